Context: an optimization exercise on an open-source flow, tuned for small area. The choices shown serve that exercise and are no tape-out recipe. RTL that was checked went through simulation tests only; none was proved equivalent to the original. Runs are listed by start time; runs that overlapped did not see each other's results, and the first one shown may already differ from the original design. Not every run is shown, and edits may drop behaviour that the tests do not exercise. The RTL of runs 1, 2, 4 and 6 was laid out without a check of its function. The flow treats the clock pin as an ideal source, which a real chip does not have. No activity file was given, so power comes from the tool's default toggle rates.

`flow/run.sh`:
```
#!/bin/bash
# synth_recipe.tcl (not shown) runs the flow's synth.tcl, then flattens the netlist and writes it again
# the make line also repeats each setting of config.mk as NAME=value (left out here)
make -C /OpenROAD-flow-scripts/flow DESIGN_CONFIG=/design/flow/config.mk WORK_HOME=/design/flow/orfs CLKGATE_MAP_FILE= SYNTH_SCRIPT=/design/flow/synth_recipe.tcl finish
```
`flow/design.v`:
```
package periph_pkg;
   typedef logic [15:0] bus_addr_t;    
   typedef logic [7:0]  bus_data_t;    
   typedef logic [9:0]  ram_addr_t;    
   typedef logic [7:0]  irq_vec_t;     
   typedef logic [3:0]  sel_vec_t;     
   typedef logic [5:0]  match_t;       
   typedef enum logic [1:0] {
      VEC_CALL,     
      VEC_LOW,      
      VEC_HIGH      
   } vec_state_t;
   localparam int SEL_COUNT = 4;          
   localparam int RAM_DEPTH = 1024;       
   localparam bus_data_t CALL_OPCODE = 8'hCD;    
   localparam int VECTOR_STRIDE = 4;             
   localparam logic [2:0] INT_REG_MASK     = 3'd0;
   localparam logic [2:0] INT_REG_STATUS   = 3'd1;   
   localparam logic [2:0] INT_REG_ACTIVE   = 3'd2;
   localparam logic [2:0] INT_REG_POLARITY = 3'd3;
   localparam logic [2:0] INT_REG_EDGE     = 3'd4;
   localparam logic [2:0] INT_REG_BASE     = 3'd5;   
   localparam logic [2:0] SEL_REG_MAIN = 3'd0;
endpackage
`timescale 1ns/1ps
module select_cell (
   input  logic                  clock,
   input  logic                  reset,
   input  periph_pkg::bus_addr_t addr,
   input  periph_pkg::bus_data_t wdata,
   input  logic                  access,    
   input  logic                  write,
   output periph_pkg::bus_data_t rbyte,     
   output logic                  hit
);
   periph_pkg::bus_data_t mask_q;
   periph_pkg::match_t    comp_q;      
   periph_pkg::match_t    addr_field;  
   logic      is_io;
   logic      enable;
   assign is_io  = mask_q[1];
   assign enable = mask_q[0];
   always_ff @(posedge clock) begin
      if (reset) begin
         mask_q <= '0;    
         comp_q <= '0;
      end else if (access && write) begin
         if (addr[0]) begin
            comp_q <= wdata[7:2];
         end else begin
            mask_q <= wdata;
         end
      end
   end
   assign rbyte = addr[0] ? {comp_q, 2'b00} : mask_q;
   assign addr_field = is_io ? addr[7:2] : addr[15:10];
   assign hit = enable && ((addr_field & mask_q[7:2]) == comp_q);
endmodule
`timescale 1ns/1ps
module select_unit (
   input  logic                  clock,
   input  logic                  reset,
   input  periph_pkg::bus_addr_t addr,
   input  periph_pkg::bus_data_t wdata,
   input  logic                  readio,
   input  logic                  writeio,
   output periph_pkg::bus_data_t rbyte,     
   output periph_pkg::sel_vec_t  sel,
   output logic                  bootstrap
);
   logic [3:0] base_q;         
   logic       window_hit;     
   logic       main_access;
   periph_pkg::bus_data_t  cell_rbyte [periph_pkg::SEL_COUNT];
   periph_pkg::sel_vec_t   cell_hit;
   assign window_hit  = (addr[7:4] == base_q);
   assign main_access = window_hit && (addr[3:1] == periph_pkg::SEL_REG_MAIN);
   always_ff @(posedge clock) begin
      if (reset) begin
         base_q    <= '0;      
         bootstrap <= 1'b1;    
      end else if (writeio && main_access) begin
         base_q    <= wdata[7:4];   
         bootstrap <= wdata[0];
      end
   end
   for (genvar i = 0; i < periph_pkg::SEL_COUNT; i++) begin : g_cell
      localparam logic [2:0] SLOT = 3'(i + 1);
      select_cell u_cell (
         .clock  (clock),
         .reset  (reset),
         .addr   (addr),
         .wdata  (wdata),
         .access (window_hit && (addr[3:1] == SLOT)),
         .write  (writeio),
         .rbyte  (cell_rbyte[i]),
         .hit    (cell_hit[i])
      );
   end
   always_comb begin
      rbyte = '0;
      if (readio && window_hit) begin
         case (addr[3:1])
            3'd0:    rbyte = {base_q, 4'b0000};    
            3'd1:    rbyte = cell_rbyte[0];
            3'd2:    rbyte = cell_rbyte[1];
            3'd3:    rbyte = cell_rbyte[2];
            3'd4:    rbyte = cell_rbyte[3];
            default: rbyte = '0;
         endcase
      end
   end
   assign sel = cell_hit | {2'b00, bootstrap, bootstrap};
endmodule
`timescale 1ns/1ps
module int_controller (
   input  logic                  clock,
   input  logic                  reset,
   input  logic [2:0]            reg_addr,
   input  periph_pkg::bus_data_t wdata,
   input  logic                  read,
   input  logic                  write,
   input  logic                  select,
   input  logic                  inta,
   input  periph_pkg::irq_vec_t  irq_lines,
   output periph_pkg::bus_data_t rbyte,     
   output logic                  intr
);
   periph_pkg::irq_vec_t   mask_q;        
   periph_pkg::irq_vec_t   active_q;      
   periph_pkg::irq_vec_t   polarity_q;    
   periph_pkg::irq_vec_t   edge_q;        
   periph_pkg::bus_data_t  vbase_q;       
   periph_pkg::irq_vec_t   irq_prev;      
   periph_pkg::irq_vec_t   trig_q;        
   periph_pkg::irq_vec_t   trig_now;
   periph_pkg::irq_vec_t   rise;
   periph_pkg::irq_vec_t   fall;
   periph_pkg::irq_vec_t   service_bit;   
   logic [2:0] prio_idx;
   periph_pkg::vec_state_t vec_state;
   logic       reg_write;
   assign reg_write = write && select;
   always_ff @(posedge clock) begin
      irq_prev <= irq_lines;    
   end
   assign rise = irq_lines & ~irq_prev;
   assign fall = ~irq_lines & irq_prev;
   assign trig_now = mask_q & ((~(irq_lines ^ polarity_q) & ~edge_q)    
                             | (rise & polarity_q & edge_q)            
                             | (fall & ~polarity_q & edge_q));         
   always_ff @(posedge clock) begin
      if (reset) begin
         trig_q <= '0;
      end else begin
         trig_q <= trig_now;
      end
   end
   assign service_bit = active_q & (~active_q + 8'd1);    
   always_comb begin
      prio_idx = '0;
      for (int i = 8 - 1; i >= 0; i--) begin
         if (active_q[i]) prio_idx = 3'(i);    
      end
   end
   always_ff @(posedge clock) begin
      if (reset) begin
         mask_q     <= '0;
         polarity_q <= '0;
         edge_q     <= '0;
         vbase_q    <= '0;
      end else if (reg_write) begin
         case (reg_addr)
            periph_pkg::INT_REG_MASK:     mask_q     <= wdata;
            periph_pkg::INT_REG_POLARITY: polarity_q <= wdata;
            periph_pkg::INT_REG_EDGE:     edge_q     <= wdata;
            periph_pkg::INT_REG_BASE:     vbase_q    <= wdata;
            default: ;    
         endcase
      end
   end
   always_ff @(posedge clock) begin
      if (reset) begin
         active_q <= '0;
      end else if (reg_write && reg_addr == periph_pkg::INT_REG_ACTIVE) begin
         active_q <= wdata | trig_q;     
      end else if (inta && vec_state == periph_pkg::VEC_HIGH) begin
         active_q <= (active_q & ~service_bit) | trig_q;
      end else begin
         active_q <= active_q | trig_q;
      end
   end
   always_ff @(posedge clock) begin
      if (reset) begin
         vec_state <= periph_pkg::VEC_CALL;
      end else if (inta) begin
         case (vec_state)
            periph_pkg::VEC_CALL: vec_state <= periph_pkg::VEC_LOW;
            periph_pkg::VEC_LOW:  vec_state <= periph_pkg::VEC_HIGH;
            default:  vec_state <= periph_pkg::VEC_CALL;    
         endcase
      end
   end
   always_comb begin
      rbyte = '0;
      if (read && select) begin
         case (reg_addr)
            periph_pkg::INT_REG_MASK:     rbyte = mask_q;
            periph_pkg::INT_REG_STATUS:   rbyte = irq_lines;    
            periph_pkg::INT_REG_ACTIVE:   rbyte = active_q;
            periph_pkg::INT_REG_POLARITY: rbyte = polarity_q;
            periph_pkg::INT_REG_EDGE:     rbyte = edge_q;
            periph_pkg::INT_REG_BASE:     rbyte = vbase_q;
            default:          rbyte = '0;
         endcase
      end else if (inta) begin
         case (vec_state)
            periph_pkg::VEC_CALL: rbyte = periph_pkg::CALL_OPCODE;
            periph_pkg::VEC_LOW:  rbyte = 8'(prio_idx) * 8'(periph_pkg::VECTOR_STRIDE);
            default:  rbyte = vbase_q;
         endcase
      end
   end
   assign intr = |active_q;    
endmodule
`timescale 1ns/1ps
module shadow_ram (
   input  logic                  clock,
   input  periph_pkg::ram_addr_t addr,
   input  periph_pkg::bus_data_t wdata,
   input  logic                  select,
   input  logic                  read,
   input  logic                  write,
   input  logic                  bootstrap,    
   output periph_pkg::bus_data_t rbyte      
);
   localparam int DEPTH = periph_pkg::RAM_DEPTH;
   logic              phase;            
   logic [8*DEPTH-1:0] store;           
   logic [8*DEPTH-1:0] store_d;
   logic [31:0]       row_hit, row_miss;
   logic [31:0]       col_hit, col_miss;
   logic [DEPTH-1:0]  word_sel;         
   logic [DEPTH-1:0]  word_nsel;
   logic [7:0]        raw;              
   logic [7:0]        wbit;             
   logic              rd_en;
   logic              wr_en;
   assign rd_en = select && read && !bootstrap;
   assign wr_en = select && write;
   always_ff @(posedge clock) begin
      phase <= ~phase;
   end
   always_comb begin
      for (int r = 0; r < 32; r++) row_hit[r] = (addr[9:5] == 5'(r));
      for (int c = 0; c < 32; c++) col_hit[c] = (addr[4:0] == 5'(c));
   end
   assign row_miss = ~row_hit;
   assign col_miss = ~col_hit;
   for (genvar w = 0; w < DEPTH; w++) begin : g_dec
      ram_nand2 u_nsel (.a(row_hit[w / 32]),  .b(col_hit[w % 32]),  .y(word_nsel[w]));
      ram_nor2  u_sel  (.a(row_miss[w / 32]), .b(col_miss[w % 32]), .y(word_sel[w]));
   end
   for (genvar b = 0; b < 8; b++) begin : g_rd
      logic [511:0] l0;    
      logic [127:0] l1;    
      logic [31:0]  l2;    
      logic [7:0]   l3;    
      logic [1:0]   l4;    
      for (genvar i = 0; i < 512; i++) begin : g_l0
         ram_oa22i u_g (.a1(store[16*i+b]), .a2(word_nsel[2*i]),
                        .b1(store[16*i+8+b]), .b2(word_nsel[2*i+1]), .y(l0[i]));
      end
      for (genvar i = 0; i < 128; i++) begin : g_l1
         ram_nor4 u_g (.a(l0[4*i]), .b(l0[4*i+1]), .c(l0[4*i+2]), .d(l0[4*i+3]), .y(l1[i]));
      end
      for (genvar i = 0; i < 32; i++) begin : g_l2
         ram_nand4 u_g (.a(l1[4*i]), .b(l1[4*i+1]), .c(l1[4*i+2]), .d(l1[4*i+3]), .y(l2[i]));
      end
      for (genvar i = 0; i < 8; i++) begin : g_l3
         ram_nor4 u_g (.a(l2[4*i]), .b(l2[4*i+1]), .c(l2[4*i+2]), .d(l2[4*i+3]), .y(l3[i]));
      end
      for (genvar i = 0; i < 2; i++) begin : g_l4
         ram_nand4 u_g (.a(l3[4*i]), .b(l3[4*i+1]), .c(l3[4*i+2]), .d(l3[4*i+3]), .y(l4[i]));
      end
      assign raw[b] = ~(l4[0] | l4[1]);
   end
   assign wbit = wr_en ? (wdata ^ {8{phase}}) : raw;
   for (genvar b = 0; b < 8; b++) begin : g_bit
      for (genvar w = 0; w < DEPTH; w++) begin : g_word
         ram_oa22i u_hold (.a1(store[8*w+b]), .a2(word_sel[w]),
                           .b1(word_nsel[w]), .b2(wbit[b]), .y(store_d[8*w+b]));
      end
   end
   always_ff @(posedge clock) begin
      store <= store_d;
   end
   assign rbyte = rd_en ? (raw ^ {8{phase}}) : '0;
endmodule
module ram_oa22i (
   input  logic a1,
   input  logic a2,
   input  logic b1,
   input  logic b2,
   output logic y
);
   assign y = ~((a1 | a2) & (b1 | b2));
endmodule
module ram_nand2 (
   input  logic a,
   input  logic b,
   output logic y
);
   assign y = ~(a & b);
endmodule
module ram_nor2 (
   input  logic a,
   input  logic b,
   output logic y
);
   assign y = ~(a | b);
endmodule
module ram_nand4 (
   input  logic a,
   input  logic b,
   input  logic c,
   input  logic d,
   output logic y
);
   assign y = ~(a & b & c & d);
endmodule
module ram_nor4 (
   input  logic a,
   input  logic b,
   input  logic c,
   input  logic d,
   output logic y
);
   assign y = ~(a | b | c | d);
endmodule
`timescale 1ns/1ps
module periph_top (
   input  logic                  clock,
   input  logic                  reset,
   input  periph_pkg::bus_addr_t addr,
   input  periph_pkg::bus_data_t wdata,
   input  logic                  readmem,
   input  logic                  writemem,
   input  logic                  readio,
   input  logic                  writeio,
   input  logic                  inta,
   input  periph_pkg::irq_vec_t  irq_lines,
   output periph_pkg::bus_data_t rdata,
   output logic                  intr,
   output periph_pkg::sel_vec_t  sel,
   output logic                  bootstrap
);
   periph_pkg::bus_data_t sel_rdata;    
   periph_pkg::bus_data_t int_rdata;    
   periph_pkg::bus_data_t ram_rdata;    
   select_unit u_select (
      .clock     (clock),
      .reset     (reset),
      .addr      (addr),
      .wdata     (wdata),
      .readio    (readio),
      .writeio   (writeio),
      .rbyte     (sel_rdata),
      .sel       (sel),
      .bootstrap (bootstrap)
   );
   int_controller u_intc (
      .clock     (clock),
      .reset     (reset),
      .reg_addr  (addr[2:0]),
      .wdata     (wdata),
      .read      (readio),
      .write     (writeio),
      .select    (sel[2]),
      .inta      (inta),
      .irq_lines (irq_lines),
      .rbyte     (int_rdata),
      .intr      (intr)
   );
   shadow_ram u_ram (
      .clock     (clock),
      .addr      (addr[9:0]),
      .wdata     (wdata),
      .select    (sel[1]),
      .read      (readmem),
      .write     (writemem),
      .bootstrap (bootstrap),
      .rbyte     (ram_rdata)
   );
   always_ff @(posedge clock) begin
      rdata <= sel_rdata | int_rdata | ram_rdata;
   end
endmodule
```
`flow/config.mk`:
```
export PLATFORM = sky130hd
export DESIGN_NAME = periph_top
export DESIGN_NICKNAME = periph_top
export VERILOG_FILES = /design/flow/design.v
export SDC_FILE = /design/flow/constraint.sdc
export NUM_CORES = 8
export LEC_CHECK = 0
export CAP_MARGIN = 20
export CORE_MARGIN = 2
export CORE_UTILIZATION = 50
export PLACE_DENSITY = 0.6
export SLEW_MARGIN = 20
export SYNTH_HIERARCHICAL = 1
export SYNTH_MEMORY_MAX_BITS = 16384
export SYNTH_MINIMUM_KEEP_SIZE = 0
```
`flow/constraint.sdc`:
```
create_clock -name core_clock -period 10.0 [get_ports {clock}]
set_input_delay 2.0000 -clock core_clock [delete_from_list [all_inputs] [get_ports {clock}]]
set_output_delay 2.0000 -clock core_clock [all_outputs]
set_load 0.01 [all_outputs]
```
==> summary.md, run 1 <==
| Metric | Value |
|---|---|
| Area Growth Syn to Fin | `16.7%` |
| Hold Buf Count CTS | `0` |
| First-pass GRT wire length | `between 1500000 and 2000000 um` |
| Non-filler cells, final | `approximately 34000` |
| Postcts setup bufs | `0` |
| Layout Skew | `approximately 71 ps` |
| Syn_nets | `24900` |
| Sw Ratio | `around a quarter` |
| Fin Hold WS | `between 400 and 500 ps` |
| Global routing usage on met3 | `roughly 8%` |
| FF-to-FF setup slack | `4230 ps` |
| Status | `finished clean` |
| Slew HR | `a little over an eighth` |
| Core Region | `roughly 540000 sq um` |
| Fraction of registers with async set/reset | `0%` |
| Gr ovfl total | `0` |
| Met2 GRT Util | `between 50% and 60%` |
| Net Switching | `17.9 mW` |
| Vias in the first global route | `219000` |
| Overall Global Routing Usage | `a little over a third` |
| Synthesized instance count | `about 25000` |
| TritonCTS clock tree | `built` |
| IR drop worst, VDD | `0.207 mV` |
| Final hold violations | `0` |
| Post-route ant nets | `0` |
| Initial antenna violation count | `94` |
| Synth unique cells | `54` |
| Startpoint Class | `input port` |
| Setup TNS | `0 ps` |
| Clk latency of the worst-skew pair | `~1200 ps` |
| Drt wl/cell | `about 31 um` |
| Final setup fails | `0` |
| CP max FO | `between 40 and 50` |
| Final instance area | `about 320000 sq um` |
| Die ar. | `around 550000 sq um` |
| WL final | `1050000 um` |
| Sequential area share after synthesis | `between 60 and 70%` |
| Design Power | `approximately 73 mW` |
| DR iter-0 viols | `slightly above 30000` |
| Pwr dens | `229 nW/um^2` |
| Setup repair after global routing missed its margin | `no` |
| Post-layout util | `between 50% and 60%` |
| YS warnings | `12` |
| Final-stage net count | `between 20000 and 30000` |
| GR Util met1 | `between 40 and 50%` |
| Worst Setup Slack, final | `between 700 and 800 ps` |
| Placed cell count | `about 33000` |
| Post-synth top flop | `dfxtp_1` |
| Port Buffer Count | `52` |
| Final slew viol count | `0` |
| Fmax achieved | `around 110 MHz` |
| Placer Congestion | `0.927` |
| Fin crit period | `roughly 9000 ps` |
| CP arrival | `10200 ps` |
| Clk pwr share | `between 40% and 50%` |
| CTS Sinks | `roughly 8300` |
| Post-CTS sizing | `0` |
| Largest net degree at the start of global routing | `between 100 and 150` |
| Dpl cell area | `289000 sq um` |
| Cell Int Power | `54.8 mW` |
| Leakage power total | `about 120 nW` |
| Root Buffer | `clkbuf_16` |
| Cell Area, Synth | `~270000 sq um` |
| Max-cap violations | `0` |
| Mean Syn Cell Area | `approximately 11 sq um` |
| Initial Utilization | `~50%` |
| Max clock buf depth | `4` |
| Via density | `about 7.1` |
| DP Wirelength | `about 660000 um` |
| Combinational cell fraction of total power | `8.3%` |
| Flop pwr share | `around 48%` |
| Number of CTS-inserted buffers | `813` |
| Seq cells post-synth | `8320` |
| Clk slew on worst S/H paths | `roughly 60 ps` |
| # DRC | `0` |
| Worst Tran Pin Value | `approximately 1300 ps` |
| Dpl ws | `between 100 and 150 ps` |
| EDFF count, synth | `0` |
| Vias | `245000` |
| CP Data Required Time | `about 11000 ps` |
| Most Used Layer, Global Route | `met2` |
| # IOs | `53` |
| Die Wd | `approximately 740 um` |
| Ratio of cells with drive above 1 in the final layout | `a little under an eighth` |
| Row count | `270` |
| Die H | `741 um` |
| H-tree depth | `6` |
| Crit Path Category | `in -> reg` |
| Final period utilization | `just over 90%` |
| HP Class | `reg -> reg` |
| Setup crit end kind | `register` |
| Initial DRT Pass Iterations | `8` |
-- cells in the mapped netlist (all sizes together) (5+ instances only) --
library cell	n	area share, %
nor3	13	0.026
and2	10	0.023
buf	29	0.069
and3b	7	0.023
nand2	1133	1.6
nand4	273	0.63
a21oi	47	0.087
mux2	41	0.18
nand3b	13	0.036
mux2i	104	0.38
nor2b	19	0.044
and3	13	0.031
inv	26	0.036
nor3b	9	0.025
xnor2	22	0.071
clkbuf	36	0.050
a211o	9	0.029
mux4	6	0.052
nand2b	16	0.037
nand3	14	0.026
xor2	10	0.032
nor4	1095	5.0
or3	25	0.058
o22ai	12300	28
a2111oi	6	0.019
a221oi	5	0.016
nor2	1189	1.6
a22oi	12	0.033
o21ai	47	0.087
dfxtp	8320	61
or3b	6	0.019
-- worst paths after layout --
path / startpoint / endpoint / depth (start not counted)
setup / recovery: addr[4] / u_ram.store[3562]$_DFF_P_ / 16
hold / removal: u_ram.store[2506]$_DFF_P_ / u_ram.store[2506]$_DFF_P_ / 1
setup reg to reg: u_ram.store[594]$_DFF_P_ / u_ram.store[3562]$_DFF_P_ / 11
hold reg to reg: u_ram.store[2506]$_DFF_P_ / u_ram.store[2506]$_DFF_P_ / 1
-- placed cells by master, fill, tap and decap left out, types with 47 or more instances in the layout --
master and n:
a21oi_1 47, buf_12 219, buf_4 399, bufinv_16 60, clkbuf_1 183, clkbuf_16 826, clkbuf_8 218, clkinv_2 152
dfxtp_1 8320, diode_2 88, mux2i_1 104, nand2_1 1099, nand4_1 272, nor2_1 1122, nor2_4 47, nor4_2 1084
o22ai_1 12300
-- power by group through the flow --
stage               logic, mW  clock network, mW  registers (mW)
CTS                      5.91               31.8            35.0
finish                   6.05               31.7            35.0
global route             6.22               33.2            35.1
global placement         5.79                  0            35.7
detailed placement       5.91                  0            35.7
floorplan                3.51                  0            35.6
-- per-layer routing --
metal | up-vias | part of all wire (%)
met4 | 50 | 5.8
li1 | 108000 | -
met3 | 2485 | 10
met1 | 122000 | 41
met2 | 12900 | 43
met5 | - | 0.031
-- modules after synthesis, one instance, submodules excluded --
| module | area (sq um) | cells inside | flops+latches | copies in the design |
|---|---|---|---|---|
| select_cell | 767 | 82 | 14 | 4 |
| ram_nand2 | 3.75 | 1 | 0 | 1024 |
| shadow_ram | 165000 | 8442 | 8193 | 1 |
| int_controller | 2800 | 310 | 58 | 1 |
| select_unit | 714 | 88 | 5 | 1 |
| ram_nand4 | 6.26 | 1 | 0 | 272 |
| ram_nor4 | 12.5 | 1 | 0 | 1088 |
| ram_nor2 | 3.75 | 1 | 0 | 1024 |
| ram_oa22i | 6.26 | 1 | 0 | 12300 |
| periph_top | 210 | 16 | 8 | 1 |
-- final cells by class --
class                           instances  area (sq um)
Fill cell                           45800        224000
Sequential cell                      8320        167000
Multi-Input combinational cell      16500        106000
Clock buffer                         1227         24400
Tap cell                             7208          9020
Timing Repair Buffer                  670          7890
Clock inverter                        278          3360
Antenna cell                           88           220
Inverter                               26          97.6
-- cells by family after synthesis --
family                    count (synthesis)  synth area share (%)
muxes                                   151                 0.611
xor gates and xnor gates                 32                 0.103
and+or+nand+nor                        3845                  9.27
AOI/OAI and AO/OA                     12400                  28.6
DFF                                    8320                  61.3
buffers and inverters                    91                 0.155
-- worst max-delay path, stage by stage --
cell and delay (ps):
clkdlybuf4s50_1 810, nand2b_1 740, nor2_4 250, buf_12 310, nand2_1 600, o22ai_1 200, nor4_2 560, nand4_1 1070
nor4_2 1020, buf_4 230, nand4_1 520, a211o_1 530, o21ai_4 110, buf_12 210, buf_4 500, o22ai_1 170
-- state kept, by name (all words and copies together), names as in the netlist --
name                           flops
u_ram.store                     8192
u_select.g_cell.u_cell.mask_q     32
u_select.g_cell.u_cell.comp_q     24
rdata                              8
u_intc.active_q                    8
u_intc.edge_q                      8
u_intc.irq_prev                    8
u_intc.mask_q                      8
u_intc.polarity_q                  8
u_intc.trig_q                      8
u_intc.vbase_q                     8
u_select.base_q                    4
u_intc.vec_state                   2
u_ram.phase                        1
u_select.bootstrap                 1
==> run 2: changes to the inputs <==
--- a/flow/design.v
+++ b/flow/design.v
@@ -235,17 +235,17 @@
    output periph_pkg::bus_data_t rbyte      
 );
    localparam int DEPTH = periph_pkg::RAM_DEPTH;
-   logic              phase;            
+   logic               phase;           
    logic [8*DEPTH-1:0] store;           
    logic [8*DEPTH-1:0] store_d;
-   logic [31:0]       row_hit, row_miss;
-   logic [31:0]       col_hit, col_miss;
-   logic [DEPTH-1:0]  word_sel;         
-   logic [DEPTH-1:0]  word_nsel;
-   logic [7:0]        raw;              
-   logic [7:0]        wbit;             
-   logic              rd_en;
-   logic              wr_en;
+   logic [31:0]        row_hit;         
+   logic [31:0]        col_hit;         
+   logic [DEPTH-1:0]   word_sel;        
+   logic [DEPTH-1:0]   word_nsel;
+   logic [7:0]         raw;             
+   logic [7:0]         wbit;            
+   logic               rd_en;
+   logic               wr_en;
    assign rd_en = select && read && !bootstrap;
    assign wr_en = select && write;
    always_ff @(posedge clock) begin
@@ -255,11 +255,9 @@
       for (int r = 0; r < 32; r++) row_hit[r] = (addr[9:5] == 5'(r));
       for (int c = 0; c < 32; c++) col_hit[c] = (addr[4:0] == 5'(c));
    end
-   assign row_miss = ~row_hit;
-   assign col_miss = ~col_hit;
    for (genvar w = 0; w < DEPTH; w++) begin : g_dec
-      ram_nand2 u_nsel (.a(row_hit[w / 32]),  .b(col_hit[w % 32]),  .y(word_nsel[w]));
-      ram_nor2  u_sel  (.a(row_miss[w / 32]), .b(col_miss[w % 32]), .y(word_sel[w]));
+      ram_nand2 u_nsel (.a(row_hit[w / 32]), .b(col_hit[w % 32]), .y(word_nsel[w]));
+      ram_inv   u_sel  (.a(word_nsel[w]), .y(word_sel[w]));
    end
    for (genvar b = 0; b < 8; b++) begin : g_rd
       logic [511:0] l0;    
@@ -268,26 +266,26 @@
       logic [7:0]   l3;    
       logic [1:0]   l4;    
       for (genvar i = 0; i < 512; i++) begin : g_l0
-         ram_oa22i u_g (.a1(store[16*i+b]), .a2(word_nsel[2*i]),
+         ram_oa22i u_g (.a1(store[16*i+b]),   .a2(word_nsel[2*i]),
                         .b1(store[16*i+8+b]), .b2(word_nsel[2*i+1]), .y(l0[i]));
       end
       for (genvar i = 0; i < 128; i++) begin : g_l1
-         ram_nor4 u_g (.a(l0[4*i]), .b(l0[4*i+1]), .c(l0[4*i+2]), .d(l0[4*i+3]), .y(l1[i]));
+         ram_or4 u_g (.a(l0[4*i]), .b(l0[4*i+1]), .c(l0[4*i+2]), .d(l0[4*i+3]), .y(l1[i]));
       end
       for (genvar i = 0; i < 32; i++) begin : g_l2
-         ram_nand4 u_g (.a(l1[4*i]), .b(l1[4*i+1]), .c(l1[4*i+2]), .d(l1[4*i+3]), .y(l2[i]));
+         ram_or4 u_g (.a(l1[4*i]), .b(l1[4*i+1]), .c(l1[4*i+2]), .d(l1[4*i+3]), .y(l2[i]));
       end
       for (genvar i = 0; i < 8; i++) begin : g_l3
-         ram_nor4 u_g (.a(l2[4*i]), .b(l2[4*i+1]), .c(l2[4*i+2]), .d(l2[4*i+3]), .y(l3[i]));
+         ram_or4 u_g (.a(l2[4*i]), .b(l2[4*i+1]), .c(l2[4*i+2]), .d(l2[4*i+3]), .y(l3[i]));
       end
       for (genvar i = 0; i < 2; i++) begin : g_l4
-         ram_nand4 u_g (.a(l3[4*i]), .b(l3[4*i+1]), .c(l3[4*i+2]), .d(l3[4*i+3]), .y(l4[i]));
+         ram_or4 u_g (.a(l3[4*i]), .b(l3[4*i+1]), .c(l3[4*i+2]), .d(l3[4*i+3]), .y(l4[i]));
       end
-      assign raw[b] = ~(l4[0] | l4[1]);
+      ram_nor2 u_raw (.a(l4[0]), .b(l4[1]), .y(raw[b]));
    end
    assign wbit = wr_en ? (wdata ^ {8{phase}}) : raw;
-   for (genvar b = 0; b < 8; b++) begin : g_bit
-      for (genvar w = 0; w < DEPTH; w++) begin : g_word
+   for (genvar w = 0; w < DEPTH; w++) begin : g_word
+      for (genvar b = 0; b < 8; b++) begin : g_bit
          ram_oa22i u_hold (.a1(store[8*w+b]), .a2(word_sel[w]),
                            .b1(word_nsel[w]), .b2(wbit[b]), .y(store_d[8*w+b]));
       end
@@ -306,37 +304,34 @@
 );
    assign y = ~((a1 | a2) & (b1 | b2));
 endmodule
-module ram_nand2 (
+module ram_inv (
    input  logic a,
-   input  logic b,
    output logic y
 );
-   assign y = ~(a & b);
+   assign y = ~a;
 endmodule
-module ram_nor2 (
+module ram_nand2 (
    input  logic a,
    input  logic b,
    output logic y
 );
-   assign y = ~(a | b);
+   assign y = ~(a & b);
 endmodule
-module ram_nand4 (
+module ram_nor2 (
    input  logic a,
    input  logic b,
-   input  logic c,
-   input  logic d,
    output logic y
 );
-   assign y = ~(a & b & c & d);
+   assign y = ~(a | b);
 endmodule
-module ram_nor4 (
+module ram_or4 (
    input  logic a,
    input  logic b,
    input  logic c,
    input  logic d,
    output logic y
 );
-   assign y = ~(a | b | c | d);
+   assign y = a | b | c | d;
 endmodule
 `timescale 1ns/1ps
 module periph_top (
==> flow/config.mk (replaced) <==
export PLATFORM = sky130hd
export DESIGN_NAME = periph_top
export DESIGN_NICKNAME = periph_top
export VERILOG_FILES = /design/flow/design.v
export SDC_FILE = /design/flow/constraint.sdc
export NUM_CORES = 8
export LEC_CHECK = 0
export CAP_MARGIN = 10
export CORE_MARGIN = 2
export CORE_UTILIZATION = 50
export CTS_BUF_LIST = sky130_fd_sc_hd__clkbuf_4
export CTS_CLUSTER_DIAMETER = 50
export CTS_CLUSTER_SIZE = 10
export PLACE_DENSITY = 0.6
export SLEW_MARGIN = 10
export SYNTH_HIERARCHICAL = 1
export SYNTH_MINIMUM_KEEP_SIZE = 0
==> run 2 against run 1 <==
Against the previous run:
- clock skew up 120 ps
- largest power group unchanged
- first-iteration DRC count down 13%
- still clean on timing, DRC and antenna
- final area down 8.0%
==> summary.md, run 2 <==
| Metric | Value |
|---|---|
| Area Growth Syn to Fin | `9.56% (was 16.7%)` |
| Final hold violations | `0 (unchanged)` |
| Worst Tran Pin Value | `1280 ps (was 1300 ps)` |
| FF-to-FF setup slack | `4340 ps (was 4230 ps)` |
| CP Data Required Time | `11600 ps (was 10980 ps)` |
| Seq cells post-synth | `8320 (unchanged)` |
| Post-layout util | `54.9% (was 58.6%)` |
| Synth cell count leaders | `12300 x o22ai_1, 8320 x dfxtp_1, 1360 x or4_1 (was 12300 x o22ai_1, 8320 x dfxtp_1, 1187 x nor2_1)` |
| Dpl ws | `6.05 ps (was 110 ps)` |
| Sequential area share after synthesis | `62.5% (was 61.3%)` |
| Dpl cell area | `283000 sq um (was 289000 sq um)` |
| Fillers | `47400 (was 45800)` |
| Vias | `233000 (was 245000)` |
| Die Wd | `734 um (was 741 um)` |
| Syn_nets | `24800 (was 24900)` |
| WHS Endpoint | `u_ram.store[2688]$_DFF_P_ (was u_ram.store[2506]$_DFF_P_)` |
| YS warnings | `12 (unchanged)` |
| Most frequent cells in the layout | `12300 x o22ai_1, 8320 x dfxtp_1, 1360 x or4_1, 1065 x nand2_1, 1050 x inv_1 (was 12300 x o22ai_1, 8320 x dfxtp_1, 1122 x nor2_1, 1099 x nand2_1, 1084 x nor4_2)` |
| Largest area contributor in the netlist | `dfxtp_1 (unchanged)` |
| TritonCTS clock tree | `built (unchanged)` |
| Setup TNS | `0 ps (unchanged)` |
| Fmax achieved | `119 MHz (was 108 MHz)` |
| Initial DRT Pass Iterations | `8 (unchanged)` |
| Root Buffer | `clkbuf_4 (was clkbuf_16)` |
| R2R depth | `11 (unchanged)` |
| Multi-input gate area | `96000 sq um (was 106000 sq um)` |
| Status | `finished clean (unchanged)` |
| EDFF count, synth | `0 (unchanged)` |
| Leakage power total | `125 nW (was 119 nW)` |
| Row count | `268 (was 270)` |
| Port Buffer Count | `52 (unchanged)` |
| Clk slew on worst S/H paths | `90 ps (was 60 ps)` |
| Reg2reg end | `u_ram.store[2202]$_DFF_P_ (was u_ram.store[3562]$_DFF_P_)` |
| Setup repair after global routing missed its margin | `no (unchanged)` |
| WL final | `913000 um (was 1050000 um)` |
| Largest net degree at the start of global routing | `101 (was 103)` |
| IR drop worst, VDD | `0.159 mV (was 0.207 mV)` |
| Cell Area, Synth | `266000 sq um (was 272000 sq um)` |
| Final period utilization | `83.8% (was 92.2%)` |
| Initial antenna violation count | `107 (was 94)` |
| Yosys top cell area share | `62.5% (was 61.3%)` |
| Worst Setup Slack, final | `1620 ps (was 778 ps)` |
| Gr ovfl total | `0 (unchanged)` |
| Drt wl/cell | `27.2 um (was 30.8 um)` |
| Non-filler cells, final | `33600 (was 34300)` |
| Fin crit period | `8380 ps (was 9220 ps)` |
| Placed cell count | `32400 (was 32700)` |
| # DRC | `0 (unchanged)` |
| Final instance area | `292000 sq um (was 317000 sq um)` |
| Setup crit end kind | `register (unchanged)` |
| Clk latency of the worst-skew pair | `1910 ps (was 1190 ps)` |
| Number of CTS-inserted buffers | `920 (was 813)` |
| Synthesized instance count | `24800 (was 24900)` |
| Final setup fails | `0 (unchanged)` |
| CP arrival | `9980 ps (was 10200 ps)` |
| Post-synth top flop | `dfxtp_1 (unchanged)` |
| Sw Ratio | `26.8% (was 24.6%)` |
| HP Class | `reg -> reg (unchanged)` |
| Leading post-synthesis cells by cell area | `dfxtp_1 63%, o22ai_1 29%, or4_1 3.8%, nand2_1 1.5%, inv_1 1.5% (was dfxtp_1 61%, o22ai_1 28%, nor4_2 5.0%, nor2_1 1.6%, nand2_1 1.6%)` |
| Ratio of cells with drive above 1 in the final layout | `6.72% (was 11.9%)` |
| Postcts setup bufs | `0 (unchanged)` |
| Post-CTS sizing | `0 (unchanged)` |
| Commonest non-fill, non-tap cell in the layout | `o22ai_1 (unchanged)` |
| HP Start | `u_ram.store[2688]$_DFF_P_ (was u_ram.store[2506]$_DFF_P_)` |
| Die ar. | `539000 sq um (was 550000 sq um)` |
| Design Power | `56.3 mW (was 72.7 mW)` |
| # IOs | `53 (unchanged)` |
| Post-route ant nets | `0 (unchanged)` |
| Pwr dens | `193 nW/um^2 (was 229 nW/um^2)` |
| CP max FO | `41 (was 47)` |
| Overall Global Routing Usage | `31.8% (was 36.1%)` |
| Clk pwr share | `27.6% (was 43.5%)` |
| Placer Congestion | `0.870 (was 0.927)` |
| Die H | `734 um (was 741 um)` |
| Max reg flops | `8192 (unchanged)` |
| Cell Int Power | `41.2 mW (was 54.8 mW)` |
| H-tree depth | `6 (unchanged)` |
| FF+latch area | `167000 sq um (unchanged)` |
| Slew HR | `14.7% (was 13.0%)` |
| Largest regs | `u_ram.store x8192, u_select.g_cell.u_cell.mask_q x32, u_select.g_cell.u_cell.comp_q x24 (unchanged)` |
| Startpoint Class | `input port (unchanged)` |
| Vias in the first global route | `209000 (was 219000)` |
| Fin Hold WS | `446 ps (was 441 ps)` |
| DR iter-0 viols | `26600 (was 30400)` |
| Core Region | `532000 sq um (was 541000 sq um)` |
| Hold depth | `1 (unchanged)` |
| Max clock buf depth | `4 (unchanged)` |
| Crit Path Category | `in -> reg (unchanged)` |
| DP Wirelength | `593000 um (was 659000 um)` |
| Reg-to-reg startpoint | `u_ram.store[82]$_DFF_P_ (was u_ram.store[594]$_DFF_P_)` |
| Final-stage net count | `26300 (about the same)` |
| Via density | `6.93 (was 7.14)` |
| First-pass GRT wire length | `1340000 um (was 1510000 um)` |
| Layout Skew | `189 ps (was 70.8 ps)` |
| Hold Buf Count CTS | `0 (unchanged)` |
| Max-cap violations | `0 (unchanged)` |
| Fraction of registers with async set/reset | `0% (unchanged)` |
| Count leader, synth | `o22ai_1 (unchanged)` |
| Flop pwr share | `61.9% (was 48.1%)` |
| Mean Syn Cell Area | `10.7 sq um (was 10.9 sq um)` |
| Final slew viol count | `0 (unchanged)` |
| Initial Utilization | `50.1% (was 50.2%)` |
| Combinational cell fraction of total power | `10.5% (was 8.3%)` |
| Net Switching | `15.1 mW (was 17.9 mW)` |
| CTS Sinks | `8320 (unchanged)` |
| Synth unique cells | `54 (unchanged)` |
| Biggest register | `u_ram.store (unchanged)` |
==> run 2: cell types whose count changed in the layout (fill, tap and decap cells not counted), moves of 218 or more <==
cell and change:
or4_1 +1360, nor2_1 -1009, nand4_1 -272, clkbuf_4 +967
nor4_2 -1080, clkbuf_16 -826, inv_1 +1024, clkbuf_8 -218
==> run 2: cells by family after synthesis <==
group	count (synthesis)	share of synthesized area, %
flops	8320	62.5
xor+xnor	40	0.132
buf+inv	1104	1.58
compound gates	12400	29.2
mux	151	0.623
simple gates	2741	5.96
==> run 2: power by group through the flow <==
stage          Sequential (mW)  Combinational [mW]  Clock (mW)
2_1_floorplan             35.5                3.44           0
3_3_place_gp              35.5                5.73           0
3_5_place_dp              35.5                5.83           0
4_1_cts                   34.8                5.83        15.9
5_1_grt                   34.9                6.14        17.2
6_report                  34.8                5.92        15.5
==> run 2: area by class of cell <==
class	instances	share of cell area, %
clock buffer	967	2.49
multi-input combinational	15400	32.9
timing repair buffer	637	2.74
tap	7020	3.01
sequential	8320	57.1
antenna	146	0.125
clock inverter	93	0.299
inverter	1050	1.35
==> run 2: modules after synthesis (local to each module, per instance) <==
module          cells  flip-flops and latches  times used  cell area (sq um)
periph_top         16                       8           1                210
select_unit        88                       5           1                714
ram_oa22i           1                       0       12300               6.26
ram_inv             1                       0        1024               3.75
int_controller    310                      58           1               2800
shadow_ram       8335                    8193           1             165000
ram_or4             1                       0        1360               7.51
ram_nor2            1                       0           8               3.75
select_cell        82                      14           4                767
ram_nand2           1                       0        1024               3.75
==> run 2: worst max path at each step <==
stage	startpoint	end	slack, ps
2_1_floorplan	addr[4]	u_ram.store[2777]$_DFF_P_	-8470
3_3_place_gp	addr[5]	u_ram.store[4578]$_DFF_P_	40
5_1_grt	addr[5]	u_ram.store[2202]$_DFF_P_	1740
6_report	addr[5]	u_ram.store[2202]$_DFF_P_	1620
4_1_cts	addr[5]	u_ram.store[2202]$_DFF_P_	1980
3_5_place_dp	addr[5]	u_ram.store[4578]$_DFF_P_	6
==> run 2: routing by layer <==
| metal | vias up | GRT usage, % | wire length (um) |
|---|---|---|---|
| met4 | 36 | 11.9 | 34300 |
| met2 | 9524 | 47.9 | 401000 |
| met5 | - | 0 | 242 |
| li1 | 106000 | - | - |
| met3 | 1669 | 5.06 | 71700 |
| met1 | 115000 | 46.0 | 406000 |
==> run 2: critical path, stage by stage <==
cell             delay, ps
clkdlybuf4s50_1        870
or2_2                  600
nor2_2                 170
buf_4                  320
nand2_1                850
o22ai_1                170
or4_1                  630
or4_1                  700
or4_1                 1060
or4_1                  890
nor2_1                 220
a21oi_1                 90
a21oi_4                460
buf_12                 320
buf_12                 300
o22ai_1                110
==> run 3: changes to the inputs <==
--- a/flow/design.v
+++ b/flow/design.v
@@ -33,29 +33,44 @@
    output periph_pkg::bus_data_t rbyte,     
    output logic                  hit
 );
-   periph_pkg::bus_data_t mask_q;
-   periph_pkg::match_t    comp_q;      
-   periph_pkg::match_t    addr_field;  
+   periph_pkg::bus_data_t mask_q, mask_d;
+   periph_pkg::match_t    comp_q, comp_d;  
+   periph_pkg::match_t    addr_field;      
    logic      is_io;
    logic      enable;
+   logic      load_mask, keep_mask;        
+   logic      load_comp, keep_comp;
    assign is_io  = mask_q[1];
    assign enable = mask_q[0];
+   assign load_mask = access && write && !addr[0] && !reset;
+   assign keep_mask = !(access && write && !addr[0]) && !reset;
+   assign load_comp = access && write && addr[0] && !reset;
+   assign keep_comp = !(access && write && addr[0]) && !reset;
+   for (genvar k = 0; k < 8; k++) begin : g_mask
+      reg_next u_next (.load(load_mask), .d(wdata[k]), .keep(keep_mask), .q(mask_q[k]),
+                       .y(mask_d[k]));
+   end
+   for (genvar k = 0; k < 6; k++) begin : g_comp
+      reg_next u_next (.load(load_comp), .d(wdata[k+2]), .keep(keep_comp), .q(comp_q[k]),
+                       .y(comp_d[k]));
+   end
    always_ff @(posedge clock) begin
-      if (reset) begin
-         mask_q <= '0;    
-         comp_q <= '0;
-      end else if (access && write) begin
-         if (addr[0]) begin
-            comp_q <= wdata[7:2];
-         end else begin
-            mask_q <= wdata;
-         end
-      end
+      mask_q <= mask_d;
+      comp_q <= comp_d;
    end
    assign rbyte = addr[0] ? {comp_q, 2'b00} : mask_q;
    assign addr_field = is_io ? addr[7:2] : addr[15:10];
    assign hit = enable && ((addr_field & mask_q[7:2]) == comp_q);
 endmodule
+module reg_next (
+   input  logic load,
+   input  logic d,
+   input  logic keep,
+   input  logic q,
+   output logic y
+);
+   assign y = (load & d) | (keep & q);
+endmodule
 `timescale 1ns/1ps
 module select_unit (
    input  logic                  clock,
@@ -75,12 +90,19 @@
    periph_pkg::sel_vec_t   cell_hit;
    assign window_hit  = (addr[7:4] == base_q);
    assign main_access = window_hit && (addr[3:1] == periph_pkg::SEL_REG_MAIN);
+   logic [3:0] base_d;
+   logic       load_main, keep_main;
+   assign load_main = writeio && main_access && !reset;
+   assign keep_main = !(writeio && main_access) && !reset;
+   for (genvar k = 0; k < 4; k++) begin : g_base
+      reg_next u_next (.load(load_main), .d(wdata[k+4]), .keep(keep_main), .q(base_q[k]),
+                       .y(base_d[k]));
+   end
    always_ff @(posedge clock) begin
+      base_q <= base_d;
       if (reset) begin
-         base_q    <= '0;      
          bootstrap <= 1'b1;    
       end else if (writeio && main_access) begin
-         base_q    <= wdata[7:4];   
          bootstrap <= wdata[0];
       end
    end
@@ -163,21 +185,33 @@
          if (active_q[i]) prio_idx = 3'(i);    
       end
    end
-   always_ff @(posedge clock) begin
-      if (reset) begin
-         mask_q     <= '0;
-         polarity_q <= '0;
-         edge_q     <= '0;
-         vbase_q    <= '0;
-      end else if (reg_write) begin
-         case (reg_addr)
-            periph_pkg::INT_REG_MASK:     mask_q     <= wdata;
-            periph_pkg::INT_REG_POLARITY: polarity_q <= wdata;
-            periph_pkg::INT_REG_EDGE:     edge_q     <= wdata;
-            periph_pkg::INT_REG_BASE:     vbase_q    <= wdata;
-            default: ;    
-         endcase
-      end
+   periph_pkg::irq_vec_t   mask_d, polarity_d, edge_d;
+   periph_pkg::bus_data_t  vbase_d;
+   logic [3:0] load_reg;       
+   logic [3:0] keep_reg;
+   assign load_reg[0] = reg_write && reg_addr == periph_pkg::INT_REG_MASK && !reset;
+   assign load_reg[1] = reg_write && reg_addr == periph_pkg::INT_REG_POLARITY && !reset;
+   assign load_reg[2] = reg_write && reg_addr == periph_pkg::INT_REG_EDGE && !reset;
+   assign load_reg[3] = reg_write && reg_addr == periph_pkg::INT_REG_BASE && !reset;
+   assign keep_reg[0] = !(reg_write && reg_addr == periph_pkg::INT_REG_MASK) && !reset;
+   assign keep_reg[1] = !(reg_write && reg_addr == periph_pkg::INT_REG_POLARITY) && !reset;
+   assign keep_reg[2] = !(reg_write && reg_addr == periph_pkg::INT_REG_EDGE) && !reset;
+   assign keep_reg[3] = !(reg_write && reg_addr == periph_pkg::INT_REG_BASE) && !reset;
+   for (genvar k = 0; k < 8; k++) begin : g_reg
+      reg_next u_mask (.load(load_reg[0]), .d(wdata[k]), .keep(keep_reg[0]), .q(mask_q[k]),
+                       .y(mask_d[k]));
+      reg_next u_pol  (.load(load_reg[1]), .d(wdata[k]), .keep(keep_reg[1]), .q(polarity_q[k]),
+                       .y(polarity_d[k]));
+      reg_next u_edge (.load(load_reg[2]), .d(wdata[k]), .keep(keep_reg[2]), .q(edge_q[k]),
+                       .y(edge_d[k]));
+      reg_next u_base (.load(load_reg[3]), .d(wdata[k]), .keep(keep_reg[3]), .q(vbase_q[k]),
+                       .y(vbase_d[k]));
+   end
+   always_ff @(posedge clock) begin
+      mask_q     <= mask_d;
+      polarity_q <= polarity_d;
+      edge_q     <= edge_d;
+      vbase_q    <= vbase_d;
    end
    always_ff @(posedge clock) begin
       if (reset) begin
==> flow/flow/run.sh (new file) <==
#!/bin/bash
# Layout flow: the standard ORFS flow (standard.sh, unchanged synthesis),
# with a leaner clock tree (small leaf buffers, no dummy loads) and small
# port buffers. Runs in the work folder; the make output goes to flow_make.log
# there, and ORFS keeps each step's own log under orfs/logs.
set -euo pipefail
cd "$(dirname "$0")/.."

cts_args="-sink_clustering_enable -repair_clock_nets -dont_use_dummy_load"
cts_args+=" -sink_clustering_size 10 -sink_clustering_max_diameter 50"
cts_args+=" -buf_list sky130_fd_sc_hd__clkbuf_4"

bash standard.sh \
  "CTS_ARGS=${cts_args}" \
  "BUFFER_PORTS_ARGS=-buffer_cell sky130_fd_sc_hd__buf_1" \
  finish > flow_make.log 2>&1
==> flow/standard.sh (new file) <==
#!/bin/bash
# synth_recipe.tcl (not shown) runs the flow's synth.tcl, then flattens the netlist and writes it again
# the make line also repeats each setting of config.mk as NAME=value (left out here)
make -C /OpenROAD-flow-scripts/flow DESIGN_CONFIG=/design/flow/config.mk WORK_HOME=/design/flow/orfs CLKGATE_MAP_FILE= SYNTH_SCRIPT=/design/flow/synth_recipe.tcl "${@:-finish}"
--- a/flow/config.mk
+++ b/flow/config.mk
@@ -8,9 +8,6 @@
 export CAP_MARGIN = 10
 export CORE_MARGIN = 2
 export CORE_UTILIZATION = 50
-export CTS_BUF_LIST = sky130_fd_sc_hd__clkbuf_4
-export CTS_CLUSTER_DIAMETER = 50
-export CTS_CLUSTER_SIZE = 10
 export PLACE_DENSITY = 0.6
 export SLEW_MARGIN = 10
 export SYNTH_HIERARCHICAL = 1
removed: flow/run.sh
==> run 3 against run 2 <==
Against the previous run:
- first-iteration DRC count shrank 6.2%
- flip-flop and latch count did not move
- clock-buffer cell count is 49 lower
- worst setup slack gained 8.7 ps
- maximum frequency is 0.10% higher
- via count fell by 1.2%
- combinational power is 8.8% lower
- power fell by 2.6%
- synthesized area shrank 0.16%
- core utilization decreased by 0.60 points
- critical path type unchanged
- highest routed layer unchanged
==> summary.md, run 3 <==
| Metric | Value |
|---|---|
| Placer Congestion | `0.864 (was 0.870)` |
| Post-route ant nets | `0 (unchanged)` |
| Yosys top cell area share | `62.6% (was 62.5%)` |
| Multi-input gate area | `95700 sq um (was 96000 sq um)` |
| CP Data Required Time | `11610 ps (was 11600 ps)` |
| Final hold violations | `0 (unchanged)` |
| DR iter-0 viols | `25000 (was 26600)` |
| Synth unique cells | `60 (was 54)` |
| YS warnings | `12 (unchanged)` |
| Port Buffer Count | `52 (unchanged)` |
| Fmax achieved | `119 MHz (about the same)` |
| Crit-path cells | `buf_1 > or3_1 > nor2_4 > buf_4 > nand2_1 > o22ai_1 > or4_1 > or4_1 > or4_1 > or4_1 > nor2_1 > a21oi_1 > a21oi_4 > buf_12 > buf_4 > o22ai_1 (was clkdlybuf4s50_1 > or2_2 > nor2_2 > buf_4 > nand2_1 > o22ai_1 > or4_1 > or4_1 > or4_1 > or4_1 > nor2_1 > a21oi_1 > a21oi_4 > buf_12 > buf_12 > o22ai_1)` |
| Most common cell on crit path | `or4_1 (unchanged)` |
| Cell Area, Synth | `266000 sq um (about the same)` |
| CP arrival | `9980 ps (about the same)` |
| Family with the most delay on the worst path | `simple AND/OR/NAND/NOR gates (unchanged)` |
| Most frequent cells in the layout | `12300 x o22ai_1, 8320 x dfxtp_1, 1362 x or4_1, 1054 x nand2_1, 1052 x inv_1 (was 12300 x o22ai_1, 8320 x dfxtp_1, 1360 x or4_1, 1065 x nand2_1, 1050 x inv_1)` |
| Root Buffer | `clkbuf_4 (unchanged)` |
| Leakage power total | `122 nW (was 125 nW)` |
| Largest net degree at the start of global routing | `109 (was 101)` |
| Worst Setup Slack, final | `1630 ps (was 1620 ps)` |
| Setup repair after global routing missed its margin | `no (unchanged)` |
| Worst Tran Pin Value | `1370 ps (was 1280 ps)` |
| Status | `finished clean (unchanged)` |
| CTS Sinks | `8320 (unchanged)` |
| Postcts setup bufs | `0 (unchanged)` |
| Layout Skew | `234 ps (was 189 ps)` |
| EDFF count, synth | `0 (unchanged)` |
| Gr ovfl total | `0 (unchanged)` |
| Setup crit end kind | `register (unchanged)` |
| Final-stage net count | `26100 (was 26300)` |
| Max-cap violations | `0 (unchanged)` |
| Final slew viol count | `0 (unchanged)` |
| Clk latency of the worst-skew pair | `1950 ps (was 1910 ps)` |
| Sequential area share after synthesis | `62.6% (was 62.5%)` |
| Synthesized instance count | `24700 (was 24800)` |
| Largest regs | `u_ram.store x8192, u_select.g_cell.u_cell.mask_q x32, u_select.g_cell.u_cell.comp_q x24 (unchanged)` |
| CP bufs+invs | `4 (unchanged)` |
| H-tree depth | `6 (unchanged)` |
| TritonCTS clock tree | `built (unchanged)` |
| Fraction of registers with async set/reset | `0% (unchanged)` |
| Slowest stage delay, CP | `870 ps (was 1060 ps)` |
| Row count | `267 (was 268)` |
| Number of CTS-inserted buffers | `918 (was 920)` |
| Max reg flops | `8192 (unchanged)` |
| Hold Buf Count CTS | `0 (unchanged)` |
| DP Wirelength | `572000 um (was 593000 um)` |
| Final period utilization | `83.7% (was 83.8%)` |
| # DRC | `0 (unchanged)` |
| WL final | `899000 um (was 913000 um)` |
| Initial Utilization | `50.3% (was 50.1%)` |
| Initial antenna violation count | `80 (was 107)` |
| CP max FO | `39 (was 41)` |
| Clk slew on worst S/H paths | `100 ps (was 90 ps)` |
| Ratio of cells with drive above 1 in the final layout | `5.60% (was 6.72%)` |
| HP Class | `in -> reg (was reg -> reg)` |
| Max clock buf depth | `4 (unchanged)` |
| Final setup fails | `0 (unchanged)` |
| Drt wl/cell | `27.2 um (about the same)` |
| Synth cell count leaders | `12300 x o22ai_1, 8320 x dfxtp_1, 1362 x or4_1 (was 12300 x o22ai_1, 8320 x dfxtp_1, 1360 x or4_1)` |
| First-pass GRT wire length | `1320000 um (was 1340000 um)` |
| Core Region | `529000 sq um (was 532000 sq um)` |
| Die H | `733 um (was 734 um)` |
| Fillers | `47800 (was 47400)` |
| Largest area contributor in the netlist | `dfxtp_1 (unchanged)` |
| Overall Global Routing Usage | `31.3% (was 31.8%)` |
| Crit Path Category | `in -> reg (unchanged)` |
| Post-synth top flop | `dfxtp_1 (unchanged)` |
| Seq cells post-synth | `8320 (unchanged)` |
| Pwr dens | `191 nW/um^2 (was 193 nW/um^2)` |
| Area Growth Syn to Fin | `8.00% (was 9.56%)` |
| Vias | `230000 (was 233000)` |
| Biggest register | `u_ram.store (unchanged)` |
| Vias in the first global route | `207000 (was 209000)` |
| Mean Syn Cell Area | `10.8 sq um (was 10.7 sq um)` |
| Post-CTS sizing | `0 (unchanged)` |
| Fin crit period | `8370 ps (was 8380 ps)` |
| Die Wd | `733 um (was 734 um)` |
| Startpoint Class | `input port (unchanged)` |
| Setup TNS | `0 ps (unchanged)` |
| Slew HR | `8.86% (was 14.7%)` |
| Count leader, synth | `o22ai_1 (unchanged)` |
| Dpl ws | `115 ps (was 6.05 ps)` |
| Commonest non-fill, non-tap cell in the layout | `o22ai_1 (unchanged)` |
| Leading post-synthesis cells by cell area | `dfxtp_1 63%, o22ai_1 29%, or4_1 3.8%, nand2_1 1.5%, inv_1 1.5% (unchanged)` |
| # IOs | `53 (unchanged)` |
| FF+latch area | `167000 sq um (unchanged)` |
| Via density | `6.95 (was 6.93)` |
| Die ar. | `538000 sq um (was 539000 sq um)` |
| Syn_nets | `24700 (was 24800)` |
| IR drop worst, VDD | `0.115 mV (was 0.159 mV)` |
| Initial DRT Pass Iterations | `7 (was 8)` |
| CP max-delay cell | `or4_1 (unchanged)` |
run 3: cell count changes after synthesis, moves of 6 or more:
| cell | previous run | this run |
|---|---|---|
| clkbuf_1 | 29 | 15 |
| a22o_1 | 1 | 92 |
| nand2b_1 | 16 | 7 |
| a21oi_1 | 55 | 45 |
| nor3_1 | 10 | 22 |
| mux2_1 | 0 | 7 |
| mux2i_1 | 104 | 23 |
| nor2_1 | 177 | 109 |
| nand2_1 | 1068 | 1057 |
| o21ai_0 | 31 | 25 |
| a211oi_1 | 0 | 6 |
| mux2_2 | 37 | 27 |
run 3: layer usage:
layer	global-route usage, %	part of all wire, %	routed length (um)
met4	10.8	3.6	32400
met1	45.5	45	400000
met5	0	0.032	287
met2	47.6	44	397000
met3	4.60	7.6	68300
run 3: kinds of logic after synthesis:
kind of cell | share of synthesized area (%)
AND/OR/NAND/NOR | 5.84
flip-flops | 62.6
buffers and inverters | 1.57
multiplexers | 0.290
AO/OA/AOI/OAI | 29.5
XOR/XNOR | 0.141
run 3: report_power, final:
group / internal, mW / switching, mW
sequential: 34.2 / 0.569
combinational: 1.75 / 3.64
clock: 4.18 / 10.4
run 3: per-module statistics from Yosys, one instance, submodules excluded, a selection:
module,area (sq um),flops+latches,cells inside
ram_or4,7.51,0,1
shadow_ram,165000,8193,8335
ram_nor2,3.75,0,1
select_cell,589,14,56
select_unit,624,5,79
ram_inv,3.75,0,1
periph_top,210,8,16
ram_nand2,3.75,0,1
run 3: worst paths after layout:
kind / from / endpoint / slack, ps / cells past startpoint
min: irq_lines[4] / u_intc.irq_prev[4]$_DFF_P_ / 290 / 1
max: addr[3] / u_ram.store[2710]$_DFF_P_ / 1630 / 16
max reg2reg: u_ram.store[1622]$_DFF_P_ / u_ram.store[2710]$_DFF_P_ / 4040 / 11
min reg2reg: u_intc.mask_q[5]$_DFF_P_ / u_intc.trig_q[5]$_SDFF_PP0_ / 430 / 2
run 3: stage by stage:
step,total power [mW],instances,utilization (%),instance area [sq um],hold slack [ps]
2_1_floorplan,38.9,24700,-,266000,422
3_3_place_gp,40.7,32100,52.9,280000,429
3_5_place_dp,40.9,32100,52.9,280000,437
4_1_cts,55.1,33000,54.2,287000,115
5_1_grt,56.7,33000,54.2,287000,266
6_report,54.8,33100,54.3,287000,294
run 3: area by class of cell:
class,instances,share of cell area [%]
Sequential cell,8320,58.0
Clock buffer,918,2.40
Antenna cell,89,0.0775
Multi-Input combinational cell,15300,33.3
Inverter,1052,1.37
Tap cell,6994,3.05
Timing Repair Buffer,447,1.80
run 3: worst register-to-register path: stages, from the launching register on:
cell	delay (ps)
dfxtp_1	360
o22ai_1	120
or4_1	640
or4_1	760
or4_1	840
or4_1	890
nor2_1	490
a21oi_1	150
a21oi_4	540
buf_12	310
buf_4	430
o22ai_1	140
==> run 4: changes to the inputs <==
--- a/flow/design.v
+++ b/flow/design.v
@@ -304,16 +304,16 @@
                         .b1(store[16*i+8+b]), .b2(word_nsel[2*i+1]), .y(l0[i]));
       end
       for (genvar i = 0; i < 128; i++) begin : g_l1
-         ram_or4 u_g (.a(l0[4*i]), .b(l0[4*i+1]), .c(l0[4*i+2]), .d(l0[4*i+3]), .y(l1[i]));
+         ram_nor4 u_g (.a(l0[4*i]), .b(l0[4*i+1]), .c(l0[4*i+2]), .d(l0[4*i+3]), .y(l1[i]));
       end
       for (genvar i = 0; i < 32; i++) begin : g_l2
-         ram_or4 u_g (.a(l1[4*i]), .b(l1[4*i+1]), .c(l1[4*i+2]), .d(l1[4*i+3]), .y(l2[i]));
+         ram_nand4 u_g (.a(l1[4*i]), .b(l1[4*i+1]), .c(l1[4*i+2]), .d(l1[4*i+3]), .y(l2[i]));
       end
       for (genvar i = 0; i < 8; i++) begin : g_l3
-         ram_or4 u_g (.a(l2[4*i]), .b(l2[4*i+1]), .c(l2[4*i+2]), .d(l2[4*i+3]), .y(l3[i]));
+         ram_nor4 u_g (.a(l2[4*i]), .b(l2[4*i+1]), .c(l2[4*i+2]), .d(l2[4*i+3]), .y(l3[i]));
       end
       for (genvar i = 0; i < 2; i++) begin : g_l4
-         ram_or4 u_g (.a(l3[4*i]), .b(l3[4*i+1]), .c(l3[4*i+2]), .d(l3[4*i+3]), .y(l4[i]));
+         ram_nand4 u_g (.a(l3[4*i]), .b(l3[4*i+1]), .c(l3[4*i+2]), .d(l3[4*i+3]), .y(l4[i]));
       end
       ram_nor2 u_raw (.a(l4[0]), .b(l4[1]), .y(raw[b]));
    end
@@ -358,14 +358,23 @@
 );
    assign y = ~(a | b);
 endmodule
-module ram_or4 (
+module ram_nand4 (
    input  logic a,
    input  logic b,
    input  logic c,
    input  logic d,
    output logic y
 );
-   assign y = a | b | c | d;
+   assign y = ~(a & b & c & d);
+endmodule
+module ram_nor4 (
+   input  logic a,
+   input  logic b,
+   input  logic c,
+   input  logic d,
+   output logic y
+);
+   assign y = ~(a | b | c | d);
 endmodule
 `timescale 1ns/1ps
 module periph_top (
==> flow/flow/run.sh (replaced) <==
#!/bin/bash
# Layout flow: the standard ORFS flow (standard.sh) with these changes:
# - synthesis: ABC is told of a light output load, so that it maps to the
#   smallest cells (registers are not touched; timing repair upsizes later);
# - clock tree: small leaf buffers, no dummy loads, slow leaves upsized after
#   CTS (post_cts.tcl);
# - small port buffers.
# Runs in the work folder; the make output goes to flow_make.log there, and
# ORFS keeps each step's own log under orfs/logs.
set -euo pipefail
cd "$(dirname "$0")/.."
here=$(pwd)

cts_args="-sink_clustering_enable -repair_clock_nets -dont_use_dummy_load"
cts_args+=" -sink_clustering_size 10 -sink_clustering_max_diameter 50"
cts_args+=" -buf_list sky130_fd_sc_hd__clkbuf_4"

bash standard.sh \
  "CTS_ARGS=${cts_args}" \
  "POST_CTS_TCL=${here}/flow/post_cts.tcl" \
  "ABC_LOAD_IN_FF=1" \
  "BUFFER_PORTS_ARGS=-buffer_cell sky130_fd_sc_hd__buf_1" \
  finish > flow_make.log 2>&1
==> flow/flow/post_cts.tcl (new file) <==
estimate_parasitics -placement
set upsized 0
set seen [dict create]
foreach pin [all_registers -clock_pins -edge_triggered] {
  set slew 0.0
  foreach edge {rise fall} {
    foreach analysis {min max} {
      set v [get_property $pin slew_${analysis}_$edge]
      if {$v > $slew} { set slew $v }
    }
  }
  if {$slew <= 0.110} { continue }
  foreach drv [get_pins -of_objects [get_nets -of_objects $pin] -filter "direction==output"] {
    set inst [get_cells -of_objects $drv]
    set name [get_full_name $inst]
    if {[dict exists $seen $name]} { continue }
    dict set seen $name 1
    if {[get_property $inst ref_name] eq "sky130_fd_sc_hd__clkbuf_4"} {
      replace_cell $name sky130_fd_sc_hd__clkbuf_8
      incr upsized
    }
  }
}
puts "post_cts: upsized $upsized clock leaf buffers"
if {$upsized > 0} {
  detailed_placement
  check_placement
  estimate_parasitics -placement
}
==> run 4 against run 3 <==
Against the previous run:
- global-route usage rose by 0.56 points
- largest cell class unchanged
- combinational power rose by 4.6%
- die area shrank 0.65%
==> summary.md, run 4 <==
| Metric | Value |
|---|---|
| EDFF count, synth | `0 (unchanged)` |
| Reg2reg end | `u_ram.store[1643]$_DFF_P_ (was u_ram.store[2710]$_DFF_P_)` |
| Seq cells post-synth | `8320 (unchanged)` |
| R2R depth | `13 (was 11)` |
| Die H | `731 um (was 733 um)` |
| Most common cell on crit path | `buf_4 (was or4_1)` |
| Placer Congestion | `0.884 (was 0.864)` |
| Fin crit period | `7430 ps (was 8370 ps)` |
| Synthesized instance count | `24700 (about the same)` |
| Max reg flops | `8192 (unchanged)` |
| Core Region | `526000 sq um (was 529000 sq um)` |
| Largest regs | `u_ram.store x8192, u_select.g_cell.u_cell.mask_q x32, u_select.g_cell.u_cell.comp_q x24 (unchanged)` |
| Most frequent cells in the layout | `12300 x o22ai_1, 8320 x dfxtp_1, 1066 x nor4_1, 1056 x nand2_1, 1052 x inv_1 (was 12300 x o22ai_1, 8320 x dfxtp_1, 1362 x or4_1, 1054 x nand2_1, 1052 x inv_1)` |
| Sequential area share after synthesis | `63.0% (was 62.6%)` |
| Post-layout util | `54.8% (was 54.3%)` |
| Commonest non-fill, non-tap cell in the layout | `o22ai_1 (unchanged)` |
| Stages on the worst setup path | `18 (was 16)` |
| Net Switching | `14.8 mW (was 14.6 mW)` |
| Via density | `6.94 (was 6.95)` |
| Biggest register | `u_ram.store (unchanged)` |
| CP arrival | `9040 ps (was 9980 ps)` |
| Yosys top cell area share | `63.0% (was 62.6%)` |
| Cell Int Power | `40.6 mW (was 40.2 mW)` |
| Synth cell count leaders | `12300 x o22ai_1, 8320 x dfxtp_1, 1093 x nor4_1 (was 12300 x o22ai_1, 8320 x dfxtp_1, 1362 x or4_1)` |
| Worst setup endpoint | `u_ram.store[1643]$_DFF_P_ (was u_ram.store[2710]$_DFF_P_)` |
| Slew HR | `6.40% (was 8.86%)` |
| Largest area contributor in the netlist | `dfxtp_1 (unchanged)` |
| HP Class | `in -> reg (unchanged)` |
| Drt wl/cell | `27.2 um (about the same)` |
| Final-stage net count | `26200 (was 26100)` |
| Vias in the first global route | `209000 (was 207000)` |
| CTS Sinks | `8320 (unchanged)` |
| Max-cap violations | `0 (unchanged)` |
| Overall Global Routing Usage | `31.9% (was 31.3%)` |
| Slowest stage delay, CP | `1140 ps (was 870 ps)` |
| CP max FO | `32 (was 39)` |
| Worst Tran Pin Value | `1400 ps (was 1370 ps)` |
| Ratio of cells with drive above 1 in the final layout | `6.30% (was 5.60%)` |
| Crit Path Category | `in -> reg (unchanged)` |
| Count leader, synth | `o22ai_1 (unchanged)` |
| Die ar. | `534000 sq um (was 538000 sq um)` |
| IR drop worst, VDD | `0.137 mV (was 0.115 mV)` |
| # DRC | `0 (unchanged)` |
| Port Buffer Count | `52 (unchanged)` |
| Clk latency of the worst-skew pair | `1970 ps (was 1950 ps)` |
| TritonCTS clock tree | `built (unchanged)` |
| Final hold violations | `0 (unchanged)` |
| Crit-path cells | `buf_1 > nand3b_1 > nor2_4 > buf_12 > nand2_1 > o22ai_1 > nor4_1 > nand4_1 > nor4_2 > buf_4 > nand4_1 > nor2_1 > a21oi_1 > a21oi_4 > buf_12 > buf_4 > buf_4 > o22ai_1 (was buf_1 > or3_1 > nor2_4 > buf_4 > nand2_1 > o22ai_1 > or4_1 > or4_1 > or4_1 > or4_1 > nor2_1 > a21oi_1 > a21oi_4 > buf_12 > buf_4 > o22ai_1)` |
| CP Data Required Time | `11610 ps (about the same)` |
| CP max-delay cell | `nor4_2 (was or4_1)` |
| Clk pwr share | `27.0% (was 26.7%)` |
| Die Wd | `731 um (was 733 um)` |
| Pwr dens | `193 nW/um^2 (was 191 nW/um^2)` |
| Crit path from | `addr[3] (unchanged)` |
| Mean Syn Cell Area | `10.7 sq um (was 10.8 sq um)` |
| Combinational cell fraction of total power | `10.2% (was 9.8%)` |
| Initial DRT Pass Iterations | `11 (was 7)` |
| Clk slew on worst S/H paths | `110 ps (was 100 ps)` |
| Initial antenna violation count | `57 (was 80)` |
| Largest net degree at the start of global routing | `100 (was 109)` |
| DR iter-0 viols | `25000 (about the same)` |
| WL final | `903000 um (was 899000 um)` |
| Fraction of registers with async set/reset | `0% (unchanged)` |
| Syn_nets | `24700 (about the same)` |
| Initial Utilization | `50.3% (about the same)` |
| DP Wirelength | `584000 um (was 572000 um)` |
| YS warnings | `12 (unchanged)` |
| Flop pwr share | `62.8% (was 63.5%)` |
| First-pass GRT wire length | `1330000 um (was 1320000 um)` |
| Final setup fails | `0 (unchanged)` |
| Layout Skew | `266 ps (was 234 ps)` |
| Fmax achieved | `135 MHz (was 119 MHz)` |
| Reg-to-reg startpoint | `u_ram.store[6419]$_DFF_P_ (was u_ram.store[1622]$_DFF_P_)` |
| Setup TNS | `0 ps (unchanged)` |
| Setup repair after global routing missed its margin | `no (unchanged)` |
| FF-to-FF setup slack | `4800 ps (was 4040 ps)` |
| Final period utilization | `74.3% (was 83.7%)` |
| Final slew viol count | `0 (unchanged)` |
| Family with the most delay on the worst path | `simple AND/OR/NAND/NOR gates (unchanged)` |
| Synth unique cells | `62 (was 60)` |
| Status | `finished clean (unchanged)` |
| Post-synth top flop | `dfxtp_1 (unchanged)` |
| Leading post-synthesis cells by cell area | `dfxtp_1 63%, o22ai_1 29%, nor4_1 2.6%, nand2_1 1.5%, inv_1 1.5% (was dfxtp_1 63%, o22ai_1 29%, or4_1 3.8%, nand2_1 1.5%, inv_1 1.5%)` |
| Vias | `231000 (was 230000)` |
| Cell Area, Synth | `264000 sq um (was 266000 sq um)` |
| Row count | `266 (was 267)` |
| Leakage power total | `117 nW (was 122 nW)` |
| Sw Ratio | `26.7% (about the same)` |
| CP bufs+invs | `6 (was 4)` |
| Gr ovfl total | `0 (unchanged)` |
| Startpoint Class | `input port (unchanged)` |
| Area Growth Syn to Fin | `8.94% (was 8.00%)` |
| # IOs | `53 (unchanged)` |
| Post-route ant nets | `0 (unchanged)` |
| Setup crit end kind | `register (unchanged)` |
-- run 4: cell count changes after synthesis, sizes merged --
cell / previous run / this run
clkbuf: 15 / 18
nand4: 2 / 274
nor2b: 16 / 15
or4: 1362 / 2
and2b: 0 / 1
nor4: 7 / 1095
buf: 23 / 21
-- run 4: final cells by class --
class	instances	area, sq um
flip-flops and latches	8320	167000
inverters	1052	3950
clock buffers	916	7290
multi-input cells	15300	94100
diodes	51	128
fillers	47000	238000
well taps	6968	8720
repair buffers	619	7080
-- run 4: per-module statistics from Yosys, one instance, submodules excluded, excerpt --
module,copies in the design,cell area [sq um]
shadow_ram,1,165000
select_cell,4,574
int_controller,1,2380
ram_nand4,272,6.26
select_unit,1,654
ram_inv,1024,3.75
ram_nand2,1024,3.75
periph_top,1,210
ram_nor4,1088,6.26
ram_oa22i,12300,6.26
reg_next,92,8.76
-- run 4: worst min path at each step --
stage / from / endpoint / slack [ps] / cells past startpoint
global route: irq_lines[2] / u_intc.irq_prev[2]$_DFF_P_ / 350 / 1
detailed placement: u_ram.store[1758]$_DFF_P_ / u_ram.store[1758]$_DFF_P_ / 440 / 1
finish: irq_lines[5] / u_intc.irq_prev[5]$_DFF_P_ / 360 / 1
floorplan: u_ram.store[1000]$_DFF_P_ / u_ram.store[1000]$_DFF_P_ / 420 / 1
global placement: u_ram.store[3724]$_DFF_P_ / u_ram.store[3724]$_DFF_P_ / 430 / 1
-- run 4: logic make-up (layout without fill, tap and decap cells) --
family | Yosys count | after routing | synth area share (%)
other cells | 0 | 51 | 0
compound gates | 12500 | 12500 | 29.7
mux | 65 | 65 | 0.290
buf+inv | 1091 | 2587 | 1.59
flops | 8320 | 8320 | 63.0
simple gates | 2657 | 2657 | 5.22
xor+xnor | 42 | 42 | 0.151
-- run 4: layer usage --
| layer | track usage (%) | share of wire (%) | vias up |
|---|---|---|---|
| met5 | 0 | 0.028 | - |
| met3 | 5.13 | 7.8 | 1665 |
| met1 | 45.6 | 44 | 114000 |
| met2 | 48.1 | 44 | 9140 |
| met4 | 12.9 | 4.1 | 38 |
| li1 | - | - | 106000 |
-- run 4: metrics by stage --
stage | total power [mW] | area (sq um) | std cells | hold slack (ps) | worst slack [ps]
after floorplan | 38.9 | 264000 | 24700 | 422 | -7220
after global placement | 41.0 | 280000 | 32200 | 429 | 759
after detailed placement | 41.1 | 280000 | 32200 | 438 | 1090
after global routing | 57.3 | 288000 | 33200 | 354 | 2560
final | 55.4 | 288000 | 33200 | 363 | 2570
-- run 4: power by group through the flow --
stage          sequential, mW  combinational [mW]  clock (mW)
5_1_grt                  34.9                5.86        16.5
3_3_place_gp             35.5                5.48           0
2_1_floorplan            35.5                3.44           0
6_report                 34.8                5.65        15.0
3_5_place_dp             35.5                5.58           0
-- run 4: worst reg2reg max path: stages (launching register included) --
cell and delay [ps]:
dfxtp_1 350, o22ai_1 80, nor4_1 630, nand4_1 620, nor4_2 1140, buf_4 280, nand4_1 240, nor2_1 260
a21oi_1 100, a21oi_4 210, buf_12 180, buf_4 280, buf_4 440, o22ai_1 150
==> run 5: changes to the inputs <==
--- a/flow/design.v
+++ b/flow/design.v
@@ -304,16 +304,16 @@
                         .b1(store[16*i+8+b]), .b2(word_nsel[2*i+1]), .y(l0[i]));
       end
       for (genvar i = 0; i < 128; i++) begin : g_l1
-         ram_nor4 u_g (.a(l0[4*i]), .b(l0[4*i+1]), .c(l0[4*i+2]), .d(l0[4*i+3]), .y(l1[i]));
+         ram_or4 u_g (.a(l0[4*i]), .b(l0[4*i+1]), .c(l0[4*i+2]), .d(l0[4*i+3]), .y(l1[i]));
       end
       for (genvar i = 0; i < 32; i++) begin : g_l2
-         ram_nand4 u_g (.a(l1[4*i]), .b(l1[4*i+1]), .c(l1[4*i+2]), .d(l1[4*i+3]), .y(l2[i]));
+         ram_or4 u_g (.a(l1[4*i]), .b(l1[4*i+1]), .c(l1[4*i+2]), .d(l1[4*i+3]), .y(l2[i]));
       end
       for (genvar i = 0; i < 8; i++) begin : g_l3
-         ram_nor4 u_g (.a(l2[4*i]), .b(l2[4*i+1]), .c(l2[4*i+2]), .d(l2[4*i+3]), .y(l3[i]));
+         ram_or4 u_g (.a(l2[4*i]), .b(l2[4*i+1]), .c(l2[4*i+2]), .d(l2[4*i+3]), .y(l3[i]));
       end
       for (genvar i = 0; i < 2; i++) begin : g_l4
-         ram_nand4 u_g (.a(l3[4*i]), .b(l3[4*i+1]), .c(l3[4*i+2]), .d(l3[4*i+3]), .y(l4[i]));
+         ram_or4 u_g (.a(l3[4*i]), .b(l3[4*i+1]), .c(l3[4*i+2]), .d(l3[4*i+3]), .y(l4[i]));
       end
       ram_nor2 u_raw (.a(l4[0]), .b(l4[1]), .y(raw[b]));
    end
@@ -358,23 +358,14 @@
 );
    assign y = ~(a | b);
 endmodule
-module ram_nand4 (
+module ram_or4 (
    input  logic a,
    input  logic b,
    input  logic c,
    input  logic d,
    output logic y
 );
-   assign y = ~(a & b & c & d);
-endmodule
-module ram_nor4 (
-   input  logic a,
-   input  logic b,
-   input  logic c,
-   input  logic d,
-   output logic y
-);
-   assign y = ~(a | b | c | d);
+   assign y = a | b | c | d;
 endmodule
 `timescale 1ns/1ps
 module periph_top (
==> flow/flow/run.sh (replaced) <==
#!/bin/bash
# Layout flow: the standard ORFS flow (standard.sh, unchanged synthesis),
# with a leaner clock tree (small leaf buffers, no dummy loads, slow leaves
# upsized after CTS, see post_cts.tcl) and small port buffers. Runs in the
# work folder; the make output goes to flow_make.log there, and ORFS keeps
# each step's own log under orfs/logs.
set -euo pipefail
cd "$(dirname "$0")/.."
here=$(pwd)

cts_args="-sink_clustering_enable -repair_clock_nets -dont_use_dummy_load"
cts_args+=" -sink_clustering_size 10 -sink_clustering_max_diameter 50"
cts_args+=" -buf_list sky130_fd_sc_hd__clkbuf_4"

bash standard.sh \
  "CTS_ARGS=${cts_args}" \
  "POST_CTS_TCL=${here}/flow/post_cts.tcl" \
  "BUFFER_PORTS_ARGS=-buffer_cell sky130_fd_sc_hd__buf_1" \
  finish > flow_make.log 2>&1
==> run 5 against run 4 <==
Against the previous run:
- sequential share of layout area is essentially flat
- synthesized area grew 0.66%
- largest power group unchanged
- clock power is essentially flat
- critical endpoint is now u_ram.store[2710]$_DFF_P_
==> summary.md, run 5 <==
| Metric | Value |
|---|---|
| Startpoint Class | `input port (unchanged)` |
| Yosys top cell area share | `62.6% (was 63.0%)` |
| First-pass GRT wire length | `1320000 um (was 1330000 um)` |
| Biggest register | `u_ram.store (unchanged)` |
| Worst Tran Pin Value | `1400 ps (about the same)` |
| Die ar. | `538000 sq um (was 534000 sq um)` |
| Initial antenna violation count | `84 (was 57)` |
| Seq cells post-synth | `8320 (unchanged)` |
| Final slew viol count | `0 (unchanged)` |
| Die H | `733 um (was 731 um)` |
| Syn_nets | `24700 (about the same)` |
| Vias | `230000 (was 231000)` |
| Reg2reg end | `u_ram.store[2739]$_DFF_P_ (was u_ram.store[1643]$_DFF_P_)` |
| CTS Sinks | `8320 (unchanged)` |
| WHS Endpoint | `u_intc.irq_prev[2]$_DFF_P_ (was u_intc.irq_prev[5]$_DFF_P_)` |
| Max-cap violations | `0 (unchanged)` |
| Core Region | `529000 sq um (was 526000 sq um)` |
| Gr ovfl total | `0 (unchanged)` |
| Die Wd | `733 um (was 731 um)` |
| Max reg flops | `8192 (unchanged)` |
| Final hold violations | `0 (unchanged)` |
| Port Buffer Count | `52 (unchanged)` |
| # DRC | `0 (unchanged)` |
| Row count | `267 (was 266)` |
| DR iter-0 viols | `24800 (was 25000)` |
| FF-to-FF setup slack | `4080 ps (was 4800 ps)` |
| Drt wl/cell | `27.2 um (about the same)` |
| Pwr dens | `192 nW/um^2 (was 193 nW/um^2)` |
| Initial Utilization | `50.3% (about the same)` |
| Layout Skew | `233 ps (was 266 ps)` |
| Reg-to-reg startpoint | `u_ram.store[275]$_DFF_P_ (was u_ram.store[6419]$_DFF_P_)` |
| # IOs | `53 (unchanged)` |
| Final-stage net count | `26100 (was 26200)` |
| Setup repair after global routing missed its margin | `no (unchanged)` |
| R2R depth | `12 (was 13)` |
| Design Power | `55.1 mW (was 55.4 mW)` |
| HP Start | `irq_lines[2] (was irq_lines[5])` |
| IR drop worst, VDD | `0.115 mV (was 0.137 mV)` |
| Cell Area, Synth | `266000 sq um (was 264000 sq um)` |
| Initial DRT Pass Iterations | `9 (was 11)` |
| Status | `finished clean (unchanged)` |
| Sequential area share after synthesis | `62.6% (was 63.0%)` |
| Fmax achieved | `121 MHz (was 135 MHz)` |
| Commonest non-fill, non-tap cell in the layout | `o22ai_1 (unchanged)` |
| Fraction of registers with async set/reset | `0% (unchanged)` |
| DP Wirelength | `572000 um (was 584000 um)` |
| Final setup fails | `0 (unchanged)` |
| Clk slew on worst S/H paths | `100 ps (was 110 ps)` |
| Placer Congestion | `0.864 (was 0.884)` |
| Leading post-synthesis cells by cell area | `dfxtp_1 63%, o22ai_1 29%, or4_1 3.8%, nand2_1 1.5%, inv_1 1.5% (was dfxtp_1 63%, o22ai_1 29%, nor4_1 2.6%, nand2_1 1.5%, inv_1 1.5%)` |
| Setup TNS | `0 ps (unchanged)` |
| WL final | `899000 um (was 903000 um)` |
| Count leader, synth | `o22ai_1 (unchanged)` |
| Slew HR | `6.76% (was 6.40%)` |
| Largest regs | `u_ram.store x8192, u_select.g_cell.u_cell.mask_q x32, u_select.g_cell.u_cell.comp_q x24 (unchanged)` |
| Synthesized instance count | `24700 (about the same)` |
| Hold depth | `1 (unchanged)` |
| CP arrival | `9880 ps (was 9040 ps)` |
| Synth cell count leaders | `12300 x o22ai_1, 8320 x dfxtp_1, 1362 x or4_1 (was 12300 x o22ai_1, 8320 x dfxtp_1, 1093 x nor4_1)` |
| Post-route ant nets | `0 (unchanged)` |
| Overall Global Routing Usage | `31.3% (was 31.9%)` |
| CP max FO | `39 (was 32)` |
| TritonCTS clock tree | `built (unchanged)` |
| Fin crit period | `8270 ps (was 7430 ps)` |
| Synth unique cells | `60 (was 62)` |
| Leakage power total | `122 nW (was 117 nW)` |
| Setup crit end kind | `register (unchanged)` |
| Most frequent cells in the layout | `12300 x o22ai_1, 8320 x dfxtp_1, 1362 x or4_1, 1054 x nand2_1, 1052 x inv_1 (was 12300 x o22ai_1, 8320 x dfxtp_1, 1066 x nor4_1, 1056 x nand2_1, 1052 x inv_1)` |
| Via density | `6.95 (was 6.94)` |
| Largest area contributor in the netlist | `dfxtp_1 (unchanged)` |
| Dpl cell area | `280000 sq um (about the same)` |
| Ratio of cells with drive above 1 in the final layout | `5.60% (was 6.30%)` |
| Area Growth Syn to Fin | `8.14% (was 8.94%)` |
| Largest net degree at the start of global routing | `109 (was 100)` |
| Clk latency of the worst-skew pair | `1950 ps (was 1970 ps)` |
| YS warnings | `12 (unchanged)` |
| Final instance area | `288000 sq um (about the same)` |
| Vias in the first global route | `207000 (was 209000)` |
| Final period utilization | `82.7% (was 74.3%)` |
| Crit Path Category | `in -> reg (unchanged)` |
| CP Data Required Time | `11610 ps (about the same)` |
| HP Class | `in -> reg (unchanged)` |
| EDFF count, synth | `0 (unchanged)` |
| Mean Syn Cell Area | `10.8 sq um (was 10.7 sq um)` |
| Post-synth top flop | `dfxtp_1 (unchanged)` |
| Fin Hold WS | `276 ps (was 363 ps)` |
==> run 5: cell types whose count changed after synthesis, sizes merged <==
cell and change:
nand4 -272, nor2b +1, buf +2, nor4 -1088
clkbuf -3, and2b -1, or4 +1360
==> run 5: critical path, stage by stage <==
cell and delay (ps):
buf_1 320, nand2_1 710, nor2_4 420, buf_4 510, nand2_1 580, o22ai_1 250, or4_1 660, or4_1 650
or4_1 830, or4_1 840, nor2_1 450, a21oi_1 140, a21oi_4 530, buf_12 310, buf_4 350, o22ai_1 120
==> run 5: layer usage <==
layer / up-vias / global-route usage (%) / routed length (um) / share of wire (%)
met1: 114000 / 45.6 / 401000 / 45
met4: 36 / 10.9 / 32800 / 3.6
li1: 106000 / - / - / -
met5: - / 0 / 265 / 0.029
met3: 1586 / 4.52 / 68200 / 7.6
met2: 9107 / 47.5 / 397000 / 44
==> run 5: worst max path at each step <==
| stage | start | end |
|---|---|---|
| 2_1_floorplan | addr[4] | u_ram.store[2777]$_DFF_P_ |
| 6_report | addr[4] | u_ram.store[2710]$_DFF_P_ |
| 3_5_place_dp | addr[4] | u_ram.store[4214]$_DFF_P_ |
| 5_1_grt | addr[0] | u_ram.store[2790]$_DFF_P_ |
| 3_3_place_gp | addr[4] | u_ram.store[5486]$_DFF_P_ |
==> run 5: area by class of cell <==
type / instances / area (sq um)
Tap cell: 6994 / 8750
Sequential cell: 8320 / 167000
Fill cell: 47700 / 242000
Inverter: 1052 / 3950
Clock buffer: 918 / 7270
Multi-Input combinational cell: 15300 / 95700
Antenna cell: 87 / 218
Timing Repair Buffer: 447 / 5160
==> run 5: cell families after synthesis <==
family	count (synthesis)	share of synthesized area (%)
XOR/XNOR	42	0.141
flip-flops	8320	62.6
buffers and inverters	1090	1.57
AO/OA/AOI/OAI	12500	29.5
AND/OR/NAND/NOR	2657	5.84
multiplexers	65	0.290
==> run 5: power breakdown <==
part	internal, mW	leakage [nW]	switching [mW]
logic	1.75	42.3	3.64
clock network	4.44	4.38	10.5
registers	34.2	75.7	0.569
total	40.4	122	14.7
==> run 5: stage by stage <==
stage	worst slack, ps	utilization, %	cells
finish	1730	54.3	33100
global route	1790	54.3	33000
detailed placement	115	52.9	32100
global placement	105	52.9	32100
floorplan	-8470	-	24700
==> run 5: Yosys stat by module (local to each module, per instance) <==
module / area [sq um] / copies in the design / flip-flops and latches
int_controller: 2380 / 1 / 58
periph_top: 210 / 1 / 8
ram_inv: 3.75 / 1024 / 0
ram_nand2: 3.75 / 1024 / 0
ram_nor2: 3.75 / 8 / 0
ram_oa22i: 6.26 / 12300 / 0
ram_or4: 7.51 / 1360 / 0
reg_next: 8.76 / 92 / 0
select_cell: 589 / 4 / 14
select_unit: 624 / 1 / 5
shadow_ram: 165000 / 1 / 8193
==> run 6: changes to the inputs <==
--- a/flow/design.v
+++ b/flow/design.v
@@ -304,16 +304,16 @@
                         .b1(store[16*i+8+b]), .b2(word_nsel[2*i+1]), .y(l0[i]));
       end
       for (genvar i = 0; i < 128; i++) begin : g_l1
-         ram_or4 u_g (.a(l0[4*i]), .b(l0[4*i+1]), .c(l0[4*i+2]), .d(l0[4*i+3]), .y(l1[i]));
+         ram_nor4 u_g (.a(l0[4*i]), .b(l0[4*i+1]), .c(l0[4*i+2]), .d(l0[4*i+3]), .y(l1[i]));
       end
       for (genvar i = 0; i < 32; i++) begin : g_l2
-         ram_or4 u_g (.a(l1[4*i]), .b(l1[4*i+1]), .c(l1[4*i+2]), .d(l1[4*i+3]), .y(l2[i]));
+         ram_nand4 u_g (.a(l1[4*i]), .b(l1[4*i+1]), .c(l1[4*i+2]), .d(l1[4*i+3]), .y(l2[i]));
       end
       for (genvar i = 0; i < 8; i++) begin : g_l3
-         ram_or4 u_g (.a(l2[4*i]), .b(l2[4*i+1]), .c(l2[4*i+2]), .d(l2[4*i+3]), .y(l3[i]));
+         ram_nor4 u_g (.a(l2[4*i]), .b(l2[4*i+1]), .c(l2[4*i+2]), .d(l2[4*i+3]), .y(l3[i]));
       end
       for (genvar i = 0; i < 2; i++) begin : g_l4
-         ram_or4 u_g (.a(l3[4*i]), .b(l3[4*i+1]), .c(l3[4*i+2]), .d(l3[4*i+3]), .y(l4[i]));
+         ram_nand4 u_g (.a(l3[4*i]), .b(l3[4*i+1]), .c(l3[4*i+2]), .d(l3[4*i+3]), .y(l4[i]));
       end
       ram_nor2 u_raw (.a(l4[0]), .b(l4[1]), .y(raw[b]));
    end
@@ -358,14 +358,23 @@
 );
    assign y = ~(a | b);
 endmodule
-module ram_or4 (
+module ram_nand4 (
    input  logic a,
    input  logic b,
    input  logic c,
    input  logic d,
    output logic y
 );
-   assign y = a | b | c | d;
+   assign y = ~(a & b & c & d);
+endmodule
+module ram_nor4 (
+   input  logic a,
+   input  logic b,
+   input  logic c,
+   input  logic d,
+   output logic y
+);
+   assign y = ~(a | b | c | d);
 endmodule
 `timescale 1ns/1ps
 module periph_top (
==> flow/flow/run.sh (replaced) <==
#!/bin/bash
# Layout flow: the standard ORFS flow (standard.sh) with these changes:
# - synthesis: ABC is told of a light output load, so that it maps to the
#   smallest cells (registers are not touched; timing repair upsizes later);
# - clock tree: small leaf buffers, no dummy loads, slow leaves upsized after
#   CTS, then oversized signal cells shrunk (post_cts.tcl, downsize.tcl);
# - small port buffers.
# Runs in the work folder; the make output goes to flow_make.log there, and
# ORFS keeps each step's own log under orfs/logs.
set -euo pipefail
cd "$(dirname "$0")/.."
here=$(pwd)

cts_args="-sink_clustering_enable -repair_clock_nets -dont_use_dummy_load"
cts_args+=" -sink_clustering_size 10 -sink_clustering_max_diameter 50"
cts_args+=" -buf_list sky130_fd_sc_hd__clkbuf_4"

bash standard.sh \
  "CTS_ARGS=${cts_args}" \
  "POST_CTS_TCL=${here}/flow/post_cts.tcl" \
  "ABC_LOAD_IN_FF=1" \
  "BUFFER_PORTS_ARGS=-buffer_cell sky130_fd_sc_hd__buf_1" \
  finish > flow_make.log 2>&1
==> flow/flow/downsize.tcl (new file) <==
# Greedy downsizing after clock tree synthesis: timing-driven placement and
# repair leave many buffers and gates larger than they need to be. Each
# signal cell (largest first) takes the smallest size of its own function
# that keeps every pin it touches under 80% of the slew limit and the setup
# slack above a margin (1.3 ns: the routed slack comes out up to about
# 0.9 ns below the placement estimate). Clock tree cells and registers are
# left alone.
proc ds_pin_slew {pin} {
  set s 0.0
  foreach e {rise fall} {
    set v [get_property $pin slew_max_$e]
    if {$v > $s} { set s $v }
  }
  return $s
}
proc ds_ok {inst slew_lim} {
  foreach out [get_pins -of_objects $inst -filter "direction==output"] {
    foreach p [get_pins -of_objects [get_nets -of_objects $out]] {
      if {[ds_pin_slew $p] > $slew_lim} { return 0 }
    }
  }
  foreach p [get_pins -of_objects $inst -filter "direction==input"] {
    if {[ds_pin_slew $p] > $slew_lim} { return 0 }
  }
  return 1
}
# sizes of each function in the library, smallest first
set ds_family [dict create]
foreach cell [get_lib_cells */sky130_fd_sc_hd__*] {
  set n [get_name $cell]
  if {![regexp {^(sky130_fd_sc_hd__[a-z0-9]+)_([0-9]+)$} $n -> base size]} { continue }
  if {[string match "*lpflow*" $n] || [string match "*probe*" $n]} { continue }
  dict lappend ds_family $base [list $size $n [get_property $cell area]]
}
set slew_lim [expr {1.5 * 0.8}]
set wns_min 1.3e-9
set changed 0
set a0 [rsz::design_area]
set work {}
foreach inst [get_cells -hierarchical *] {
  set ref [get_property $inst ref_name]
  if {![regexp {^(sky130_fd_sc_hd__[a-z0-9]+)_([0-9]+)$} $ref -> base size]} { continue }
  if {[string match "sky130_fd_sc_hd__df*" $ref] || [string match "sky130_fd_sc_hd__clk*" $ref]} { continue }
  if {![dict exists $ds_family $base]} { continue }
  set smaller {}
  foreach e [lsort -index 2 -real -decreasing [dict get $ds_family $base]] {
    if {[lindex $e 2] < [get_property [get_lib_cells */$ref] area] - 0.01} { lappend smaller [lindex $e 1] }
  }
  if {[llength $smaller]} { lappend work [list $inst $ref $smaller] }
}
foreach w $work {
  lassign $w inst ref smaller
  set name [get_full_name $inst]
  set best $ref
  foreach try $smaller {
    replace_cell $name $try
    if {[ds_ok $inst $slew_lim] && [sta::worst_slack_cmd max] > $wns_min} {
      set best $try
    } else {
      break
    }
  }
  if {$best ne [get_property $inst ref_name]} { replace_cell $name $best }
  if {$best ne $ref} { incr changed }
}
puts "downsize: resized $changed of [llength $work] cells, area [format %.1f [expr {([rsz::design_area] - $a0) * 1e12}]] um2"
--- a/flow/flow/post_cts.tcl
+++ b/flow/flow/post_cts.tcl
@@ -27,3 +27,9 @@
   check_placement
   estimate_parasitics -placement
 }
+
+# then shrink the signal cells that placement and repair left oversized
+source [file join [file dirname [info script]] downsize.tcl]
+repair_design -slew_margin 10 -cap_margin 10
+detailed_placement
+check_placement
==> run 6 against run 5 <==
Against the previous run:
- the run now fails in clock tree synthesis
- synthesized area decreased by 0.65%
- synthesized cell count about the same
==> summary.md, run 6 <==
| Metric | Value |
|---|---|
| Synthesized instance count | `24700 (about the same)` |
| Mean Syn Cell Area | `10.7 sq um (was 10.8 sq um)` |
| Die Wd | `731 um (was 733 um)` |
| Die H | `731 um (was 733 um)` |
| CTS Sinks | `8320 (unchanged)` |
| Largest area contributor in the netlist | `dfxtp_1 (unchanged)` |
| Yosys top cell area share | `63.0% (was 62.6%)` |
| Synth cell count leaders | `12300 x o22ai_1, 8320 x dfxtp_1, 1093 x nor4_1 (was 12300 x o22ai_1, 8320 x dfxtp_1, 1362 x or4_1)` |
| DP Wirelength | `584000 um (was 572000 um)` |
| Syn_nets | `24700 (about the same)` |
| Halt Stage | `clock tree synthesis` |
| Seq cells post-synth | `8320 (unchanged)` |
| EDFF count, synth | `0 (unchanged)` |
| Fraction of registers with async set/reset | `0% (unchanged)` |
| Synth unique cells | `62 (was 60)` |
| Post-synth top flop | `dfxtp_1 (unchanged)` |
| Port Buffer Count | `52 (unchanged)` |
| Row count | `266 (was 267)` |
| Initial Utilization | `50.3% (about the same)` |
| Count leader, synth | `o22ai_1 (unchanged)` |
| Stop err | `[ERROR EST-0104] inconsistent parasitics state` |
| YS warnings | `12 (unchanged)` |
| Leading post-synthesis cells by cell area | `dfxtp_1 63%, o22ai_1 29%, nor4_1 2.6%, nand2_1 1.5%, inv_1 1.5% (was dfxtp_1 63%, o22ai_1 29%, or4_1 3.8%, nand2_1 1.5%, inv_1 1.5%)` |
| Sequential area share after synthesis | `63.0% (was 62.6%)` |
| Placer Congestion | `0.884 (was 0.864)` |
| # IOs | `53 (unchanged)` |
| Cell Area, Synth | `264000 sq um (was 266000 sq um)` |
| Status | `did not finish (was finished clean)` |
-- run 6: through the flow --
stage / instance area, sq um / setup WS [ps] / util [%] / total power [mW] / std cells
global placement: 280000 / 759 / 53.3 / 41.0 / 32200
detailed placement: 280000 / 1090 / 53.4 / 41.1 / 32200
floorplan: 264000 / -7220 / - / 38.9 / 24700
-- run 6: worst max path at each step --
| stage | from | slack [ps] | end |
|---|---|---|---|
| after floorplan | addr[0] | -7220 | u_ram.store[2777]$_DFF_P_ |
| after global placement | addr[7] | 760 | rdata[1]$_DFF_P_ |
| after detailed placement | addr[3] | 1090 | u_ram.store[5171]$_DFF_P_ |
-- run 6: cells by family after synthesis --
family | count (synthesis) | synth area share (%)
mux | 65 | 0.290
buf+inv | 1091 | 1.59
compound gates | 12500 | 29.7
simple gates | 2657 | 5.22
flops | 8320 | 63.0
xor+xnor | 42 | 0.151
-- run 6: Yosys stat by module (local to each module, per instance), a selection --
module	times used	cell area, sq um	flops+latches	cells
ram_nor2	8	3.75	0	1
ram_inv	1024	3.75	0	1
ram_nor4	1088	6.26	0	1
ram_oa22i	12300	6.26	0	1
ram_nand2	1024	3.75	0	1
int_controller	1	2380	58	238
reg_next	92	8.76	0	1
periph_top	1	210	8	16
select_unit	1	654	5	79
shadow_ram	1	165000	8193	8335
ram_nand4	272	6.26	0	1
-- run 6: power groups by stage --
stage / clock, mW / combinational, mW / sequential (mW)
after detailed placement: 0 / 5.58 / 35.5
after global placement: 0 / 5.48 / 35.5
after floorplan: 0 / 3.44 / 35.5
==> run 7: changes to the inputs <==
--- a/flow/design.v
+++ b/flow/design.v
@@ -304,16 +304,16 @@
                         .b1(store[16*i+8+b]), .b2(word_nsel[2*i+1]), .y(l0[i]));
       end
       for (genvar i = 0; i < 128; i++) begin : g_l1
-         ram_nor4 u_g (.a(l0[4*i]), .b(l0[4*i+1]), .c(l0[4*i+2]), .d(l0[4*i+3]), .y(l1[i]));
+         ram_or4 u_g (.a(l0[4*i]), .b(l0[4*i+1]), .c(l0[4*i+2]), .d(l0[4*i+3]), .y(l1[i]));
       end
       for (genvar i = 0; i < 32; i++) begin : g_l2
-         ram_nand4 u_g (.a(l1[4*i]), .b(l1[4*i+1]), .c(l1[4*i+2]), .d(l1[4*i+3]), .y(l2[i]));
+         ram_or4 u_g (.a(l1[4*i]), .b(l1[4*i+1]), .c(l1[4*i+2]), .d(l1[4*i+3]), .y(l2[i]));
       end
       for (genvar i = 0; i < 8; i++) begin : g_l3
-         ram_nor4 u_g (.a(l2[4*i]), .b(l2[4*i+1]), .c(l2[4*i+2]), .d(l2[4*i+3]), .y(l3[i]));
+         ram_or4 u_g (.a(l2[4*i]), .b(l2[4*i+1]), .c(l2[4*i+2]), .d(l2[4*i+3]), .y(l3[i]));
       end
       for (genvar i = 0; i < 2; i++) begin : g_l4
-         ram_nand4 u_g (.a(l3[4*i]), .b(l3[4*i+1]), .c(l3[4*i+2]), .d(l3[4*i+3]), .y(l4[i]));
+         ram_or4 u_g (.a(l3[4*i]), .b(l3[4*i+1]), .c(l3[4*i+2]), .d(l3[4*i+3]), .y(l4[i]));
       end
       ram_nor2 u_raw (.a(l4[0]), .b(l4[1]), .y(raw[b]));
    end
@@ -358,23 +358,14 @@
 );
    assign y = ~(a | b);
 endmodule
-module ram_nand4 (
+module ram_or4 (
    input  logic a,
    input  logic b,
    input  logic c,
    input  logic d,
    output logic y
 );
-   assign y = ~(a & b & c & d);
-endmodule
-module ram_nor4 (
-   input  logic a,
-   input  logic b,
-   input  logic c,
-   input  logic d,
-   output logic y
-);
-   assign y = ~(a | b | c | d);
+   assign y = a | b | c | d;
 endmodule
 `timescale 1ns/1ps
 module periph_top (
--- a/flow/flow/run.sh
+++ b/flow/flow/run.sh
@@ -1,7 +1,5 @@
 #!/bin/bash
 # Layout flow: the standard ORFS flow (standard.sh) with these changes:
-# - synthesis: ABC is told of a light output load, so that it maps to the
-#   smallest cells (registers are not touched; timing repair upsizes later);
 # - clock tree: small leaf buffers, no dummy loads, slow leaves upsized after
 #   CTS, then oversized signal cells shrunk (post_cts.tcl, downsize.tcl);
 # - small port buffers.
@@ -18,6 +16,5 @@
 bash standard.sh \
   "CTS_ARGS=${cts_args}" \
   "POST_CTS_TCL=${here}/flow/post_cts.tcl" \
-  "ABC_LOAD_IN_FF=1" \
   "BUFFER_PORTS_ARGS=-buffer_cell sky130_fd_sc_hd__buf_1" \
   finish > flow_make.log 2>&1
==> run 7 against run 6 <==
Against the previous run:
- the flow again stops in clock tree synthesis
- synthesized cell count is essentially flat
- synthesized area is 0.66% higher
==> summary.md, run 7 <==
| Metric | Value |
|---|---|
| Status | `did not finish (unchanged)` |
| Halt Stage | `clock tree synthesis (unchanged)` |
| Stop err | `[ERROR EST-0104] inconsistent parasitics state (unchanged)` |
| Count leader, synth | `o22ai_1 (unchanged)` |
| Placer Congestion | `0.864 (was 0.884)` |
| Synthesized instance count | `24700 (about the same)` |
| Fraction of registers with async set/reset | `0% (unchanged)` |
| Seq cells post-synth | `8320 (unchanged)` |
| YS warnings | `12 (unchanged)` |
| CTS Sinks | `8320 (unchanged)` |
| EDFF count, synth | `0 (unchanged)` |
| Port Buffer Count | `52 (unchanged)` |
| Syn_nets | `24700 (about the same)` |
| Yosys top cell area share | `62.6% (was 63.0%)` |
| Largest area contributor in the netlist | `dfxtp_1 (unchanged)` |
| Sequential area share after synthesis | `62.6% (was 63.0%)` |
| Mean Syn Cell Area | `10.8 sq um (was 10.7 sq um)` |
| Die Wd | `733 um (was 731 um)` |
| Post-synth top flop | `dfxtp_1 (unchanged)` |
| Row count | `267 (was 266)` |
| Initial Utilization | `50.3% (about the same)` |
| DP Wirelength | `572000 um (was 584000 um)` |
| Synth unique cells | `60 (was 62)` |
| Placed cell count | `32100 (was 32200)` |
| # IOs | `53 (unchanged)` |
| Synth cell count leaders | `12300 x o22ai_1, 8320 x dfxtp_1, 1362 x or4_1 (was 12300 x o22ai_1, 8320 x dfxtp_1, 1093 x nor4_1)` |
| Cell Area, Synth | `266000 sq um (was 264000 sq um)` |
| Leading post-synthesis cells by cell area | `dfxtp_1 63%, o22ai_1 29%, or4_1 3.8%, nand2_1 1.5%, inv_1 1.5% (was dfxtp_1 63%, o22ai_1 29%, nor4_1 2.6%, nand2_1 1.5%, inv_1 1.5%)` |
| Die H | `733 um (was 731 um)` |
==> run 7: power groups by stage <==
stage                     Clock, mW  Combinational (mW)  Sequential (mW)
after detailed placement          0                5.34             35.5
after global placement            0                5.23             35.5
after floorplan                   0                3.44             35.5
==> run 7: how the worst max path moves through the flow <==
stage,from,end,slack (ps),depth (start not counted)
3_3_place_gp,addr[4],u_ram.store[5486]$_DFF_P_,100,16
3_5_place_dp,addr[4],u_ram.store[4214]$_DFF_P_,120,17
2_1_floorplan,addr[4],u_ram.store[2777]$_DFF_P_,-8470,13
==> run 7: cells by family after synthesis <==
logic type	count (synthesis)	synth area share, %
AOI/OAI and AO/OA	12500	29.5
DFF	8320	62.6
and+or+nand+nor	2657	5.84
buffers and inverters	1090	1.57
muxes	65	0.290
xor gates and xnor gates	42	0.141
==> run 7: per-module statistics from Yosys (local to each module, per instance) <==
module          flops+latches  cells inside  cell area (sq um)
ram_inv                     0             1               3.75
shadow_ram               8193          8335             165000
periph_top                  8            16                210
select_unit                 5            79                624
int_controller             58           237               2380
select_cell                14            56                589
ram_nor2                    0             1               3.75
reg_next                    0             1               8.76
ram_oa22i                   0             1               6.26
ram_nand2                   0             1               3.75
ram_or4                     0             1               7.51
==> run 7: per-stage QoR <==
step	util, %	hold WS [ps]	instance area (sq um)	total power [mW]	worst slack [ps]
after floorplan	-	422	266000	38.9	-8470
after global placement	52.9	429	280000	40.7	105
after detailed placement	52.9	437	280000	40.9	115
==> run 8: changes to the inputs <==
==> flow/flow/run.sh (replaced) <==
#!/bin/bash
# Layout flow: the standard ORFS flow (standard.sh, unchanged synthesis),
# with a leaner clock tree (small leaf buffers, no dummy loads, slow leaves
# upsized after CTS, see post_cts.tcl) and small port buffers. Runs in the
# work folder; the make output goes to flow_make.log there, and ORFS keeps
# each step's own log under orfs/logs.
set -euo pipefail
cd "$(dirname "$0")/.."
here=$(pwd)

cts_args="-sink_clustering_enable -repair_clock_nets -dont_use_dummy_load"
cts_args+=" -sink_clustering_size 10 -sink_clustering_max_diameter 50"
cts_args+=" -buf_list sky130_fd_sc_hd__clkbuf_4"

bash standard.sh \
  "CTS_ARGS=${cts_args}" \
  "POST_CTS_TCL=${here}/flow/post_cts.tcl" \
  "BUFFER_PORTS_ARGS=-buffer_cell sky130_fd_sc_hd__buf_1" \
  finish > flow_make.log 2>&1
--- a/flow/flow/post_cts.tcl
+++ b/flow/flow/post_cts.tcl
@@ -27,9 +27,3 @@
   check_placement
   estimate_parasitics -placement
 }
-
-# then shrink the signal cells that placement and repair left oversized
-source [file join [file dirname [info script]] downsize.tcl]
-repair_design -slew_margin 10 -cap_margin 10
-detailed_placement
-check_placement
--- a/flow/config.mk
+++ b/flow/config.mk
@@ -7,8 +7,8 @@
 export LEC_CHECK = 0
 export CAP_MARGIN = 10
 export CORE_MARGIN = 2
-export CORE_UTILIZATION = 50
-export PLACE_DENSITY = 0.6
+export CORE_UTILIZATION = 60
+export PLACE_DENSITY = 0.72
 export SLEW_MARGIN = 10
 export SYNTH_HIERARCHICAL = 1
 export SYNTH_MINIMUM_KEEP_SIZE = 0
removed: flow/flow/downsize.tcl
==> run 8 against run 7 <==
Against the previous run:
- now clean on timing, DRC and antenna
- synthesized cell count is the same
- synthesized area is the same
==> summary.md, run 8 <==
| Metric | Value |
|---|---|
| Slew HR | `between 10% and 20%` |
| Pwr dens | `~190 nW/um^2` |
| CTS Sinks | `8320 (unchanged)` |
| IR drop worst, VDD | `between 0.15 and 0.2 mV` |
| Dpl cell area | `279000 sq um (was 280000 sq um)` |
| Final setup fails | `0` |
| Synthesized instance count | `24700 (unchanged)` |
| Post-synth top flop | `dfxtp_1 (unchanged)` |
| Clk latency of the worst-skew pair | `between 1500 and 2000 ps` |
| Die Wd | `670 um (was 733 um)` |
| Core Region | `around 440000 sq um` |
| Most frequent cells in the layout | `12300 x o22ai_1, 8320 x dfxtp_1, 1362 x or4_1, 1055 x nand2_1, 1052 x inv_1` |
| Synth unique cells | `60 (unchanged)` |
| Max reg flops | `approximately 8000` |
| Syn_nets | `24700 (unchanged)` |
| Setup repair after global routing missed its margin | `no` |
| EDFF count, synth | `0 (unchanged)` |
| Vias | `about 230k` |
| Crit Path Category | `in -> reg` |
| Die ar. | `around 450000 sq um` |
| Ratio of cells with drive above 1 in the final layout | `5.65%` |
| Placer Congestion | `0.902 (was 0.864)` |
| Area Growth Syn to Fin | `7.78%` |
| First-pass GRT wire length | `1270000 um` |
| Setup crit end kind | `register` |
| TritonCTS clock tree | `built` |
| Biggest register | `u_ram.store` |
| Layout Skew | `between 200 and 250 ps` |
| Startpoint Class | `input port` |
| Final slew viol count | `0` |
| Die H | `670 um (was 733 um)` |
| Synth cell count leaders | `12300 x o22ai_1, 8320 x dfxtp_1, 1362 x or4_1 (unchanged)` |
| # IOs | `53 (unchanged)` |
| Final instance area | `between 200000 and 300000 sq um` |
| Design Power | `~55 mW` |
| Fin Hold WS | `between 300 and 400 ps` |
| Cell Area, Synth | `266000 sq um (unchanged)` |
| Worst Tran Pin Value | `approximately 1300 ps` |
| Worst Setup Slack, final | `2100 ps` |
| CP max FO | `31` |
| Leading post-synthesis cells by cell area | `dfxtp_1 63%, o22ai_1 29%, or4_1 3.8%, nand2_1 1.5%, inv_1 1.5% (unchanged)` |
| Placed cell count | `31000 (was 32100)` |
| Largest net degree at the start of global routing | `around 140` |
| Non-filler cells, final | `around 32000` |
| Count leader, synth | `o22ai_1 (unchanged)` |
| Setup TNS | `0 ps` |
| Drt wl/cell | `roughly 27 um` |
| Post-layout util | `64.9%` |
| Commonest non-fill, non-tap cell in the layout | `o22ai_1` |
| Fmax achieved | `between 100 and 150 MHz` |
| WL final | `between 800000 and 900000 um` |
| CP Data Required Time | `~12000 ps` |
| Initial Utilization | `60.2% (was 50.3%)` |
| Fin crit period | `around 8000 ps` |
| CP arrival | `~9500 ps` |
| Gr ovfl total | `0` |
| Max-cap violations | `0` |
| Seq cells post-synth | `8320 (unchanged)` |
| Fillers | `about 36000` |
| Final-stage net count | `26100` |
| Yosys top cell area share | `62.6% (unchanged)` |
| Sequential area share after synthesis | `62.6% (unchanged)` |
| Fraction of registers with async set/reset | `0% (unchanged)` |
| Post-route ant nets | `0` |
| Largest regs | `u_ram.store x8192, u_select.g_cell.u_cell.mask_q x32, u_select.g_cell.u_cell.comp_q x24` |
| Via density | `approximately 7.3` |
| # DRC | `0` |
| Leakage power total | `roughly 120 nW` |
| Initial antenna violation count | `about 90` |
| Dpl ws | `553 ps (was 115 ps)` |
| Clk slew on worst S/H paths | `between 100 and 150 ps` |
| Final hold violations | `0` |
| HP Class | `in -> reg` |
| Mean Syn Cell Area | `10.8 sq um (unchanged)` |
| Status | `finished clean (was did not finish)` |
| DR iter-0 viols | `about 29000` |
| YS warnings | `12 (unchanged)` |
| DP Wirelength | `542000 um (was 572000 um)` |
| Overall Global Routing Usage | `35.7%` |
| Vias in the first global route | `between 200k and 250k` |
| Port Buffer Count | `52 (unchanged)` |
| Initial DRT Pass Iterations | `7` |
| Row count | `244 (was 267)` |
| Final period utilization | `between 70 and 80%` |
| Largest area contributor in the netlist | `dfxtp_1 (unchanged)` |
run 8: logic make-up (layout without fill, tap and decap cells):
group,Yosys count,count (layout),share of synthesized area [%]
buf+inv,1090,2432,1.57
compound gates,12500,12500,29.5
other cells,0,153,0
mux,65,65,0.290
flops,8320,8320,62.6
xor+xnor,42,42,0.141
simple gates,2657,2657,5.84
run 8: layout make-up:
type	instances	area, sq um	area share (%)
Antenna cell	153	383	0.134
Clock buffer	910	6980	2.44
Inverter	1052	3950	1.38
Multi-Input combinational cell	15300	95600	33.4
Sequential cell	8320	167000	58.1
Tap cell	5904	7390	2.58
Timing Repair Buffer	470	5740	2.00
run 8: metal layers:
metal | wire length (um) | GRT usage [%]
met5 | 413 | 0
met2 | 366000 | 52.0
met3 | 88000 | 7.42
met1 | 359000 | 50.8
met4 | 41300 | 16.9
run 8: report_power, final:
part	switching (mW)	leakage, nW	internal, mW	total, mW
combinational	3.63	42.5	1.85	5.48
clock	10.3	4.25	4.25	14.5
sequential	0.581	75.7	34.2	34.8
run 8: worst paths after layout:
| check | startpoint | end | slack, ps | cells after the start |
|---|---|---|---|---|
| hold / removal | irq_lines[7] | u_intc.irq_prev[7]$_DFF_P_ | 330 | 1 |
| setup / recovery | addr[4] | u_ram.store[2566]$_DFF_P_ | 2100 | 17 |
| hold reg to reg | u_ram.store[7115]$_DFF_P_ | u_ram.store[7115]$_DFF_P_ | 450 | 1 |
| setup reg to reg | u_ram.store[462]$_DFF_P_ | u_ram.store[2566]$_DFF_P_ | 3950 | 12 |
run 8: per-module statistics from Yosys (local to each module, per instance):
module / cells inside / flops+latches / cell area (sq um)
periph_top: 16 / 8 / 210
ram_nor2: 1 / 0 / 3.75
select_unit: 79 / 5 / 624
ram_nand2: 1 / 0 / 3.75
ram_or4: 1 / 0 / 7.51
reg_next: 1 / 0 / 8.76
ram_inv: 1 / 0 / 3.75
ram_oa22i: 1 / 0 / 6.26
select_cell: 56 / 14 / 589
int_controller: 237 / 58 / 2380
shadow_ram: 8335 / 8193 / 165000
run 8: worst max-delay path, stage by stage:
cell and delay [ps]:
buf_1 210, nand2b_1 510, nor2_4 350, buf_12 380
nand2_1 510, o22ai_1 220, or4_1 610, or4_1 780
or4_1 990, or4_1 920, nor2_1 490, a21oi_1 130
a21oi_4 430, buf_12 280, buf_12 240, buf_12 240
o22ai_1 100
==> run 9: changes to the inputs <==
==> flow/flow/run.sh (replaced) <==
#!/bin/bash
# Layout flow: the standard ORFS flow (standard.sh) with these changes:
# - clock tree: small leaf buffers, no dummy loads, slow leaves upsized after
#   CTS, then oversized signal cells shrunk (post_cts.tcl, downsize.tcl);
# - small port buffers.
# Runs in the work folder; the make output goes to flow_make.log there, and
# ORFS keeps each step's own log under orfs/logs.
set -euo pipefail
cd "$(dirname "$0")/.."
here=$(pwd)

cts_args="-sink_clustering_enable -repair_clock_nets -dont_use_dummy_load"
cts_args+=" -sink_clustering_size 10 -sink_clustering_max_diameter 50"
cts_args+=" -buf_list sky130_fd_sc_hd__clkbuf_4"

bash standard.sh \
  "CTS_ARGS=${cts_args}" \
  "POST_CTS_TCL=${here}/flow/post_cts.tcl" \
  "BUFFER_PORTS_ARGS=-buffer_cell sky130_fd_sc_hd__buf_1" \
  finish > flow_make.log 2>&1
==> flow/flow/downsize.tcl (new file) <==
# Greedy downsizing after clock tree synthesis: timing-driven placement and
# repair leave many buffers and gates larger than they need to be. Each
# signal cell with setup slack to spare (largest first) is stepped down to
# smaller sizes of its own function while, with the parasitics estimated
# again after each step, every pin it touches stays under 80% of the slew
# limit and the setup slack stays above a margin (the routed slack comes out
# up to about 0.7 ns below this placement estimate). Clock tree cells and
# registers are left alone. A time budget bounds the run.
proc ds_pin_slew {pin} {
  set s 0.0
  foreach e {rise fall} {
    set v [get_property $pin slew_max_$e]
    if {$v > $s} { set s $v }
  }
  return $s
}
proc ds_ok {inst slew_lim slack_min} {
  if {[sta::worst_slack_cmd max] < $slack_min * 1e-9} { return 0 }
  foreach out [get_pins -of_objects $inst -filter "direction==output"] {
    if {[get_property $out slack_max] < $slack_min} { return 0 }
    foreach p [get_pins -of_objects [get_nets -of_objects $out]] {
      if {[ds_pin_slew $p] > $slew_lim} { return 0 }
    }
  }
  foreach p [get_pins -of_objects $inst -filter "direction==input"] {
    if {[ds_pin_slew $p] > $slew_lim} { return 0 }
  }
  return 1
}
set slew_lim [expr {1.5 * 0.8}]
set slack_min 1.0
set budget_s 2400
set t_start [clock seconds]

# sizes of each function in the library
set ds_family [dict create]
foreach cell [get_lib_cells */sky130_fd_sc_hd__*] {
  set n [get_name $cell]
  if {![regexp {^(sky130_fd_sc_hd__[a-z0-9]+)_([0-9]+)$} $n -> base size]} { continue }
  if {[string match "*lpflow*" $n] || [string match "*probe*" $n]} { continue }
  dict lappend ds_family $base [list $n [get_property $cell area]]
}

estimate_parasitics -placement
set a0 [rsz::design_area]
set work {}
foreach inst [get_cells -hierarchical *] {
  set ref [get_property $inst ref_name]
  if {![regexp {^(sky130_fd_sc_hd__[a-z0-9]+)_([0-9]+)$} $ref -> base size]} { continue }
  if {[string match "sky130_fd_sc_hd__df*" $ref] || [string match "sky130_fd_sc_hd__clk*" $ref]} { continue }
  if {![dict exists $ds_family $base]} { continue }
  set area [get_property [get_lib_cells */$ref] area]
  set smaller {}
  foreach e [lsort -index 1 -real -decreasing [dict get $ds_family $base]] {
    if {[lindex $e 1] < $area - 0.01} { lappend smaller [lindex $e 0] }
  }
  if {![llength $smaller]} { continue }
  set slack 1e9
  foreach out [get_pins -of_objects $inst -filter "direction==output"] {
    set s [get_property $out slack_max]
    if {$s < $slack} { set slack $s }
  }
  if {$slack < $slack_min + 0.2} { continue }
  lappend work [list [get_full_name $inst] $ref $smaller $area]
}
set changed 0
set tries 0
foreach w [lsort -index 3 -real -decreasing $work] {
  if {[clock seconds] - $t_start > $budget_s} { break }
  lassign $w name ref smaller
  set inst [get_cells $name]
  set room 1
  foreach out [get_pins -of_objects $inst -filter "direction==output"] {
    if {[get_property $out slack_max] < $slack_min + 0.15} { set room 0 }
  }
  if {!$room} { continue }
  set best $ref
  foreach try $smaller {
    replace_cell $name $try
    estimate_parasitics -placement
    incr tries
    if {[ds_ok $inst $slew_lim $slack_min]} {
      set best $try
    } else {
      break
    }
  }
  if {$best ne [get_property $inst ref_name]} {
    replace_cell $name $best
    estimate_parasitics -placement
  }
  if {$best ne $ref} { incr changed }
}
puts "downsize: resized $changed of [llength $work] cells in $tries tries, [expr {[clock seconds] - $t_start}] s, area [format %.1f [expr {([rsz::design_area] - $a0) * 1e12}]] um2, worst slack [format %.3f [expr {[sta::worst_slack_cmd max] * 1e9}]] ns"
--- a/flow/flow/post_cts.tcl
+++ b/flow/flow/post_cts.tcl
@@ -27,3 +27,11 @@
   check_placement
   estimate_parasitics -placement
 }
+
+# then shrink the signal cells that placement and repair left oversized
+source [file join [file dirname [info script]] downsize.tcl]
+# any capacitance limit the smaller drivers now miss is repaired here
+estimate_parasitics -placement
+repair_design -slew_margin 10 -cap_margin 10
+detailed_placement
+check_placement
--- a/flow/config.mk
+++ b/flow/config.mk
@@ -7,8 +7,8 @@
 export LEC_CHECK = 0
 export CAP_MARGIN = 10
 export CORE_MARGIN = 2
-export CORE_UTILIZATION = 60
-export PLACE_DENSITY = 0.72
+export CORE_UTILIZATION = 50
+export PLACE_DENSITY = 0.6
 export SLEW_MARGIN = 10
 export SYNTH_HIERARCHICAL = 1
 export SYNTH_MINIMUM_KEEP_SIZE = 0
==> run 9 against run 8 <==
Against the previous run:
- synthesized cell count stayed put
- clock power up 3%
- first-iteration DRC count shrank 13%
- die area up 20%
- core utilization shrank 11 points
- wire length grew 5.2%
- worst setup slack got worse by 1600 ps
- combinational power down about 10%
- largest cell class unchanged
- flip-flop and latch count is the same
- clock skew up 28 ps
- worst hold slack worse by 40 ps
==> summary.md, run 9 <==
| Metric | Value |
|---|---|
| Area Growth Syn to Fin | `7.07% (was 7.78%)` |
| Overall Global Routing Usage | `31.3% (was 35.7%)` |
| Final slew viol count | `0 (unchanged)` |
| Layout Skew | `238 ps (was 210 ps)` |
| Post-layout util | `53.8% (was 64.9%)` |
| Status | `finished clean (unchanged)` |
| CTS Sinks | `8320 (unchanged)` |
| Max-cap violations | `0 (unchanged)` |
| Slowest stage delay, CP | `970 ps (was 990 ps)` |
| DP Wirelength | `572000 um (was 542000 um)` |
| Placer Congestion | `0.864 (was 0.902)` |
| Ratio of cells with drive above 1 in the final layout | `5.08% (was 5.65%)` |
| Core Region | `529000 sq um (was 441000 sq um)` |
| Commonest non-fill, non-tap cell in the layout | `o22ai_1 (unchanged)` |
| Setup repair after global routing missed its margin | `no (unchanged)` |
| CP max-delay cell | `buf_2 (was or4_1)` |
| Fraction of registers with async set/reset | `0% (unchanged)` |
| HP Class | `in -> reg (unchanged)` |
| CP Data Required Time | `11670 ps (was 11630 ps)` |
| Worst Setup Slack, final | `480 ps (was 2100 ps)` |
| Leading post-synthesis cells by cell area | `dfxtp_1 63%, o22ai_1 29%, or4_1 3.8%, nand2_1 1.5%, inv_1 1.5% (unchanged)` |
| Largest area contributor in the netlist | `dfxtp_1 (unchanged)` |
| Synth cell count leaders | `12300 x o22ai_1, 8320 x dfxtp_1, 1362 x or4_1 (unchanged)` |
| Post-route ant nets | `0 (unchanged)` |
| Die H | `733 um (was 670 um)` |
| Clk slew on worst S/H paths | `90 ps (was 120 ps)` |
| Die Wd | `733 um (was 670 um)` |
| Fmax achieved | `105 MHz (was 127 MHz)` |
| Dpl ws | `115 ps (was 553 ps)` |
| Crit-path cells | `buf_1 > nand3b_1 > nor2_1 > buf_2 > buf_2 > nand2_1 > o22ai_1 > or4_1 > or4_1 > or4_1 > or4_1 > nor2_1 > a21oi_1 > a21oi_4 > buf_1 > buf_2 > buf_2 > o22ai_1 (was buf_1 > nand2b_1 > nor2_4 > buf_12 > nand2_1 > o22ai_1 > or4_1 > or4_1 > or4_1 > or4_1 > nor2_1 > a21oi_1 > a21oi_4 > buf_12 > buf_12 > buf_12 > o22ai_1)` |
| Synthesized instance count | `24700 (unchanged)` |
| Sequential area share after synthesis | `62.6% (unchanged)` |
| YS warnings | `12 (unchanged)` |
| Setup crit end kind | `register (unchanged)` |
| Seq cells post-synth | `8320 (unchanged)` |
| Post-synth top flop | `dfxtp_1 (unchanged)` |
| Startpoint Class | `input port (unchanged)` |
| Final hold violations | `0 (unchanged)` |
| Die ar. | `538000 sq um (was 449000 sq um)` |
| TritonCTS clock tree | `built (unchanged)` |
| Initial DRT Pass Iterations | `8 (was 7)` |
| DR iter-0 viols | `24800 (was 28600)` |
| Gr ovfl total | `0 (unchanged)` |
| First-pass GRT wire length | `1330000 um (was 1270000 um)` |
| Yosys top cell area share | `62.6% (unchanged)` |
| Most frequent cells in the layout | `12300 x o22ai_1, 8320 x dfxtp_1, 1362 x or4_1, 1054 x nand2_1, 1052 x inv_1 (was 12300 x o22ai_1, 8320 x dfxtp_1, 1362 x or4_1, 1055 x nand2_1, 1052 x inv_1)` |
| Drt wl/cell | `27.2 um (was 26.7 um)` |
| Slew HR | `6.44% (was 10.2%)` |
| WL final | `900000 um (was 856000 um)` |
| Synth unique cells | `60 (unchanged)` |
| Fin Hold WS | `288 ps (was 328 ps)` |
| CP max FO | `42 (was 31)` |
| Syn_nets | `24700 (unchanged)` |
| Clk latency of the worst-skew pair | `1940 ps (was 1930 ps)` |
| Cell Area, Synth | `266000 sq um (unchanged)` |
| Largest regs | `u_ram.store x8192, u_select.g_cell.u_cell.mask_q x32, u_select.g_cell.u_cell.comp_q x24 (unchanged)` |
| Worst Tran Pin Value | `1400 ps (was 1350 ps)` |
| Vias in the first global route | `207000 (was 209000)` |
| EDFF count, synth | `0 (unchanged)` |
| Largest net degree at the start of global routing | `109 (was 139)` |
| Final setup fails | `0 (unchanged)` |
| Row count | `267 (was 244)` |
| Fin crit period | `9520 ps (was 7900 ps)` |
| Count leader, synth | `o22ai_1 (unchanged)` |
| Biggest register | `u_ram.store (unchanged)` |
| Via density | `6.94 (was 7.28)` |
| CP arrival | `11190 ps (was 9530 ps)` |
| Vias | `230000 (was 234000)` |
| Final-stage net count | `26100 (about the same)` |
| Initial Utilization | `50.3% (was 60.2%)` |
| Max reg flops | `8192 (unchanged)` |
| Mean Syn Cell Area | `10.8 sq um (unchanged)` |
| Final period utilization | `95.2% (was 79.0%)` |
| IR drop worst, VDD | `0.114 mV (was 0.160 mV)` |
| # IOs | `53 (unchanged)` |
| Crit Path Category | `in -> reg (unchanged)` |
| Setup TNS | `0 ps (unchanged)` |
| # DRC | `0 (unchanged)` |
| Port Buffer Count | `52 (unchanged)` |
| Pwr dens | `192 nW/um^2 (was 191 nW/um^2)` |
| Initial antenna violation count | `84 (was 92)` |
| Leakage power total | `121 nW (was 122 nW)` |
==> run 9: cell counts after synthesis <==
No cell type changed its count.
==> run 9: power by group <==
group	internal, mW	total (mW)	switching, mW
Combinational	1.36	4.93	3.57
Clock	4.44	14.9	10.5
Sequential	34.2	34.8	0.569
Total	40.0	54.7	14.6
==> run 9: worst paths after layout <==
| kind | start | to | slack, ps | depth (start not counted) |
|---|---|---|---|---|
| max reg2reg | u_ram.store[1626]$_DFF_P_ | u_ram.store[954]$_DFF_P_ | 2790 | 12 |
| min reg2reg | u_intc.mask_q[5]$_DFF_P_ | u_intc.trig_q[5]$_SDFF_PP0_ | 410 | 2 |
| max | addr[3] | u_ram.store[954]$_DFF_P_ | 480 | 18 |
| min | irq_lines[2] | u_intc.irq_prev[2]$_DFF_P_ | 290 | 1 |
==> run 9: critical path, delay by kind of cell <==
kind / cells / cell delay, ps
compound gates: 4 / 650
buf+inv: 6 / 4030
simple gates: 8 / 4300
==> run 9: metal layers <==
| layer | up-vias | GRT usage [%] | share of wire [%] |
|---|---|---|---|
| met5 | - | 0 | 0.036 |
| met4 | 42 | 10.9 | 3.7 |
| met3 | 1597 | 4.56 | 7.5 |
| met2 | 8893 | 47.6 | 44 |
| met1 | 114000 | 45.5 | 45 |
| li1 | 106000 | - | - |
==> run 9: cells by family (layout without fill, tap and decap cells) <==
family,count (synthesis),count (layout),share of synthesized area [%]
XOR/XNOR,42,42,0.141
AND/OR/NAND/NOR,2657,2657,5.84
multiplexers,65,65,0.290
flip-flops,8320,8320,62.6
AO/OA/AOI/OAI,12500,12500,29.5
buffers and inverters,1090,2417,1.57
other,0,78,0
==> run 9: per-module statistics from Yosys, one instance, submodules excluded <==
| module | cells | flip-flops and latches | cell area (sq um) | times used |
|---|---|---|---|---|
| int_controller | 237 | 58 | 2380 | 1 |
| periph_top | 16 | 8 | 210 | 1 |
| ram_inv | 1 | 0 | 3.75 | 1024 |
| ram_nand2 | 1 | 0 | 3.75 | 1024 |
| ram_nor2 | 1 | 0 | 3.75 | 8 |
| ram_oa22i | 1 | 0 | 6.26 | 12300 |
| ram_or4 | 1 | 0 | 7.51 | 1360 |
| reg_next | 1 | 0 | 8.76 | 92 |
| select_cell | 56 | 14 | 589 | 4 |
| select_unit | 79 | 5 | 624 | 1 |
| shadow_ram | 8335 | 8193 | 165000 | 1 |
==> run 9: area by class of cell <==
class / instances / area (sq um)
antenna: 78 / 195
clock buffer: 918 / 7270
fill: 48200 / 244000
inverter: 1052 / 3950
multi-input combinational: 15300 / 95400
sequential: 8320 / 167000
tap: 6994 / 8750
timing repair buffer: 447 / 2630
==> run 9: per-stage QoR <==
step | cells | cell area, sq um | total power, mW
finish | 33100 | 285000 | 54.7
global route | 33000 | 285000 | 56.6
detailed placement | 32100 | 280000 | 40.9
global placement | 32100 | 280000 | 40.7
floorplan | 24700 | 266000 | 38.9
==> run 10: changes to the inputs <==
--- a/flow/flow/downsize.tcl
+++ b/flow/flow/downsize.tcl
@@ -4,8 +4,9 @@
 # smaller sizes of its own function while, with the parasitics estimated
 # again after each step, every pin it touches stays under 80% of the slew
 # limit and the setup slack stays above a margin (the routed slack comes out
-# up to about 0.7 ns below this placement estimate). Clock tree cells and
-# registers are left alone. A time budget bounds the run.
+# about 1 ns below this placement estimate). Clock tree cells and registers
+# are left alone. A fixed number of tries bounds the run (and keeps it
+# repeatable).
 proc ds_pin_slew {pin} {
   set s 0.0
   foreach e {rise fall} {
@@ -28,8 +29,8 @@
   return 1
 }
 set slew_lim [expr {1.5 * 0.8}]
-set slack_min 1.0
-set budget_s 2400
+set slack_min 1.3
+set max_tries 1100
 set t_start [clock seconds]
 
 # sizes of each function in the library
@@ -66,7 +67,7 @@
 set changed 0
 set tries 0
 foreach w [lsort -index 3 -real -decreasing $work] {
-  if {[clock seconds] - $t_start > $budget_s} { break }
+  if {$tries >= $max_tries} { break }
   lassign $w name ref smaller
   set inst [get_cells $name]
   set room 1
==> run 10 against run 9 <==
Against the previous run:
- synthesized area unchanged
- clock power about the same
- register-to-register slack better by 410 ps
- via count hardly changed
- still clean on timing, DRC and antenna
- clock-buffer cell count did not move
- final area about the same
- global-route usage is essentially flat
- first-iteration DRC count grew 1.3%
- clock skew fell by 20 ps
==> summary.md, run 10 <==
| Metric | Value |
|---|---|
| GR Util met1 | `45.5% (about the same)` |
| Flop pwr share | `63.7% (about the same)` |
| Core Region | `529000 sq um (unchanged)` |
| Fin crit period | `9160 ps (was 9520 ps)` |
| Crit Path Category | `in -> reg (unchanged)` |
| Final hold violations | `0 (unchanged)` |
| Post-synth top flop | `dfxtp_1 (unchanged)` |
| Design Power | `54.7 mW (about the same)` |
| Overall Global Routing Usage | `31.3% (about the same)` |
| Synth unique cells | `60 (unchanged)` |
| CP arrival | `10770 ps (was 11190 ps)` |
| Max reg flops | `8192 (unchanged)` |
| CP max FO | `19 (was 42)` |
| Count leader, synth | `o22ai_1 (unchanged)` |
| Fmax achieved | `109 MHz (was 105 MHz)` |
| Area Growth Syn to Fin | `7.07% (about the same)` |
| Clk latency of the worst-skew pair | `1920 ps (was 1940 ps)` |
| Global routing usage on met3 | `4.56% (about the same)` |
| Largest regs | `u_ram.store x8192, u_select.g_cell.u_cell.mask_q x32, u_select.g_cell.u_cell.comp_q x24 (unchanged)` |
| Placer Congestion | `0.864 (unchanged)` |
| # IOs | `53 (unchanged)` |
| IR drop worst, VDD | `0.115 mV (was 0.114 mV)` |
| Clk pwr share | `27.3% (about the same)` |
| Dpl ws | `115 ps (unchanged)` |
| Layout Skew | `218 ps (was 238 ps)` |
| Non-filler cells, final | `33100 (about the same)` |
| Hold depth | `1 (unchanged)` |
| Vias in the first global route | `207000 (about the same)` |
| Biggest register | `u_ram.store (unchanged)` |
| Sw Ratio | `26.7% (about the same)` |
| Fraction of registers with async set/reset | `0% (unchanged)` |
| Worst Setup Slack, final | `842 ps (was 480 ps)` |
| Vias | `230000 (about the same)` |
| Fillers | `48200 (about the same)` |
| Synthesized instance count | `24700 (unchanged)` |
| WHS Endpoint | `u_intc.irq_prev[4]$_DFF_P_ (was u_intc.irq_prev[2]$_DFF_P_)` |
| TritonCTS clock tree | `built (unchanged)` |
| HP Start | `irq_lines[4] (was irq_lines[2])` |
| CP Data Required Time | `11620 ps (was 11670 ps)` |
| Commonest non-fill, non-tap cell in the layout | `o22ai_1 (unchanged)` |
| FF-to-FF setup slack | `3200 ps (was 2790 ps)` |
| Initial antenna violation count | `81 (was 84)` |
| Setup TNS | `0 ps (unchanged)` |
| Final period utilization | `91.6% (was 95.2%)` |
| Initial DRT Pass Iterations | `6 (was 8)` |
| Largest net degree at the start of global routing | `109 (unchanged)` |
| HP Class | `in -> reg (unchanged)` |
| Leading post-synthesis cells by cell area | `dfxtp_1 63%, o22ai_1 29%, or4_1 3.8%, nand2_1 1.5%, inv_1 1.5% (unchanged)` |
| CTS Sinks | `8320 (unchanged)` |
| Clk slew on worst S/H paths | `110 ps (was 90 ps)` |
| DR iter-0 viols | `25100 (was 24800)` |
| Leakage power total | `121 nW (about the same)` |
| Worst Tran Pin Value | `1380 ps (was 1400 ps)` |
| Combinational cell fraction of total power | `9.0% (about the same)` |
| Most frequent cells in the layout | `12300 x o22ai_1, 8320 x dfxtp_1, 1362 x or4_1, 1054 x nand2_1, 1052 x inv_1 (unchanged)` |
| Reg-to-reg startpoint | `u_ram.store[1626]$_DFF_P_ (unchanged)` |
| Gr ovfl total | `0 (unchanged)` |
| FF+latch area | `167000 sq um (unchanged)` |
| Largest area contributor in the netlist | `dfxtp_1 (unchanged)` |
| Die ar. | `538000 sq um (unchanged)` |
| Yosys top cell area share | `62.6% (unchanged)` |
| DP Wirelength | `572000 um (unchanged)` |
| Die Wd | `733 um (unchanged)` |
| Ratio of cells with drive above 1 in the final layout | `5.06% (was 5.08%)` |
| Post-route ant nets | `0 (unchanged)` |
| Met2 GRT Util | `47.6% (about the same)` |
| Port Buffer Count | `52 (unchanged)` |
| Final slew viol count | `0 (unchanged)` |
| Die H | `733 um (unchanged)` |
| Max-cap violations | `0 (unchanged)` |
| # DRC | `0 (unchanged)` |
| Most Used Layer, Global Route | `met2 (unchanged)` |
| R2R depth | `12 (unchanged)` |
| Net Switching | `14.6 mW (about the same)` |
| Sequential area share after synthesis | `62.6% (unchanged)` |
| Placed cell count | `32100 (unchanged)` |
| Row count | `267 (unchanged)` |
| WL final | `899000 um (was 900000 um)` |
| Pwr dens | `192 nW/um^2 (about the same)` |
| Cell Area, Synth | `266000 sq um (unchanged)` |
| YS warnings | `12 (unchanged)` |
| Cell Int Power | `40.0 mW (about the same)` |
| EDFF count, synth | `0 (unchanged)` |
| Reg2reg end | `u_ram.store[954]$_DFF_P_ (unchanged)` |
| Setup crit end kind | `register (unchanged)` |
| Setup repair after global routing missed its margin | `no (unchanged)` |
| Drt wl/cell | `27.2 um (about the same)` |
| Slew HR | `7.76% (was 6.44%)` |
| First-pass GRT wire length | `1330000 um (about the same)` |
| Final-stage net count | `26100 (unchanged)` |
| Seq cells post-synth | `8320 (unchanged)` |
| Mean Syn Cell Area | `10.8 sq um (unchanged)` |
| Multi-input gate area | `95400 sq um (about the same)` |
| Final setup fails | `0 (unchanged)` |
| Initial Utilization | `50.3% (unchanged)` |
| Startpoint Class | `input port (unchanged)` |
| Syn_nets | `24700 (unchanged)` |
| Status | `finished clean (unchanged)` |
| Synth cell count leaders | `12300 x o22ai_1, 8320 x dfxtp_1, 1362 x or4_1 (unchanged)` |
| Via density | `6.94 (about the same)` |
==> run 10: cell types whose count changed in the layout (fill, tap and decap cells not counted), sizes merged <==
cell | previous run | this run
diode | 78 | 80
==> run 10: per-module statistics from Yosys, one instance, submodules excluded, excerpt <==
| module | copies in the design | cell area (sq um) | cells | flops+latches |
|---|---|---|---|---|
| ram_inv | 1024 | 3.75 | 1 | 0 |
| ram_nor2 | 8 | 3.75 | 1 | 0 |
| periph_top | 1 | 210 | 16 | 8 |
| ram_oa22i | 12300 | 6.26 | 1 | 0 |
| select_unit | 1 | 624 | 79 | 5 |
| ram_nand2 | 1024 | 3.75 | 1 | 0 |
| select_cell | 4 | 589 | 56 | 14 |
| shadow_ram | 1 | 165000 | 8335 | 8193 |
| ram_or4 | 1360 | 7.51 | 1 | 0 |
==> run 10: worst max-delay path by stage <==
stage            start                        end  cells after the start
2_1_floorplan  addr[4]  u_ram.store[2777]$_DFF_P_                     13
3_3_place_gp   addr[4]  u_ram.store[5486]$_DFF_P_                     16
3_5_place_dp   addr[4]  u_ram.store[4214]$_DFF_P_                     17
5_1_grt        addr[0]   u_ram.store[898]$_DFF_P_                     17
6_report       addr[3]  u_ram.store[4071]$_DFF_P_                     18
==> run 10: power by group through the flow <==
stage / combinational (mW) / clock (mW) / sequential [mW]
after global placement: 5.23 / 0 / 35.5
after global routing: 5.15 / 16.5 / 34.9
after floorplan: 3.44 / 0 / 35.5
after detailed placement: 5.34 / 0 / 35.5
final: 4.94 / 14.9 / 34.8
==> run 10: metrics by stage <==
step	hold WS [ps]	area, sq um	utilization [%]
3_5_place_dp	437	280000	52.9
6_report	305	285000	53.8
3_3_place_gp	429	280000	52.9
5_1_grt	248	285000	53.8
2_1_floorplan	422	266000	-
==> run 10: area by class of cell <==
type	count	area share, %
diodes	80	0.0703
well taps	6994	3.07
repair buffers	447	0.914
inverters	1052	1.39
flip-flops and latches	8320	58.5
multi-input cells	15300	33.5
clock buffers	918	2.55
==> run 10: cells by family after synthesis <==
logic type,Yosys count,synth area share (%)
AOI/OAI and AO/OA,12500,29.5
muxes,65,0.290
DFF,8320,62.6
xor gates and xnor gates,42,0.141
buffers and inverters,1090,1.57
and+or+nand+nor,2657,5.84
==> run 10: worst max-delay path, stage by stage <==
cell	delay (ps)
buf_1	610
nand3b_1	350
nor2_1	130
buf_2	430
buf_2	630
nand2_1	650
o22ai_1	170
or4_1	490
or4_1	550
or4_1	940
or4_1	980
nor2_1	400
a21oi_1	120
a21oi_4	320
buf_12	210
buf_2	510
buf_1	940
o22ai_1	200
==> run 10: per-layer routing <==
layer | share of wire, % | up-vias | routed length [um]
li1 | - | 106000 | -
met3 | 7.6 | 1614 | 68800
met1 | 44 | 113000 | 400000
met2 | 44 | 9085 | 398000
met4 | 3.6 | 34 | 32600
met5 | 0.028 | - | 251

[re-timing with driven ports]
The flow's constraints put no driver on any port. The routed layouts listed below were extracted and timed again, unchanged, in two steps.
Step 1 assumes that a clkbuf_16 drives the clock port and a buf_2 every other input.
Step 2 adds t to the input delays and takes it off the output delays; t is the mean of the earliest and latest rising clock arrival at the registers after step 1. Input paths then give back, and output paths get back, about the clock's delay inside the block.
Slacks: ideal / step 1 / step 2; pairs: ideal / step 1.
run	t, ns	setup WS [ns]	worst setup path after step 2	latest minus earliest clock arrival (ns)
run 1	1.272	0.778 / 0.865 / -0.408	input to register	0.071 / 0.071
run 2	1.941	1.618 / 1.562 / -0.378	input to register	0.189 / 0.189
run 3	1.952	1.627 / 1.716 / -0.235	input to register	0.233 / 0.233
run 4	1.955	2.567 / 2.655 / 0.700	input to register	0.266 / 0.266
run 5	1.957	1.732 / 1.822 / -0.135	input to register	0.234 / 0.234
run 8	1.937	2.104 / 2.186 / 0.249	input to register	0.211 / 0.210
run 9	1.938	0.480 / 0.566 / -1.372	input to register	0.238 / 0.239
run 10	1.932	0.842 / 0.925 / -1.007	input to register	0.218 / 0.218
With both steps, setup timing fails in 6 of these runs, where it was met with ideal ports. For run 2, which loses most, drivers alone change the setup slack by -0.056 ns; drivers and shift together by -1.996 ns.
